This is an optimization exercise on Yosys and OpenROAD, whose aim is small area, not a production implementation.
RTL that was checked went through simulation tests only; none was proved equivalent to the original.
Order is by start time. A run may have started before the one above it ended, and the first run may already hold edits.
Not every run is shown, and edits may drop behaviour that the tests do not exercise.
Function not checked in run 4: the RTL went through the layout flow alone.
Power is estimated from default activity; no workload was simulated.

[flow/config.mk]
export PLATFORM = sky130hd
export DESIGN_NAME = led_matrix_ctrl
export DESIGN_NICKNAME = led_matrix_ctrl
export VERILOG_FILES = /design/flow/design.v
export SDC_FILE = /design/flow/constraint.sdc
export NUM_CORES = 4
export LEC_CHECK = 0
export CAP_MARGIN = 20
export CORE_MARGIN = 2
export CORE_UTILIZATION = 40
export SLEW_MARGIN = 20
[flow/constraint.sdc]
create_clock -name core_clock -period 4.0 [get_ports {clk_in}]
set_input_delay 0.8000 -clock core_clock [delete_from_list [all_inputs] [get_ports {clk_in}]]
set_output_delay 0.8000 -clock core_clock [all_outputs]
set_load 0.01 [all_outputs]
[flow/design.v]
`default_nettype none
package led_matrix_pkg;
    localparam int PIXEL_WIDTH       = 16;
    localparam int PIXEL_HEIGHT      = 8;
    localparam int BYTES_PER_PIXEL   = 2;
    localparam int BRIGHTNESS_LEVELS = 6;
    localparam int ROW_BITS      = $clog2(PIXEL_HEIGHT);
    localparam int COL_BITS      = $clog2(PIXEL_WIDTH);
    localparam int PIXEL_BITS    = 8 * BYTES_PER_PIXEL;       
    localparam int ROW_BYTES     = PIXEL_WIDTH * BYTES_PER_PIXEL;
    localparam int ROW_BYTE_BITS = $clog2(ROW_BYTES);
    localparam int NUM_BANKS      = 4;
    localparam int BANK_SEL_BITS  = $clog2(NUM_BANKS);
    localparam int BANK_ADDR_BITS = 6;                        
    localparam int BANK_ENTRIES   = 2 ** (BANK_ADDR_BITS - 1);
    localparam logic [7:0] CMD_RED_ON     = "R";
    localparam logic [7:0] CMD_RED_OFF    = "r";
    localparam logic [7:0] CMD_GREEN_ON   = "G";
    localparam logic [7:0] CMD_GREEN_OFF  = "g";
    localparam logic [7:0] CMD_BLUE_ON    = "B";
    localparam logic [7:0] CMD_BLUE_OFF   = "b";
    localparam logic [7:0] CMD_PLANES_OFF = "0";
    localparam logic [7:0] CMD_PLANES_ON  = "9";
    localparam logic [7:0] CMD_PLANE_1    = "1";    
    localparam logic [7:0] CMD_LOAD_ROW   = "L";
    localparam logic [7:0] CMD_LOAD_PIXEL = "P";
    typedef struct packed {
        logic [ROW_BITS-1:0] row;
        logic [COL_BITS-1:0] col;
        logic                byte_sel;
    } pixel_pos_t;
    typedef struct packed {
        pixel_pos_t pos;
        logic [7:0] data;
    } frame_write_t;
    typedef struct packed {
        logic                      en;
        logic [BANK_ADDR_BITS-2:0] entry;
    } bank_read_t;
    typedef struct packed {
        logic [2:0]                   rgb_enable;         
        logic [BRIGHTNESS_LEVELS-1:0] brightness_enable;
    } display_mask_t;
endpackage
`default_nettype wire
`default_nettype none
module command_decoder (
    input  wire logic                         clk_in,
    input  wire logic                         reset,
    input  wire logic [7:0]                   byte_in,
    input  wire logic                         byte_valid,
    input  wire logic                         row_done,
    input  wire led_matrix_pkg::frame_write_t row_write,
    input  wire logic                         row_we,
    input  wire logic                         pixel_done,
    input  wire led_matrix_pkg::frame_write_t pixel_write,
    input  wire logic                         pixel_we,
    output logic                              row_enable,
    output logic                              pixel_enable,
    output led_matrix_pkg::frame_write_t      frame_write,
    output logic [led_matrix_pkg::NUM_BANKS-1:0] bank_we,
    output led_matrix_pkg::display_mask_t     display_mask
);
    typedef enum logic [1:0] {
        ST_IDLE,
        ST_LOAD_ROW,
        ST_LOAD_PIXEL
    } decoder_state_t;
    decoder_state_t state;
    logic [led_matrix_pkg::BRIGHTNESS_LEVELS-1:0] brightness_pending;
    logic [led_matrix_pkg::BRIGHTNESS_LEVELS-1:0] plane_toggle;
    logic [7:0]                                   plane_offset;
    led_matrix_pkg::frame_write_t sel_write;
    logic                         sel_we;
    logic                         sel_done;
    assign row_enable   = (state == ST_LOAD_ROW);
    assign pixel_enable = (state == ST_LOAD_PIXEL);
    always_comb begin
        plane_offset = byte_in - led_matrix_pkg::CMD_PLANE_1;
        plane_toggle = '0;
        for (int i = 0; i < led_matrix_pkg::BRIGHTNESS_LEVELS; i++) begin
            if (plane_offset == led_matrix_pkg::BRIGHTNESS_LEVELS - 1 - i) begin
                plane_toggle[i] = 1'b1;
            end
        end
    end
    always_comb begin
        sel_write = row_write;
        sel_we    = 1'b0;
        sel_done  = 1'b0;
        case (state)
            ST_LOAD_ROW: begin
                sel_we   = row_we;
                sel_done = row_done;
            end
            ST_LOAD_PIXEL: begin
                sel_write = pixel_write;
                sel_we    = pixel_we;
                sel_done  = pixel_done;
            end
            default: begin
            end
        endcase
    end
    always_ff @(posedge clk_in) begin
        if (sel_we) begin
            frame_write <= sel_write;
        end
    end
    always_ff @(posedge clk_in) begin
        if (reset) begin
            state                          <= ST_IDLE;
            bank_we                        <= '0;
            display_mask.rgb_enable        <= 3'b111;
            display_mask.brightness_enable <= '1;
            brightness_pending             <= '1;
        end else begin
            bank_we <= '0;
            if (sel_we) begin
                bank_we[sel_write.pos.row[led_matrix_pkg::BANK_SEL_BITS-1:0]] <= 1'b1;
            end
            if (byte_valid) begin
                display_mask.brightness_enable <= brightness_pending;
                if (state == ST_IDLE) begin
                    case (byte_in)
                        led_matrix_pkg::CMD_RED_ON:     display_mask.rgb_enable[0] <= 1'b1;
                        led_matrix_pkg::CMD_RED_OFF:    display_mask.rgb_enable[0] <= 1'b0;
                        led_matrix_pkg::CMD_GREEN_ON:   display_mask.rgb_enable[1] <= 1'b1;
                        led_matrix_pkg::CMD_GREEN_OFF:  display_mask.rgb_enable[1] <= 1'b0;
                        led_matrix_pkg::CMD_BLUE_ON:    display_mask.rgb_enable[2] <= 1'b1;
                        led_matrix_pkg::CMD_BLUE_OFF:   display_mask.rgb_enable[2] <= 1'b0;
                        led_matrix_pkg::CMD_PLANES_OFF: brightness_pending <= '0;
                        led_matrix_pkg::CMD_PLANES_ON:  brightness_pending <= '1;
                        led_matrix_pkg::CMD_LOAD_ROW:   state <= ST_LOAD_ROW;
                        led_matrix_pkg::CMD_LOAD_PIXEL: state <= ST_LOAD_PIXEL;
                        default: begin
                            brightness_pending <= (brightness_pending & ~plane_toggle) |
                                (~display_mask.brightness_enable & plane_toggle);
                        end
                    endcase
                end else if (sel_done) begin
                    state <= ST_IDLE;    
                end
            end
        end
    end
endmodule
`default_nettype wire
`default_nettype none
module row_loader (
    input  wire logic                    clk_in,
    input  wire logic                    reset,
    input  wire logic [7:0]              byte_in,
    input  wire logic                    byte_valid,
    input  wire logic                    enable,
    output led_matrix_pkg::frame_write_t write,
    output logic                         we,
    output logic                         done
);
    logic                                     have_row;
    logic [led_matrix_pkg::ROW_BITS-1:0]      row;
    logic [led_matrix_pkg::ROW_BYTE_BITS-1:0] byte_count;    
    always_ff @(posedge clk_in) begin
        if (enable && byte_valid && !have_row) begin
            row <= byte_in[led_matrix_pkg::ROW_BITS-1:0];
        end
    end
    always_ff @(posedge clk_in) begin
        if (reset || !enable) begin
            have_row   <= 1'b0;
            byte_count <= '0;
        end else if (byte_valid) begin
            if (!have_row) begin
                have_row <= 1'b1;
            end else begin
                byte_count <= byte_count + 1'b1;
            end
        end
    end
    assign write.pos.row      = row;
    assign write.pos.col      = byte_count[led_matrix_pkg::ROW_BYTE_BITS-1:1];
    assign write.pos.byte_sel = byte_count[0];
    assign write.data         = byte_in;
    assign we   = enable && byte_valid && have_row;
    assign done = we && (&byte_count);     
endmodule
`default_nettype wire
`default_nettype none
module pixel_loader (
    input  wire logic                    clk_in,
    input  wire logic                    reset,
    input  wire logic [7:0]              byte_in,
    input  wire logic                    byte_valid,
    input  wire logic                    enable,
    output led_matrix_pkg::frame_write_t write,
    output logic                         we,
    output logic                         done
);
    logic [1:0]                          step;
    logic [led_matrix_pkg::ROW_BITS-1:0] row;
    logic [led_matrix_pkg::COL_BITS-1:0] col;
    always_ff @(posedge clk_in) begin
        if (enable && byte_valid) begin
            if (step == 2'd0) begin
                row <= byte_in[led_matrix_pkg::ROW_BITS-1:0];
            end
            if (step == 2'd1) begin
                col <= byte_in[led_matrix_pkg::COL_BITS-1:0];
            end
        end
    end
    always_ff @(posedge clk_in) begin
        if (reset || !enable) begin
            step <= 2'd0;
        end else if (byte_valid) begin
            step <= step + 2'd1;
        end
    end
    assign write.pos.row      = row;
    assign write.pos.col      = col;
    assign write.pos.byte_sel = step[0];
    assign write.data         = byte_in;
    assign we   = enable && byte_valid && step[1];
    assign done = we && step[0];
endmodule
`default_nettype wire
`default_nettype none
module frame_bank (
    input  wire logic                         clk_in,
    input  wire led_matrix_pkg::frame_write_t write,
    input  wire logic                         we,
    input  wire led_matrix_pkg::bank_read_t   read,
    output logic [led_matrix_pkg::PIXEL_BITS-1:0] read_data
);
    logic [led_matrix_pkg::PIXEL_BITS-1:0] mem [led_matrix_pkg::BANK_ENTRIES];
    logic [led_matrix_pkg::BANK_ADDR_BITS-2:0] write_entry;
    assign write_entry = {write.pos.row[led_matrix_pkg::ROW_BITS-1:led_matrix_pkg::BANK_SEL_BITS],
                          write.pos.col};
    always_ff @(posedge clk_in) begin
        if (we) begin
            if (write.pos.byte_sel) begin
                mem[write_entry][7:0] <= write.data;
            end else begin
                mem[write_entry][15:8] <= write.data;    
            end
        end
    end
    always_ff @(posedge clk_in) begin
        if (read.en) begin
            read_data <= mem[read.entry];
        end
    end
endmodule
`default_nettype wire
`default_nettype none
module scan_reader (
    input  wire logic                                clk_in,
    input  wire logic                                reset,
    input  wire logic                                read_strobe,
    input  wire logic [led_matrix_pkg::ROW_BITS-1:0] read_row,
    input  wire logic [led_matrix_pkg::COL_BITS-1:0] read_col,
    input  wire logic [led_matrix_pkg::NUM_BANKS-1:0][led_matrix_pkg::PIXEL_BITS-1:0] bank_data,
    input  wire led_matrix_pkg::display_mask_t       display_mask,
    output led_matrix_pkg::bank_read_t               read,
    output logic [led_matrix_pkg::PIXEL_BITS-1:0]    pixel_out,
    output logic                                     pixel_valid
);
    logic [led_matrix_pkg::BANK_SEL_BITS-1:0] bank_sel;
    logic                                     read_pending;
    logic [led_matrix_pkg::PIXEL_BITS-1:0]    raw_pixel;
    logic [4:0]                               red;
    logic [5:0]                               green;
    logic [4:0]                               blue;
    assign read.en    = read_strobe;
    assign read.entry = {read_row[led_matrix_pkg::ROW_BITS-1:led_matrix_pkg::BANK_SEL_BITS],
                         read_col};
    always_ff @(posedge clk_in) begin
        if (read_strobe) begin
            bank_sel <= read_row[led_matrix_pkg::BANK_SEL_BITS-1:0];
        end
    end
    always_ff @(posedge clk_in) begin
        if (reset) begin
            read_pending <= 1'b0;
            pixel_valid  <= 1'b0;
        end else begin
            read_pending <= read_strobe;
            pixel_valid  <= read_pending;
        end
    end
    assign raw_pixel = bank_data[bank_sel];
    always_comb begin
        red   = display_mask.rgb_enable[0] ?
                (raw_pixel[15:11] & display_mask.brightness_enable[5:1]) : 5'd0;
        green = display_mask.rgb_enable[1] ?
                (raw_pixel[10:5] & display_mask.brightness_enable[5:0]) : 6'd0;
        blue  = display_mask.rgb_enable[2] ?
                (raw_pixel[4:0] & display_mask.brightness_enable[5:1]) : 5'd0;
    end
    always_ff @(posedge clk_in) begin
        if (read_pending) begin
            pixel_out <= {red, green, blue};
        end
    end
endmodule
`default_nettype wire
`default_nettype none
module led_matrix_ctrl (
    input  wire logic                                clk_in,
    input  wire logic                                reset,
    input  wire logic [7:0]                          byte_in,
    input  wire logic                                byte_valid,
    input  wire logic                                read_strobe,
    input  wire logic [led_matrix_pkg::ROW_BITS-1:0] read_row,
    input  wire logic [led_matrix_pkg::COL_BITS-1:0] read_col,
    output logic [led_matrix_pkg::PIXEL_BITS-1:0]    pixel_out,
    output logic                                     pixel_valid,
    output logic [2:0]                               rgb_enable,
    output logic [led_matrix_pkg::BRIGHTNESS_LEVELS-1:0] brightness_enable
);
    logic                         row_enable;
    logic                         pixel_enable;
    led_matrix_pkg::frame_write_t row_write;
    led_matrix_pkg::frame_write_t pixel_write;
    logic                         row_we;
    logic                         pixel_we;
    logic                         row_done;
    logic                         pixel_done;
    led_matrix_pkg::frame_write_t             frame_write;
    logic [led_matrix_pkg::NUM_BANKS-1:0]     bank_we;
    led_matrix_pkg::bank_read_t               bank_read;
    logic [led_matrix_pkg::NUM_BANKS-1:0][led_matrix_pkg::PIXEL_BITS-1:0] bank_data;
    led_matrix_pkg::display_mask_t            display_mask;
    command_decoder command_decoder_inst (
        .clk_in      (clk_in),
        .reset       (reset),
        .byte_in     (byte_in),
        .byte_valid  (byte_valid),
        .row_done    (row_done),
        .row_write   (row_write),
        .row_we      (row_we),
        .pixel_done  (pixel_done),
        .pixel_write (pixel_write),
        .pixel_we    (pixel_we),
        .row_enable  (row_enable),
        .pixel_enable(pixel_enable),
        .frame_write (frame_write),
        .bank_we     (bank_we),
        .display_mask(display_mask)
    );
    row_loader row_loader_inst (
        .clk_in    (clk_in),
        .reset     (reset),
        .byte_in   (byte_in),
        .byte_valid(byte_valid),
        .enable    (row_enable),
        .write     (row_write),
        .we        (row_we),
        .done      (row_done)
    );
    pixel_loader pixel_loader_inst (
        .clk_in    (clk_in),
        .reset     (reset),
        .byte_in   (byte_in),
        .byte_valid(byte_valid),
        .enable    (pixel_enable),
        .write     (pixel_write),
        .we        (pixel_we),
        .done      (pixel_done)
    );
    for (genvar i = 0; i < led_matrix_pkg::NUM_BANKS; i++) begin : g_bank
        frame_bank frame_bank_inst (
            .clk_in   (clk_in),
            .write    (frame_write),
            .we       (bank_we[i]),
            .read     (bank_read),
            .read_data(bank_data[i])
        );
    end
    scan_reader scan_reader_inst (
        .clk_in      (clk_in),
        .reset       (reset),
        .read_strobe (read_strobe),
        .read_row    (read_row),
        .read_col    (read_col),
        .bank_data   (bank_data),
        .display_mask(display_mask),
        .read        (bank_read),
        .pixel_out   (pixel_out),
        .pixel_valid (pixel_valid)
    );
    assign rgb_enable        = display_mask.rgb_enable;
    assign brightness_enable = display_mask.brightness_enable;
endmodule
`default_nettype wire
[flow/run.sh]
#!/bin/bash
# synth_recipe.tcl (not shown) runs the flow's synth.tcl, then flattens the netlist and writes it again
# the make line also repeats each setting of config.mk as NAME=value (left out here)
make -C /OpenROAD-flow-scripts/flow DESIGN_CONFIG=/design/flow/config.mk WORK_HOME=/design/flow/orfs CLKGATE_MAP_FILE= SYNTH_SCRIPT=/design/flow/synth_recipe.tcl finish
==> metrics.md, run 1 <==
| Metric | Value |
|---|---|
| # DRC | 0 |
| Net Sw Frac | 0.212 |
| Area Growth Syn to Fin | 15.0% |
| Finished Cell Area | 96,000 sq um |
| Clock power frac | 0.415 |
| Maximum vdd drop | 0.449 mV |
| Clock Latency Late Sink | 0.86 ns |
| Largest net degree at the start of global routing | 160 |
| DR vias/cell | 5.82 |
| CP Cell Sequence | nor2b_1 > nand2_1 > buf_4 > nor2_1 |
| Critical Path Max Stage Delay | 0.70 ns |
| Fin cells | 7,283 |
| Core ar. | 207,000 sq um |
| Post-CTS Resized | 0 |
| Worst setup margin | 0.885 ns |
| First-pass iteration count of the detailed router | 6 |
| Vias in the first global route | 42,000 |
| Post-Synthesis Cells | 3,939 |
| HPWL after DPL | 144,000 microns |
| P_leak | 30.0 nW |
| Sequential share of power | 0.547 |
| Synthesized area per cell | 21.2 sq um |
| Most common cell after layout, fill and taps aside | edfxtp_1 |
| Register area share after synthesis | 0.782 |
| Synth unique cells | 60 |
| Final net count | 4,350 |
| Slew @ Worst Pin | 1.16 ns |
| Power Density | 475 nW/um^2 |
| Fraction of layout cells with a size suffix above 1 | 0.270 |
| CTS tree | built |
| Achievable Freq | 321 MHz |
| CTS Hold Buffers Added | 0 |
| Total GRT Usage | 0.214 |
| Synth Flop Type | edfxtp_1 |
| Initial antenna violation count | 9 |
| Clk root buf | clkbuf_16 |
| Final WL | 227,000 microns |
| Number of synthesized flops with an enable pin | 2,154 |
| Die width | 461 microns |
| Placed insts | 6,900 |
| Initial Util | 0.403 |
| Status | timing/DRC/antenna clean |
| Cell row count | 167 |
| IO Count | 45 |
| YS warnings | 5 |
| DIE AREA | 212,000 sq um |
| Die Span Y | 461 microns |
| Post-DR wirelength/cell | 31.2 microns |
| CP startpoint kind | flop |
| CTS Buffer Depth | 3 |
| Final ANT Viol Nets | 0 |
| CTS sink cnt | 2,185 |
| Comb power frac | 0.038 |
| Mapped cell area | 83,500 sq um |
| Ys async rst share | 0 |
| Min-delay worst type | flop to flop |
| Worst EP required | 4.47 ns |
| Setup Skew | 0.0425 ns |
| Global route overflow | 0 |
| RSZ-0062 raised after global routing | no |
| Crit path max fanout | 8 |
| Post-CTS Setup Repair Bufs | 0 |
| Post-Syn Nets | 3,965 |
| Critical path class | flop to flop |
| Fin. Hold Viols | 0 |
| Crit path buffers/inverters | 1 |
| Via count | 42,400 |
| DR iter-0 viols | 5,307 |
| # setup viols final | 0 |
| P_sw | 9.68 mW |
| # port buffers | 44 |
| Routability Congestion | 0.893 |
| CP delay by family, top | simple AND/OR/NAND/NOR gates |
| Final period utilization | 0.779 |
| Global-route wire length before repair | 321,000 microns |
| Clk pin slew, worst setup/hold paths | 0.06 ns |
| CP max stage cell | nand2_1 |
| Worst setup EP type | flop |
| Post-place setup slack | 0.629 ns |
| Final number of max-transition violations | 0 |
| Max_slew headroom | 0.224 |
| Num CTS Buffers | 210 |
| Final Util | 0.463 |
| Most frequent cells in the layout | edfxtp_1 (2,154), mux4_2 (471), buf_4 (312) |
| Final worst path period need | 3.12 ns |
| Max-cap violation count | 0 |
| Int Power | 35.9 mW |
| H-tree levels | 4 |
| CP arrival | 3.59 ns |
| Synth Register Bits | 2,185 |
| Dpl cell area | 89,500 sq um |
## final timing paths
kind	slack [ns]	from	endpoint	depth (start not counted)
worst min-delay path	0.47	flop	command_decoder_inst.display_mask[5]$_SDFFE_PP1P_	1
worst max register to register	0.88	command_decoder_inst.frame_write[10]$_DFFE_PN_	g_bank[3].frame_bank_inst.mem[13][11]$_DFFE_PP_	4
worst min register to register	0.47	flop	command_decoder_inst.display_mask[5]$_SDFFE_PP1P_	1
worst max-delay path	0.88	command_decoder_inst.frame_write[10]$_DFFE_PN_	g_bank[3].frame_bank_inst.mem[13][11]$_DFFE_PP_	4
## cells by family after synthesis
| logic type | Yosys count | synth area share |
|---|---|---|
| mux | 585 | 0.142 |
| compound gates | 355 | 0.0290 |
| flops | 2185 | 0.782 |
| fa+ha+maj | 7 | 0.00105 |
| xor+xnor | 4 | 0.000420 |
| simple gates | 564 | 0.0316 |
| buf+inv | 239 | 0.0145 |
## registers in the layout (all words and copies together), names as in the netlist, named ones only
register / flops
pixel_loader_inst.step: 2
pixel_loader_inst.col: 4
row_loader_inst.have_row: 1
scan_reader_inst.bank_sel: 2
pixel_loader_inst.row: 3
command_decoder_inst.state: 2
scan_reader_inst.read_pending: 1
command_decoder_inst.frame_write: 14
row_loader_inst.row: 3
command_decoder_inst.display_mask: 9
scan_reader_inst.pixel_out: 16
row_loader_inst.byte_count: 5
g_bank.frame_bank_inst.mem: 2048
command_decoder_inst.bank_we: 4
scan_reader_inst.pixel_valid: 1
g_bank.frame_bank_inst.read_data: 64
## synth_stat cells (3+ instances only)
cell	instances	area, sq um
nor3b_1	4	30.0
dfxtp_1	31	621
inv_1	14	52.6
buf_6	9	101
a21oi_1	8	40.0
or2_2	22	138
ha_1	7	87.6
buf_1	31	116
nand2_1	91	342
and3_1	7	43.8
nor4_1	38	238
nand3_1	18	90.1
nand3b_1	9	67.6
or3b_2	4	35.0
nor2_1	279	1050
a22oi_1	33	248
o221ai_1	3	26.3
o22ai_1	193	1210
and3b_1	4	35.0
clkbuf_1	82	308
mux2i_1	55	551
mux2_2	59	664
nor3_1	13	65.1
a211o_1	7	61.3
or3_1	5	31.3
buf_4	46	345
xor2_1	3	26.3
a221oi_1	21	184
buf_2	57	285
a31oi_1	23	144
a211oi_1	42	315
nand2b_1	17	106
nand4_1	6	37.5
nor2b_1	33	206
o21ai_0	6	30.0
edfxtp_1	2154	64700
and2_1	4	25.0
a221o_1	3	30.0
mux4_2	471	10600
## metrics by stage
| step | hold slack, ns | setup TNS, ns | total power, mW |
|---|---|---|---|
| 6_report | 0.471 | 0 | 45.6 |
| 5_1_grt | 0.478 | 0 | 46.8 |
| 4_1_cts | 0.455 | 0 | 45.9 |
| 3_5_place_dp | 0.446 | 0 | 27.2 |
| 3_3_place_gp | 0.445 | 0 | 27.2 |
| 2_1_floorplan | 0.433 | -93.65 | 26.5 |
## layout make-up
cell class | instances | area (sq um)
clock buffer | 268 | 5490
clock inverter | 110 | 981
antenna | 5 | 12.5
timing repair buffer | 398 | 3620
fill | 17300 | 111000
sequential | 2185 | 65300
multi-input combinational | 1515 | 17100
inverter | 14 | 52.6
tap | 2788 | 3490
## power groups by stage
| stage | clock network [mW] | logic, mW | registers, mW |
|---|---|---|---|
| 2_1_floorplan | 0 | 1.07 | 25.4 |
| 3_3_place_gp | 0 | 1.73 | 25.5 |
| 3_5_place_dp | 0 | 1.73 | 25.4 |
| 4_1_cts | 19.2 | 1.74 | 25.0 |
| 5_1_grt | 20.0 | 1.80 | 24.9 |
| 6_report | 18.9 | 1.74 | 25.0 |
## metal layers
layer | share of wire | vias up | track usage
li1 | - | 17300 | -
met1 | 0.41 | 22800 | 0.300
met2 | 0.47 | 1917 | 0.330
met3 | 0.088 | 358 | 0.0457
met4 | 0.038 | 10 | 0.0794
met5 | 0.00030 | - | 0
==> run 2, diff against run 1 <==
==> flow/design.v (replaced) <==
`default_nettype none
package led_matrix_pkg;
    localparam int PIXEL_WIDTH       = 16;
    localparam int PIXEL_HEIGHT      = 8;
    localparam int BYTES_PER_PIXEL   = 2;
    localparam int BRIGHTNESS_LEVELS = 6;
    localparam int ROW_BITS      = $clog2(PIXEL_HEIGHT);
    localparam int COL_BITS      = $clog2(PIXEL_WIDTH);
    localparam int PIXEL_BITS    = 8 * BYTES_PER_PIXEL;       
    localparam int ROW_BYTES     = PIXEL_WIDTH * BYTES_PER_PIXEL;
    localparam int ROW_BYTE_BITS = $clog2(ROW_BYTES);
    localparam int NUM_BANKS      = 4;
    localparam int BANK_SEL_BITS  = $clog2(NUM_BANKS);
    localparam int BANK_ADDR_BITS = 6;                        
    localparam int BANK_ENTRIES   = 2 ** (BANK_ADDR_BITS - 1);
    localparam logic [7:0] CMD_RED_ON     = "R";
    localparam logic [7:0] CMD_RED_OFF    = "r";
    localparam logic [7:0] CMD_GREEN_ON   = "G";
    localparam logic [7:0] CMD_GREEN_OFF  = "g";
    localparam logic [7:0] CMD_BLUE_ON    = "B";
    localparam logic [7:0] CMD_BLUE_OFF   = "b";
    localparam logic [7:0] CMD_PLANES_OFF = "0";
    localparam logic [7:0] CMD_PLANES_ON  = "9";
    localparam logic [7:0] CMD_PLANE_1    = "1";    
    localparam logic [7:0] CMD_LOAD_ROW   = "L";
    localparam logic [7:0] CMD_LOAD_PIXEL = "P";
    typedef struct packed {
        logic [ROW_BITS-1:0] row;
        logic [COL_BITS-1:0] col;
        logic                byte_sel;
    } pixel_pos_t;
    typedef struct packed {
        pixel_pos_t pos;
        logic [7:0] data;
    } frame_write_t;
    typedef struct packed {
        logic                      en;
        logic [BANK_ADDR_BITS-2:0] entry;
    } bank_read_t;
    typedef struct packed {
        logic [2:0]                   rgb_enable;         
        logic [BRIGHTNESS_LEVELS-1:0] brightness_enable;
    } display_mask_t;
endpackage
`default_nettype wire
`default_nettype none
module write_decode (
    input  wire logic         wpend,
    input  wire logic [7:0]   wpos,
    output logic      [255:0] we,
    output logic      [255:0] wen
);
    logic [15:0] hi, hin, lo, lon;
    always_comb begin
        for (int i = 0; i < 16; i++) begin
            hi[i]  = wpend && (wpos[7:4] == 4'(i));
            hin[i] = !(wpend && (wpos[7:4] == 4'(i)));
            lo[i]  = (wpos[3:0] == 4'(i));
            lon[i] = !(wpos[3:0] == 4'(i));
        end
    end
    for (genvar i = 0; i < 16; i++) begin : g_hi
        for (genvar j = 0; j < 16; j++) begin : g_lo
            write_enable write_enable_inst (
                .hi (hi[i]),
                .lo (lo[j]),
                .hin(hin[i]),
                .lon(lon[j]),
                .we (we[16*i+j]),
                .wen(wen[16*i+j])
            );
        end
    end
endmodule
module write_enable (
    input  wire logic hi,
    input  wire logic lo,
    input  wire logic hin,
    input  wire logic lon,
    output logic      we,
    output logic      wen
);
    assign we  = !(hin || lon);
    assign wen = !(hi && lo);
endmodule
`default_nettype wire
`default_nettype none
module frame_bit (
    input  wire logic clk_in,
    input  wire logic we,
    input  wire logic wen,
    input  wire logic d,
    output logic      q
);
    always_ff @(posedge clk_in) begin
        q <= (we & d) | (wen & q);
    end
endmodule
`default_nettype wire
`default_nettype none
module read_mux (
    input  wire logic [6:0]    raddr,
    input  wire logic [2047:0] mem,
    output logic      [15:0]   rdata
);
    logic [7:0]   rowsel_n;
    logic [15:0]  colsel_n;
    logic [127:0] sel;
    always_comb begin
        for (int r = 0; r < 8; r++)  rowsel_n[r] = !(raddr[6:4] == 3'(r));
        for (int c = 0; c < 16; c++) colsel_n[c] = !(raddr[3:0] == 4'(c));
    end
    for (genvar p = 0; p < 128; p++) begin : g_sel
        nor2_cell nor2_cell_inst (.a(rowsel_n[p/16]), .b(colsel_n[p%16]), .y(sel[p]));
    end
    for (genvar b = 0; b < 16; b++) begin : g_bit
        logic [127:0] d;
        for (genvar p = 0; p < 128; p++) begin : g_p
            assign d[p] = mem[16*p + 8*(b/8) + 7 - (b%8)];
        end
        read_bit read_bit_inst (.sel(sel), .d(d), .y(rdata[15-b]));
    end
endmodule
module read_bit (
    input  wire logic [127:0] sel,
    input  wire logic [127:0] d,
    output logic              y
);
    logic [42:0] t;    
    for (genvar i = 0; i < 42; i++) begin : g_aoi
        aoi222_cell aoi222_cell_inst (
            .a0(sel[3*i]),   .b0(d[3*i]),
            .a1(sel[3*i+1]), .b1(d[3*i+1]),
            .a2(sel[3*i+2]), .b2(d[3*i+2]),
            .y (t[i])
        );
    end
    aoi22_cell aoi22_cell_inst (.a0(sel[126]), .b0(d[126]), .a1(sel[127]), .b1(d[127]), .y(t[42]));
    assign y = !(&t);
endmodule
module aoi222_cell (
    input  wire logic a0, b0, a1, b1, a2, b2,
    output logic      y
);
    assign y = !((a0 && b0) || (a1 && b1) || (a2 && b2));
endmodule
module aoi22_cell (
    input  wire logic a0, b0, a1, b1,
    output logic      y
);
    assign y = !((a0 && b0) || (a1 && b1));
endmodule
module nor2_cell (
    input  wire logic a, b,
    output logic      y
);
    assign y = !(a || b);
endmodule
`default_nettype wire
`default_nettype none
module led_matrix_ctrl (
    input  wire logic       clk_in,
    input  wire logic       reset,
    input  wire logic [7:0] byte_in,
    input  wire logic       byte_valid,
    input  wire logic       read_strobe,
    input  wire logic [2:0] read_row,
    input  wire logic [3:0] read_col,
    output logic [15:0]     pixel_out,
    output logic            pixel_valid,
    output logic [2:0]      rgb_enable,
    output logic [5:0]      brightness_enable
);
    localparam logic [2:0] ST_IDLE  = 3'd0;
    localparam logic [2:0] ST_L_ROW = 3'd1;    
    localparam logic [2:0] ST_L_DAT = 3'd2;    
    localparam logic [2:0] ST_P_ROW = 3'd3;    
    localparam logic [2:0] ST_P_COL = 3'd4;    
    localparam logic [2:0] ST_P_HI  = 3'd5;    
    localparam logic [2:0] ST_P_LO  = 3'd6;    
    logic [2:0] state;
    logic [7:0] wpos;           
    logic [7:0] wdata;          
    logic       wpend;          
    logic [5:0] planes_pending;
    logic take;
    assign take = byte_valid && !reset;
    logic is_data;
    assign is_data = (state == ST_L_DAT) || (state == ST_P_HI) || (state == ST_P_LO);
    logic [5:0] plane_toggle;
    always_comb begin
        plane_toggle = '0;
        for (int i = 0; i < 6; i++) begin
            if (byte_in == 8'(8'd54 - i)) plane_toggle[i] = 1'b1;
        end
    end
    always_ff @(posedge clk_in) begin
        wdata <= byte_in;
        wpend <= take && is_data;
    end
    always_ff @(posedge clk_in) begin
        if (take) begin
            case (state)
                ST_L_ROW: wpos <= {byte_in[2:0], 5'b11111};
                ST_L_DAT: wpos[4:0] <= wpos[4:0] + 5'd1;
                ST_P_ROW: wpos[7:5] <= byte_in[2:0];
                ST_P_COL: wpos[4:0] <= {byte_in[3:0], 1'b0};
                ST_P_LO:  wpos[0] <= 1'b1;
                default: ;
            endcase
        end
    end
    always_ff @(posedge clk_in) begin
        if (reset) begin
            state             <= ST_IDLE;
            rgb_enable        <= 3'b111;
            brightness_enable <= 6'h3f;
            planes_pending    <= 6'h3f;
        end else if (byte_valid) begin
            brightness_enable <= planes_pending;
            case (state)
                ST_IDLE: begin
                    case (byte_in)
                        "R": rgb_enable[0] <= 1'b1;
                        "r": rgb_enable[0] <= 1'b0;
                        "G": rgb_enable[1] <= 1'b1;
                        "g": rgb_enable[1] <= 1'b0;
                        "B": rgb_enable[2] <= 1'b1;
                        "b": rgb_enable[2] <= 1'b0;
                        "0": planes_pending <= 6'h00;
                        "9": planes_pending <= 6'h3f;
                        "L": state <= ST_L_ROW;
                        "P": state <= ST_P_ROW;
                        default: planes_pending <= (planes_pending & ~plane_toggle) |
                                                   (~brightness_enable & plane_toggle);
                    endcase
                end
                ST_L_ROW: state <= ST_L_DAT;
                ST_L_DAT: if (wpos[4:0] == 5'b11110) state <= ST_IDLE;
                ST_P_ROW: state <= ST_P_COL;
                ST_P_COL: state <= ST_P_HI;
                ST_P_HI:  state <= ST_P_LO;
                default:  state <= ST_IDLE;
            endcase
        end
    end
    logic [2047:0] mem;         
    logic [255:0]  wsel;
    logic [255:0]  wseln;
    write_decode write_decode_inst (.wpend(wpend), .wpos(wpos), .we(wsel), .wen(wseln));
    for (genvar k = 0; k < 256; k++) begin : g_byte
        for (genvar b = 0; b < 8; b++) begin : g_bit
            frame_bit frame_bit_inst (
                .clk_in(clk_in),
                .we    (wsel[k]),
                .wen   (wseln[k]),
                .d     (wdata[b]),
                .q     (mem[8*k+b])
            );
        end
    end
    logic [6:0]  raddr;
    logic [15:0] rdata;
    logic [15:0] raw;
    logic        read_pending;
    assign raddr = {read_row, read_col};
    read_mux read_mux_inst (.raddr(raddr), .mem(mem), .rdata(rdata));
    always_ff @(posedge clk_in) begin
        raw <= rdata;
        pixel_out <= {raw[15:11] & {5{rgb_enable[0]}} & brightness_enable[5:1],
                      raw[10:5]  & {6{rgb_enable[1]}} & brightness_enable[5:0],
                      raw[4:0]   & {5{rgb_enable[2]}} & brightness_enable[5:1]};
    end
    always_ff @(posedge clk_in) begin
        if (reset) begin
            read_pending <= 1'b0;
            pixel_valid  <= 1'b0;
        end else begin
            read_pending <= read_strobe;
            pixel_valid  <= read_pending;
        end
    end
endmodule
`default_nettype wire
--- a/flow/config.mk
+++ b/flow/config.mk
@@ -9,3 +9,4 @@
 export CORE_MARGIN = 2
 export CORE_UTILIZATION = 40
 export SLEW_MARGIN = 20
+export SYNTH_HIERARCHICAL = 1
==> run 2 against run 1 <==
Effect of this change:
- critical path depth increased by 8
- power decreased by 7.5%
- sequential power decreased by 15%
- via count increased by 55%
- area after synthesis decreased by 13%
- first-iteration DRC count increased by 110%
- largest power group unchanged
- hold slack got worse by 0.029 ns
- fmax decreased by 18%
- highest routed layer unchanged
==> metrics.md, run 2 <==
| Metric | Value |
|---|---|
| Post-CTS Resized | 0 (unchanged) |
| Cell count of the worst hold path | 1 (unchanged) |
| HPWL after DPL | 197,000 microns (+37%) |
| Synthesized area per cell | 12.1 sq um (-43%) |
| R2R Path Start | wpos[2]$_DFFE_PP_ |
| Final ANT Viol Nets | 0 (unchanged) |
| Initial Util | 0.403 (about the same) |
| Top cells by area, synth | dfxtp_1 (58%), a22o_1 (25%), a222oi_1 (9.2%), nor2_1 (2.1%), nand2_1 (1.5%) |
| Worst setup EP type | flop |
| Post-Synthesis Cells | 6,012 (+53%) |
| Via count | 65,600 (+55%) |
| Most common cell after layout, fill and taps aside | dfxtp_1 |
| Slew @ Worst Pin | 1.26 ns (+0.107 ns) |
| Final setup TNS | 0 ns (unchanged) |
| Most frequent cells in the layout | dfxtp_1 (2,101), a22o_1 (2,048), a222oi_1 (672) |
| Die width | 431 microns (-6.5%) |
| H-tree levels | 4 (unchanged) |
| Status | timing/DRC/antenna clean |
| Count leader, synth | dfxtp_1 |
| CTS Buffer Depth | 3 (unchanged) |
| DR vias/cell | 6.99 (+20%) |
| RSZ-0062 raised after global routing | no |
| Final worst path period need | 3.78 ns (+0.663 ns) |
| Final net count | 6,870 (+58%) |
| Fillers | 15,800 (-8.4%) |
| Finished Cell Area | 89,100 sq um (-7.2%) |
| RR Endpoint | g_byte[95].g_bit[3].frame_bit_inst.q$_DFF_P_ |
| Synth unique cells | 56 (-6.7%) |
| Maximum vdd drop | 0.396 mV (-12%) |
| CP startpoint kind | input pin |
| Final WL | 298,000 microns (+31%) |
| DIE AREA | 186,000 sq um (-13%) |
| Pwr Total | 42.2 mW (-7.5%) |
| Achievable Freq | 265 MHz (-18%) |
| CTS sink cnt | 2,117 (-3.1%) |
| Hold Startpoint | read_pending$_SDFF_PP0_ |
| Mapped cell area | 72,900 sq um (-13%) |
| Area leader, netlist | dfxtp_1 |
| Post-CTS Setup Repair Bufs | 0 (unchanged) |
| Max FFs per register | 2,048 (unchanged) |
| Synth Register Bits | 2,117 (-3.1%) |
| # port buffers | 44 (unchanged) |
| Power Density | 474 nW/um^2 (-0.27%) |
| Final number of max-transition violations | 0 (unchanged) |
| Num CTS Buffers | 210 (unchanged) |
| Crit path max fanout | 13 (+5) |
| DR iter-0 viols | 11,300 (+110%) |
| Synth Flop Type | dfxtp_1 |
| Core ar. | 181,000 sq um (-13%) |
| Register area | 42,500 sq um (-35%) |
| Post-DR wirelength/cell | 31.8 microns (+1.9%) |
| Max-cap violation count | 0 (unchanged) |
| IO Count | 45 (unchanged) |
| Fraction of layout cells with a size suffix above 1 | 0.145 (-0.125) |
| Clk pin slew, worst setup/hold paths | 0.06 ns (about the same) |
| Number of synthesized flops with an enable pin | 8 (-99.6%) |
| Dpl cell area | 82,000 sq um (-8.4%) |
| Global-route wire length before repair | 432,000 microns (+35%) |
| Setup Skew | 0.0367 ns (-0.00589 ns) |
| Largest regs | g_byte.g_bit.frame_bit_inst.q x2048, pixel_out x16, raw x16 |
| YS warnings | 10 (+5) |
| Critical path class | input pin to flop |
| Worst-case reg-to-reg path depth | 5 (+1) |
| Top cells by count, synth | dfxtp_1 (2,109), a22o_1 (2,048), a222oi_1 (672), nor2_1 (417), nand2_1 (298) |
| Ys async rst share | 0 (unchanged) |
| Vias in the first global route | 61,300 (+46%) |
| CP arrival | 4.52 ns (+0.93 ns) |
| Routability Congestion | 1.02 (+14%) |
| Register area share after synthesis | 0.583 (-0.199) |
| Worst hold path endpoint | pixel_valid$_SDFF_PP0_ |
| Total GRT Usage | 0.308 (+0.0941) |
| Clk root buf | clkbuf_16 |
| First-pass iteration count of the detailed router | 14 (+8) |
| Largest net degree at the start of global routing | 84 (-48%) |
| Top-area cell type share of the netlist area | 0.580 (-0.195) |
| Die Span Y | 431 microns (-6.5%) |
| Final period utilization | 0.944 (+0.166) |
| CTS tree | built |
| # setup viols final | 0 (unchanged) |
| Multi-input logic area | 30,500 sq um (+79%) |
| Largest register by flop count | g_byte.g_bit.frame_bit_inst.q |
| Worst EP required | 4.75 ns (+0.28 ns) |
| Cell row count | 156 (-6.6%) |
| R2R Setup Slk | 0.72 ns (-0.16 ns) |
| Fin. Hold Viols | 0 (unchanged) |
| Initial antenna violation count | 12 (+3) |
| # DRC | 0 (unchanged) |
| Global route overflow | 0 (unchanged) |
| Max_slew headroom | 0.155 (-0.0690) |
| Min-delay worst type | flop to flop |
| Area Growth Syn to Fin | 22.3% |
| Clock Latency Late Sink | 0.86 ns (about the same) |
| P_leak | 33.1 nW (+11%) |
| CTS Hold Buffers Added | 0 (unchanged) |
| Post-Syn Nets | 6,033 (+52%) |
==> run 2: changes by cell type in the layout (fill, tap and decap cells not counted), sizes merged, moves of 207 or more <==
cell and change:
buf +241, a22o +2046, dfxtp +2078, edfxtp -2146, a222oi +672, mux4 -471, nand2 +207
==> run 2: per-module statistics from Yosys (local to each module, per instance) <==
module           area, sq um  copies in the design  flip-flops and latches
frame_bit               28.8                  2048                       1
nor2_cell               3.75                   128                       0
read_bit                90.1                    16                       0
write_enable            7.51                   256                       0
read_mux                 246                     1                       0
aoi22_cell              12.5                    16                       0
aoi222_cell             10.0                   672                       0
write_decode             483                     1                       0
led_matrix_ctrl         2420                     1                      69
==> run 2: layout make-up <==
class	count	area share
repair buffers	645	0.0677
inverters	10	0.000421
clock buffers	320	0.0706
flip-flops and latches	2117	0.477
well taps	2370	0.0333
clock inverters	54	0.00855
multi-input cells	3865	0.342
diodes	2	0.0000562
==> run 2: cell families after synthesis <==
logic type	synth area share
buf+inv	0.00177
xor+xnor	0.000601
mux	0.00110
flops	0.583
compound gates	0.345
fa+ha+maj	0.000343
simple gates	0.0686
==> run 2: worst max-delay path by stage <==
| stage | startpoint | end | cells after the start |
|---|---|---|---|
| after floorplan | wdata[0]$_DFF_P_ | g_byte[0].g_bit[0].frame_bit_inst.q$_DFF_P_ | 1 |
| after global placement | read_col[3] | raw[9]$_DFF_P_ | 12 |
| after detailed placement | read_col[1] | raw[13]$_DFF_P_ | 12 |
| after CTS | read_col[1] | raw[13]$_DFF_P_ | 12 |
| after global routing | read_col[3] | raw[3]$_DFF_P_ | 13 |
| final | read_col[1] | raw[13]$_DFF_P_ | 12 |
==> run 2: per-stage QoR <==
stage / utilization / hold slack (ns) / setup WS (ns) / instances
detailed placement: 0.453 / 0.449 / -0.381 / 9006
CTS: 0.492 / 0.440 / 0.507 / 9380
floorplan: - / 0.414 / 1.14 / 6012
global route: 0.492 / 0.470 / 0.358 / 9382
finish: 0.492 / 0.443 / 0.222 / 9383
global placement: 0.453 / 0.421 / -0.973 / 9004
==> run 2: report_power, final <==
part | switching [mW] | internal [mW] | total (mW)
clock | 8.61 | 11.6 | 20.2
combinational | 0.571 | 0.195 | 0.767
sequential | 0.109 | 21.1 | 21.2
==> run 2: critical path: stages <==
cell,delay (ns)
clkdlybuf4s50_1,0.51
buf_12,0.15
buf_4,0.13
nand4bb_1,0.20
buf_4,0.23
nor2_1,0.27
buf_4,0.26
a222oi_1,0.47
nand4_1,0.37
nor4_1,0.82
buf_4,0.24
nand3_1,0.06
==> run 2: layer usage <==
layer / wire length, microns / vias up / GRT usage
li1: - / 27600 / -
met3: 35300 / 923 / 0.0712
met4: 19000 / 6 / 0.171
met5: 39 / - / 0
met1: 120000 / 32400 / 0.421
met2: 124000 / 4668 / 0.447
==> run 3, diff against run 2 <==
--- a/flow/config.mk
+++ b/flow/config.mk
@@ -8,5 +8,8 @@
 export CAP_MARGIN = 20
 export CORE_MARGIN = 2
 export CORE_UTILIZATION = 40
+export CTS_BUF_LIST = sky130_fd_sc_hd__clkbuf_8 sky130_fd_sc_hd__clkbuf_16
+export CTS_CLUSTER_DIAMETER = 100
+export CTS_CLUSTER_SIZE = 30
 export SLEW_MARGIN = 20
 export SYNTH_HIERARCHICAL = 1
==> run 3 against run 2 <==
Effect of this change:
- largest cell class unchanged
- final cell count down 2.9%
- flip-flop and latch count stayed put
- power down 23%
- still clean
- final area decreased by 5.4%
- clock power decreased by 48%
- die area stayed put
- fmax fell by 0.39%
- utilization shrank 2.7 points
- first-iteration DRC count rose by 1.7%
- critical endpoint unchanged
- via count shrank 1.8%
- largest power group unchanged
- combinational power about the same
- sequential power about the same
==> metrics.md, run 3 <==
| Metric | Value |
|---|---|
| Post-CTS Setup Repair Bufs | 0 (unchanged) |
| Final ANT Viol Nets | 0 (unchanged) |
| Synthesized area per cell | 12.1 sq um (unchanged) |
| Via count | 64,400 (-1.8%) |
| Register area share after synthesis | 0.583 (unchanged) |
| Fin. Hold Viols | 0 (unchanged) |
| Top Metal Used | met5 |
| RR Endpoint | g_byte[28].g_bit[6].frame_bit_inst.q$_DFF_P_ |
| Core ar. | 181,000 sq um (unchanged) |
| Final worst path period need | 3.79 ns (+0.0149 ns) |
| Most frequent cells in the layout | dfxtp_1 (2,101), a22o_1 (2,048), a222oi_1 (672) |
| Post-CTS Resized | 0 (unchanged) |
| Mapped cell area | 72,900 sq um (unchanged) |
| Num CTS Buffers | 80 (-62%) |
| CP arrival | 4.48 ns (-0.04 ns) |
| Met2 wire len | 124,000 microns (-0.46%) |
| # port buffers | 44 (unchanged) |
| Top-area cell type share of the netlist area | 0.580 (unchanged) |
| Synth unique cells | 56 (unchanged) |
| Worst hold path endpoint | pixel_valid$_SDFF_PP0_ |
| P_leak | 30.8 nW (-7.2%) |
| Critical path class | input pin to flop |
| Largest net degree at the start of global routing | 84 (unchanged) |
| Post-Synthesis Cells | 6,012 (unchanged) |
| R2R Path Start | wpos[2]$_DFFE_PP_ |
| Fraction of layout cells with a size suffix above 1 | 0.116 (-0.0289) |
| CTS tree | built |
| Min-delay worst type | flop to flop |
| Top cells by count, synth | dfxtp_1 (2,109), a22o_1 (2,048), a222oi_1 (672), nor2_1 (417), nand2_1 (298) |
| Achievable Freq | 264 MHz (-0.39%) |
| Area Growth Syn to Fin | 15.7% |
| Final number of max-transition violations | 0 (unchanged) |
| DR iter-0 viols | 11,500 (+1.7%) |
| HPWL after DPL | 197,000 microns (unchanged) |
| Clk pin slew, worst setup/hold paths | 0.12 ns (+0.06 ns) |
| Routability Congestion | 1.02 (unchanged) |
| Vias in the first global route | 59,700 (-2.6%) |
| Post-Syn Nets | 6,033 (unchanged) |
| Final setup TNS | 0 ns (unchanged) |
| Max_slew headroom | 0.172 (+0.0172) |
| Max-cap violation count | 0 (unchanged) |
| First-pass iteration count of the detailed router | 13 (-1) |
| YS warnings | 10 (unchanged) |
| Worst-case reg-to-reg path depth | 4 (-1) |
| Area leader, netlist | dfxtp_1 |
| # DRC | 0 (unchanged) |
| Die Span Y | 431 microns (unchanged) |
| Max FFs per register | 2,048 (unchanged) |
| CTS sink cnt | 2,117 (unchanged) |
| # setup viols final | 0 (unchanged) |
| Hold slack | 0.456 ns (+0.0133 ns) |
| Maximum vdd drop | 0.337 mV (-15%) |
| H-tree levels | 3 (-1) |
| Power Density | 386 nW/um^2 (-18%) |
| R2R Setup Slk | 0.64 ns (-0.08 ns) |
| IO Count | 45 (unchanged) |
| Global route overflow | 0 (unchanged) |
| Post-DR wirelength/cell | 32.4 microns (+1.8%) |
| RSZ-0062 raised after global routing | no |
| Worst setup EP type | flop |
| Die width | 431 microns (unchanged) |
| Initial Util | 0.403 (unchanged) |
| Fin cells | 9,111 (-2.9%) |
| Initial antenna violation count | 12 (unchanged) |
| Synth Register Bits | 2,117 (unchanged) |
| Hold Startpoint | read_pending$_SDFF_PP0_ |
| Final period utilization | 0.948 (+0.00373) |
| DIE AREA | 186,000 sq um (unchanged) |
| Top cells by area, synth | dfxtp_1 (58%), a22o_1 (25%), a222oi_1 (9.2%), nor2_1 (2.1%), nand2_1 (1.5%) |
| DR vias/cell | 7.07 (+1.1%) |
| Count leader, synth | dfxtp_1 |
| WL met1 | 120,000 microns (+0.26%) |
| CP startpoint kind | input pin |
| CTS Buffer Depth | 3 (unchanged) |
| Number of synthesized flops with an enable pin | 8 (unchanged) |
| Largest register by flop count | g_byte.g_bit.frame_bit_inst.q |
| Setup Skew | 0.0486 ns (+0.0120 ns) |
| Ys async rst share | 0 (unchanged) |
| Slew @ Worst Pin | 1.24 ns (-0.0257 ns) |
| Synth Flop Type | dfxtp_1 |
| Worst EP required | 4.68 ns (-0.07 ns) |
| Status | timing/DRC/antenna clean |
| Cell count of the worst hold path | 1 (unchanged) |
| Clock Latency Late Sink | 0.78 ns (-0.08 ns) |
| Final WL | 295,000 microns (-1.1%) |
| Most common cell after layout, fill and taps aside | dfxtp_1 |
| Placed insts | 9,006 (unchanged) |
| Largest regs | g_byte.g_bit.frame_bit_inst.q x2048, pixel_out x16, raw x16 |
| Crit path max fanout | 13 (unchanged) |
| Cell row count | 156 (unchanged) |
| CTS Hold Buffers Added | 0 (unchanged) |
| Global-route wire length before repair | 427,000 microns (-1.4%) |
| Total GRT Usage | 0.304 (-0.00427) |
| Clk root buf | clkbuf_16 |
| DR WL met3 | 33,000 microns (-6.6%) |
| Final net count | 6,740 (-1.9%) |
==> run 3: Yosys stat by module (local to each module, per instance), excerpt <==
module,flops+latches,copies in the design
led_matrix_ctrl,69,1
write_decode,0,1
read_mux,0,1
aoi22_cell,0,16
aoi222_cell,0,672
write_enable,0,256
nor2_cell,0,128
==> run 3: worst max-delay path by stage <==
| stage | from | endpoint | slack [ns] | cells after the start |
|---|---|---|---|---|
| floorplan | wdata[0]$_DFF_P_ | g_byte[0].g_bit[0].frame_bit_inst.q$_DFF_P_ | 1.14 | 1 |
| global placement | read_col[3] | raw[9]$_DFF_P_ | -0.97 | 12 |
| detailed placement | read_col[1] | raw[13]$_DFF_P_ | -0.38 | 12 |
| CTS | read_col[1] | raw[13]$_DFF_P_ | 0.44 | 12 |
| global route | read_col[3] | raw[3]$_DFF_P_ | 0.30 | 13 |
| finish | read_col[1] | raw[13]$_DFF_P_ | 0.21 | 12 |
==> run 3: layout make-up <==
class                   count  area (sq um)
diodes                     12          30.0
clock buffers              85          2130
clock inverters             7          75.1
inverters                  10          37.5
fillers                 16200         96700
flip-flops and latches   2117         42500
multi-input cells        3865         30500
well taps                2370          2970
repair buffers            645          6030
==> run 3: layer usage <==
metal	up-vias	track usage
li1	27200	-
met1	32000	0.418
met2	4481	0.444
met5	-	0
met3	788	0.0658
met4	4	0.160
==> run 3: kinds of logic after synthesis <==
group                    Yosys count  synth area share
buffers and inverters             30           0.00177
adder cells (fa/ha/maj)            2          0.000343
AO/OA/AOI/OAI                   2774             0.345
multiplexers                       8           0.00110
AND/OR/NAND/NOR                 1076            0.0686
flip-flops                      2117             0.583
XOR/XNOR                           5          0.000601
==> run 3: worst max-delay path, cell delays in order <==
cell	delay, ns
clkdlybuf4s50_1	0.51
buf_12	0.15
buf_4	0.13
nand4bb_1	0.20
buf_4	0.23
nor2_1	0.26
buf_4	0.25
a222oi_1	0.52
nand4_1	0.38
nor4_1	0.73
buf_4	0.23
nand3_1	0.06
==> run 3: stage by stage <==
step                      total power, mW  worst slack [ns]  area (sq um)  utilization
after floorplan                      21.9              1.14         72900            -
after global placement               22.4            -0.973         81900        0.453
after detailed placement             22.4            -0.381         82000        0.453
after CTS                            32.6             0.440         84200        0.465
after global routing                 33.4             0.299         84200        0.466
final                                32.5             0.207         84300        0.466
==> run 3: report_power, final <==
part           internal, mW  switching [mW]
clock                  3.93            6.63
combinational         0.195           0.572
sequential             21.1           0.109
==> run 4, diff against run 3 <==
--- a/flow/design.v
+++ b/flow/design.v
@@ -47,53 +47,49 @@
 module write_decode (
     input  wire logic         wpend,
     input  wire logic [7:0]   wpos,
-    output logic      [255:0] we,
+    input  wire logic [7:0]   wdata,
+    output logic      [15:0]  hi,
+    output logic      [15:0][7:0] lo_data,
     output logic      [255:0] wen
 );
-    logic [15:0] hi, hin, lo, lon;
+    logic [15:0] lo, lon;
+    logic [7:0]  wdata_n;
     always_comb begin
         for (int i = 0; i < 16; i++) begin
             hi[i]  = wpend && (wpos[7:4] == 4'(i));
-            hin[i] = !(wpend && (wpos[7:4] == 4'(i)));
             lo[i]  = (wpos[3:0] == 4'(i));
             lon[i] = !(wpos[3:0] == 4'(i));
         end
+        wdata_n = ~wdata;
+    end
+    for (genvar j = 0; j < 16; j++) begin : g_lo
+        for (genvar b = 0; b < 8; b++) begin : g_bit
+            nor2_cell nor2_cell_inst (.a(lon[j]), .b(wdata_n[b]), .y(lo_data[j][b]));
+        end
     end
     for (genvar i = 0; i < 16; i++) begin : g_hi
         for (genvar j = 0; j < 16; j++) begin : g_lo
-            write_enable write_enable_inst (
-                .hi (hi[i]),
-                .lo (lo[j]),
-                .hin(hin[i]),
-                .lon(lon[j]),
-                .we (we[16*i+j]),
-                .wen(wen[16*i+j])
-            );
-        end
-    end
-endmodule
-module write_enable (
-    input  wire logic hi,
-    input  wire logic lo,
-    input  wire logic hin,
-    input  wire logic lon,
-    output logic      we,
-    output logic      wen
-);
-    assign we  = !(hin || lon);
-    assign wen = !(hi && lo);
+            nand2_cell nand2_cell_inst (.a(hi[i]), .b(lo[j]), .y(wen[16*i+j]));
+        end
+    end
+endmodule
+module nand2_cell (
+    input  wire logic a, b,
+    output logic      y
+);
+    assign y = !(a && b);
 endmodule
 `default_nettype wire
 `default_nettype none
 module frame_bit (
     input  wire logic clk_in,
-    input  wire logic we,
+    input  wire logic a,
+    input  wire logic b,
     input  wire logic wen,
-    input  wire logic d,
     output logic      q
 );
     always_ff @(posedge clk_in) begin
-        q <= (we & d) | (wen & q);
+        q <= (a & b) | (wen & q);
     end
 endmodule
 `default_nettype wire
@@ -245,16 +241,24 @@
         end
     end
     logic [2047:0] mem;         
-    logic [255:0]  wsel;
-    logic [255:0]  wseln;
-    write_decode write_decode_inst (.wpend(wpend), .wpos(wpos), .we(wsel), .wen(wseln));
+    logic [15:0]       whi;
+    logic [15:0][7:0]  wlo_data;
+    logic [255:0]      wen;
+    write_decode write_decode_inst (
+        .wpend  (wpend),
+        .wpos   (wpos),
+        .wdata  (wdata),
+        .hi     (whi),
+        .lo_data(wlo_data),
+        .wen    (wen)
+    );
     for (genvar k = 0; k < 256; k++) begin : g_byte
         for (genvar b = 0; b < 8; b++) begin : g_bit
             frame_bit frame_bit_inst (
                 .clk_in(clk_in),
-                .we    (wsel[k]),
-                .wen   (wseln[k]),
-                .d     (wdata[b]),
+                .a     (whi[k/16]),
+                .b     (wlo_data[k%16][b]),
+                .wen   (wen[k]),
                 .q     (mem[8*k+b])
             );
         end
==> flow/flow/run.sh (new file) <==
#!/bin/bash
# The standard layout, with two changes: the clock tree is built without dummy
# loads and with larger leaf clusters, and the ports get the smallest buffer.
# Each tool's full output is in orfs/logs/; make's own output in standard_flow.log.
set -o pipefail
bash standard.sh \
  "CTS_ARGS=-sink_clustering_enable -repair_clock_nets -sink_clustering_size 25 -sink_clustering_max_diameter 60 -buf_list sky130_fd_sc_hd__clkbuf_16 -dont_use_dummy_load" \
  "BUFFER_PORTS_ARGS=-buffer_cell sky130_fd_sc_hd__buf_1" \
  finish > standard_flow.log 2>&1
==> flow/standard.sh (new file) <==
#!/bin/bash
# synth_recipe.tcl (not shown) runs the flow's synth.tcl, then flattens the netlist and writes it again
# the make line also repeats each setting of config.mk as NAME=value (left out here)
make -C /OpenROAD-flow-scripts/flow DESIGN_CONFIG=/design/flow/config.mk WORK_HOME=/design/flow/orfs CLKGATE_MAP_FILE= SYNTH_SCRIPT=/design/flow/synth_recipe.tcl "${@:-finish}"
--- a/flow/config.mk
+++ b/flow/config.mk
@@ -8,8 +8,6 @@
 export CAP_MARGIN = 20
 export CORE_MARGIN = 2
 export CORE_UTILIZATION = 40
-export CTS_BUF_LIST = sky130_fd_sc_hd__clkbuf_8 sky130_fd_sc_hd__clkbuf_16
-export CTS_CLUSTER_DIAMETER = 100
-export CTS_CLUSTER_SIZE = 30
+export GPL_TIMING_DRIVEN = 0
 export SLEW_MARGIN = 20
 export SYNTH_HIERARCHICAL = 1
removed: flow/run.sh
==> run 4 against run 3 <==
Effect of this change:
- now fails the layout checks on negative setup slack
- clock skew is 0.015 ns higher
- area after synthesis is 0.77% lower
- final cell count is 3.3% lower
- hold slack worse by 0.27 ns
- utilization is 2.1 points higher
- count of clock-buffer cells in the layout is 52 higher
- wire length is 13% higher
- final area is 4.2% higher
- global-route usage is 4.2 points higher
- register-to-register slack worse by 0.40 ns
- sequential share of layout area is 2.0 points lower
- via count is 2.7% higher
==> metrics.md, run 4 <==
| Metric | Value |
|---|---|
| Initial antenna violation count | 9 (-3) |
| Initial Util | 0.401 (-0.00135) |
| Routability Congestion | 0.961 (-5.5%) |
| Final period utilization | 1.08 (+0.134) |
| Area leader, netlist | dfxtp_1 |
| GRT busiest layer | met2 |
| Final worst path period need | 4.33 ns (+0.535 ns) |
| Post-Syn Nets | 5,890 (-2.4%) |
| Final WL | 334,000 microns (+13%) |
| Max FFs per register | 2,048 (unchanged) |
| Post-place setup slack | -1.12 ns (-0.742 ns) |
| Clock Latency Late Sink | 0.84 ns (+0.06 ns) |
| Synth Register Bits | 2,117 (unchanged) |
| Mapped cell area | 72,300 sq um (-0.77%) |
| Largest regs | g_byte.g_bit.frame_bit_inst.q x2048, pixel_out x16, raw x16 |
| HPWL after DPL | 228,000 microns (+16%) |
| Most frequent cells in the layout | dfxtp_1 (2,109), a22o_1 (2,048), a222oi_1 (672) |
| Max-cap violation count | 0 (unchanged) |
| Count leader, synth | dfxtp_1 |
| Slew @ Worst Pin | 1.16 ns (-0.0789 ns) |
| Final number of max-transition violations | 0 (unchanged) |
| Core ar. | 180,000 sq um (-0.43%) |
| Clk root buf | clkbuf_16 |
| CTS sink cnt | 2,117 (unchanged) |
| Top-area cell type share of the netlist area | 0.584 (+0.00447) |
| # setup viols final | 12 (+12) |
| Num CTS Buffers | 137 (+71%) |
| Top cells by count, synth | dfxtp_1 (2,109), a22o_1 (2,048), a222oi_1 (672), nor2_1 (295), nand2_1 (279) |
| Number of synthesized flops with an enable pin | 8 (unchanged) |
| Worst setup margin | -0.327 ns (-0.535 ns) |
| Global route overflow | 0 (unchanged) |
| # port buffers | 43 (-2.3%) |
| Total GRT Usage | 0.345 (+0.0415) |
| Most common cell after layout, fill and taps aside | dfxtp_1 |
| Fin. Hold Viols | 0 (unchanged) |
| Met2 Use GR | 0.473 (+0.0283) |
| Synth Flop Type | dfxtp_1 |
| # DRC | 0 (unchanged) |
| Register area share after synthesis | 0.587 (+0.00450) |
| DR vias/cell | 7.52 (+6.3%) |
| Top cells by area, synth | dfxtp_1 (58%), a22o_1 (25%), a222oi_1 (9.3%), nor2_1 (1.5%), nand2_1 (1.4%) |
| Area Growth Syn to Fin | 21.4% |
| Final net count | 6,449 (-4.3%) |
| Worst setup EP type | flop |
| Largest register by flop count | g_byte.g_bit.frame_bit_inst.q |
| Largest net degree at the start of global routing | 38 (-55%) |
| DR iter-0 viols | 13,600 (+19%) |
| CP arrival | 4.92 ns (+0.44 ns) |
| Final ANT Viol Nets | 0 (unchanged) |
| Via count | 66,200 (+2.7%) |
| Critical path class | input pin to flop |
| H-tree levels | 4 (+1) |
| Vias in the first global route | 61,000 (+2.1%) |
| Ys async rst share | 0 (unchanged) |
| IO Count | 45 (unchanged) |
| Fraction of layout cells with a size suffix above 1 | 0.133 (+0.0174) |
| Violated Checks | negative setup slack |
| Min-delay worst type | input pin to flop |
| YS warnings | 10 (unchanged) |
| CTS Buffer Depth | 3 (unchanged) |
| Max_slew headroom | 0.222 (+0.0504) |
| Worst EP required | 4.59 ns (-0.09 ns) |
| M3 GR Usage | 0.113 (+0.0475) |
| DIE AREA | 184,000 sq um (-0.76%) |
| Cell row count | 156 (unchanged) |
| M1 GR Usage | 0.458 (+0.0394) |
| Status | complete, but fails checks |
| CTS tree | built |
| Setup Skew | 0.0635 ns (+0.0149 ns) |
| Clk pin slew, worst setup/hold paths | 0.09 ns (-0.03 ns) |
| Global-route wire length before repair | 462,000 microns (+8.2%) |
| Crit path max fanout | 10 (-3) |
| Achievable Freq | 231 MHz (-12%) |
| CP startpoint kind | input pin |
| Post-DR wirelength/cell | 37.9 microns (+17%) |
| First-pass iteration count of the detailed router | 11 (-2) |
| Die Span Y | 429 microns (-0.38%) |
| Synthesized area per cell | 12.3 sq um (+1.7%) |
| Synth unique cells | 55 (-1.8%) |
| Post-Synthesis Cells | 5,869 (-2.4%) |
| Die width | 429 microns (-0.38%) |
run 4: changes by cell type after synthesis, sizes merged, moves of 5 or more:
cell   previous run  this run
nor2b             6        12
inv               8        15
mux2i             8         3
nor2            417       295
a211o             0         6
nand2           298       279
nand3            47        42
run 4: layer usage:
metal	vias up	wire [microns]
met1	32700	126000
met3	1331	48300
met4	8	27200
li1	26500	-
met2	5669	133000
met5	-	136
run 4: layout make-up:
| cell class | count | area [sq um] |
|---|---|---|
| Buffer | 19 | 95.1 |
| Fill cell | 15500 | 92400 |
| Clock buffer | 137 | 3430 |
| Antenna cell | 10 | 25.0 |
| Multi-Input combinational cell | 3717 | 31300 |
| Tap cell | 2370 | 2970 |
| Timing Repair Buffer | 420 | 7450 |
| Sequential cell | 2117 | 42500 |
| Inverter | 16 | 60.1 |
run 4: through the flow:
step | cell area [sq um] | instances | TNS (ns) | utilization | hold slack, ns
final | 87800 | 8806 | -1.27 | 0.487 | 0.184
after CTS | 87600 | 8788 | 0 | 0.486 | 0.147
after global routing | 87700 | 8796 | -0.00663 | 0.487 | 0.171
after floorplan | 72400 | 5869 | -1284.84 | - | 0.414
after detailed placement | 84100 | 8648 | -13.32 | 0.467 | 0.444
after global placement | 75500 | 8282 | -6769.65 | 0.419 | 0.434
run 4: cells by family after synthesis:
group,synth area share
AOI/OAI and AO/OA,0.348
xor gates and xnor gates,0.000848
adders and majority gates,0.000346
buffers and inverters,0.00215
DFF,0.587
muxes,0.000415
and+or+nand+nor,0.0614
run 4: final timing paths:
path                           startpoint                                      endpoint  slack, ns  cells after the start
hold / removal                 byte_in[6]                              wdata[6]$_DFF_P_       0.18                      1
setup / recovery              read_col[2]                               raw[13]$_DFF_P_      -0.33                      9
setup reg to reg        wpos[0]$_DFFE_PP_  g_byte[15].g_bit[3].frame_bit_inst.q$_DFF_P_       0.24                      5
hold reg to reg   read_pending$_SDFF_PP0_                        pixel_valid$_SDFF_PP0_       0.47                      1
run 4: timing repair:
action,CTS,global route
hold buffers,0,0
setup buffers,3,7
setup endpoints to repair,10,11
gates resized for setup,4,7
pin swaps,0,2
run 4: Yosys stat by module (local to each module, per instance):
module | flip-flops and latches | cell area (sq um)
led_matrix_ctrl | 69 | 2440
write_decode | 0 | 382
read_mux | 0 | 246
read_bit | 0 | 90.1
frame_bit | 1 | 28.8
aoi22_cell | 0 | 12.5
aoi222_cell | 0 | 10.0
nand2_cell | 0 | 3.75
nor2_cell | 0 | 3.75
run 4: worst max-delay path, stage by stage:
cell      delay, ns
buf_1          0.31
clkbuf_1       0.36
nand4b_1       0.53
nor2_2         0.30
buf_6          0.24
a222oi_1       0.58
nand4_1        0.44
nor4_1         0.93
nand3_1        0.40
Power of run 4 is not shown: the default activity estimate is doubtful for this run.
==> run 5, diff against run 4 <==
--- a/flow/design.v
+++ b/flow/design.v
@@ -47,49 +47,53 @@
 module write_decode (
     input  wire logic         wpend,
     input  wire logic [7:0]   wpos,
-    input  wire logic [7:0]   wdata,
-    output logic      [15:0]  hi,
-    output logic      [15:0][7:0] lo_data,
+    output logic      [255:0] we,
     output logic      [255:0] wen
 );
-    logic [15:0] lo, lon;
-    logic [7:0]  wdata_n;
+    logic [15:0] hi, hin, lo, lon;
     always_comb begin
         for (int i = 0; i < 16; i++) begin
             hi[i]  = wpend && (wpos[7:4] == 4'(i));
+            hin[i] = !(wpend && (wpos[7:4] == 4'(i)));
             lo[i]  = (wpos[3:0] == 4'(i));
             lon[i] = !(wpos[3:0] == 4'(i));
         end
-        wdata_n = ~wdata;
-    end
-    for (genvar j = 0; j < 16; j++) begin : g_lo
-        for (genvar b = 0; b < 8; b++) begin : g_bit
-            nor2_cell nor2_cell_inst (.a(lon[j]), .b(wdata_n[b]), .y(lo_data[j][b]));
-        end
     end
     for (genvar i = 0; i < 16; i++) begin : g_hi
         for (genvar j = 0; j < 16; j++) begin : g_lo
-            nand2_cell nand2_cell_inst (.a(hi[i]), .b(lo[j]), .y(wen[16*i+j]));
+            write_enable write_enable_inst (
+                .hi (hi[i]),
+                .lo (lo[j]),
+                .hin(hin[i]),
+                .lon(lon[j]),
+                .we (we[16*i+j]),
+                .wen(wen[16*i+j])
+            );
         end
     end
 endmodule
-module nand2_cell (
-    input  wire logic a, b,
-    output logic      y
+module write_enable (
+    input  wire logic hi,
+    input  wire logic lo,
+    input  wire logic hin,
+    input  wire logic lon,
+    output logic      we,
+    output logic      wen
 );
-    assign y = !(a && b);
+    assign we  = !(hin || lon);
+    assign wen = !(hi && lo);
 endmodule
 `default_nettype wire
 `default_nettype none
 module frame_bit (
     input  wire logic clk_in,
-    input  wire logic a,
-    input  wire logic b,
+    input  wire logic we,
     input  wire logic wen,
+    input  wire logic d,
     output logic      q
 );
     always_ff @(posedge clk_in) begin
-        q <= (a & b) | (wen & q);
+        q <= (we & d) | (wen & q);
     end
 endmodule
 `default_nettype wire
@@ -99,22 +103,27 @@
     input  wire logic [2047:0] mem,
     output logic      [15:0]   rdata
 );
-    logic [7:0]   rowsel_n;
-    logic [15:0]  colsel_n;
-    logic [127:0] sel;
-    always_comb begin
-        for (int r = 0; r < 8; r++)  rowsel_n[r] = !(raddr[6:4] == 3'(r));
-        for (int c = 0; c < 16; c++) colsel_n[c] = !(raddr[3:0] == 4'(c));
+    logic [1:0][7:0]  rowsel_n;
+    logic [1:0][15:0] colsel_n;
+    logic [127:0]     sel_hi, sel_lo;    
+    for (genvar h = 0; h < 2; h++) begin : g_dec
+        for (genvar r = 0; r < 8; r++) begin : g_row
+            eq3n_cell #(.V(r)) eq3n_cell_inst (.a(raddr[6:4]), .y(rowsel_n[h][r]));
+        end
+        for (genvar c = 0; c < 16; c++) begin : g_col
+            eq4n_cell #(.V(c)) eq4n_cell_inst (.a(raddr[3:0]), .y(colsel_n[h][c]));
+        end
     end
     for (genvar p = 0; p < 128; p++) begin : g_sel
-        nor2_cell nor2_cell_inst (.a(rowsel_n[p/16]), .b(colsel_n[p%16]), .y(sel[p]));
+        nor2_cell nor2_hi_inst (.a(rowsel_n[0][p/16]), .b(colsel_n[0][p%16]), .y(sel_hi[p]));
+        nor2_cell nor2_lo_inst (.a(rowsel_n[1][p/16]), .b(colsel_n[1][p%16]), .y(sel_lo[p]));
     end
     for (genvar b = 0; b < 16; b++) begin : g_bit
         logic [127:0] d;
         for (genvar p = 0; p < 128; p++) begin : g_p
             assign d[p] = mem[16*p + 8*(b/8) + 7 - (b%8)];
         end
-        read_bit read_bit_inst (.sel(sel), .d(d), .y(rdata[15-b]));
+        read_bit read_bit_inst (.sel(b < 8 ? sel_hi : sel_lo), .d(d), .y(rdata[15-b]));
     end
 endmodule
 module read_bit (
@@ -132,7 +141,17 @@
         );
     end
     aoi22_cell aoi22_cell_inst (.a0(sel[126]), .b0(d[126]), .a1(sel[127]), .b1(d[127]), .y(t[42]));
-    assign y = !(&t);
+    logic [10:0] u;    
+    logic [3:0]  v;    
+    for (genvar i = 0; i < 10; i++) begin : g_u
+        nand4_cell nand4_cell_inst (.a(t[4*i]), .b(t[4*i+1]), .c(t[4*i+2]), .d(t[4*i+3]), .y(u[i]));
+    end
+    nand3_cell nand3_u_inst (.a(t[40]), .b(t[41]), .c(t[42]), .y(u[10]));
+    for (genvar i = 0; i < 3; i++) begin : g_v
+        nor3_cell nor3_cell_inst (.a(u[3*i]), .b(u[3*i+1]), .c(u[3*i+2]), .y(v[i]));
+    end
+    nor2_cell nor2_v_inst (.a(u[9]), .b(u[10]), .y(v[3]));
+    nand4_cell nand4_y_inst (.a(v[0]), .b(v[1]), .c(v[2]), .d(v[3]), .y(y));
 endmodule
 module aoi222_cell (
     input  wire logic a0, b0, a1, b1, a2, b2,
@@ -146,6 +165,36 @@
 );
     assign y = !((a0 && b0) || (a1 && b1));
 endmodule
+module eq3n_cell #(parameter int V = 0) (
+    input  wire logic [2:0] a,
+    output logic            y
+);
+    assign y = !(a == 3'(V));
+endmodule
+module eq4n_cell #(parameter int V = 0) (
+    input  wire logic [3:0] a,
+    output logic            y
+);
+    assign y = !(a == 4'(V));
+endmodule
+module nand4_cell (
+    input  wire logic a, b, c, d,
+    output logic      y
+);
+    assign y = !(a && b && c && d);
+endmodule
+module nand3_cell (
+    input  wire logic a, b, c,
+    output logic      y
+);
+    assign y = !(a && b && c);
+endmodule
+module nor3_cell (
+    input  wire logic a, b, c,
+    output logic      y
+);
+    assign y = !(a || b || c);
+endmodule
 module nor2_cell (
     input  wire logic a, b,
     output logic      y
@@ -241,24 +290,16 @@
         end
     end
     logic [2047:0] mem;         
-    logic [15:0]       whi;
-    logic [15:0][7:0]  wlo_data;
+    logic [255:0]      we;
     logic [255:0]      wen;
-    write_decode write_decode_inst (
-        .wpend  (wpend),
-        .wpos   (wpos),
-        .wdata  (wdata),
-        .hi     (whi),
-        .lo_data(wlo_data),
-        .wen    (wen)
-    );
+    write_decode write_decode_inst (.wpend(wpend), .wpos(wpos), .we(we), .wen(wen));
     for (genvar k = 0; k < 256; k++) begin : g_byte
         for (genvar b = 0; b < 8; b++) begin : g_bit
             frame_bit frame_bit_inst (
                 .clk_in(clk_in),
-                .a     (whi[k/16]),
-                .b     (wlo_data[k%16][b]),
+                .we    (we[k]),
                 .wen   (wen[k]),
+                .d     (wdata[b]),
                 .q     (mem[8*k+b])
             );
         end
==> flow/flow/run.sh (replaced) <==
#!/bin/bash
# The standard layout (standard.sh, the standard flow's own ORFS run) with two changes: the
# clock tree is built from clkbuf_16 leaf clusters of up to 28 flip-flops without
# dummy loads, and each port gets a buf_2 as its port buffer. Each tool's full
# output is in orfs/logs/; make's own output is in standard_flow.log.
set -o pipefail
bash standard.sh \
  "CTS_ARGS=-sink_clustering_enable -repair_clock_nets -sink_clustering_size 28 -sink_clustering_max_diameter 60 -buf_list sky130_fd_sc_hd__clkbuf_16 -dont_use_dummy_load" \
  "BUFFER_PORTS_ARGS=-buffer_cell sky130_fd_sc_hd__buf_2" \
  finish > standard_flow.log 2>&1
--- a/flow/config.mk
+++ b/flow/config.mk
@@ -7,7 +7,11 @@
 export LEC_CHECK = 0
 export CAP_MARGIN = 20
 export CORE_MARGIN = 2
-export CORE_UTILIZATION = 40
+export CORE_UTILIZATION = 65
+export CTS_BUF_LIST = sky130_fd_sc_hd__clkbuf_16
+export CTS_CLUSTER_DIAMETER = 60
+export CTS_CLUSTER_SIZE = 28
 export GPL_TIMING_DRIVEN = 0
+export PLACE_DENSITY = 0.75
 export SLEW_MARGIN = 20
 export SYNTH_HIERARCHICAL = 1
==> run 5 against run 4 <==
Effect of this change:
- the layout still fails its checks (negative setup slack)
- synthesized cell count increased by 5.2%
- hold slack improved by 0.036 ns
- first-iteration DRC count decreased by 11%
- via count decreased by 3.9%
- final area decreased by 6.7%
- global-route usage increased by 8.4 points
- count of clock-buffer cells in the layout increased by 2
- wire length decreased by 22%
- flip-flop and latch count unchanged
- register-to-register slack improved by 0.18 ns
- area after synthesis increased by 2.1%
- critical path type unchanged
==> metrics.md, run 5 <==
| Metric | Value |
|---|---|
| Routability Congestion | 1.02 (+5.7%) |
| Count leader, synth | dfxtp_1 |
| Top cells by area, synth | dfxtp_1 (57%), a22o_1 (24%), a222oi_1 (9.1%), nor2_1 (2.9%), nand4_1 (1.5%) |
| Top-area cell type share of the netlist area | 0.572 (-0.0119) |
| Top Metal Used | met5 |
| Fin. Hold Viols | 0 (unchanged) |
| Status | complete, but fails checks |
| Comb power frac | 0.025 |
| Total GRT Usage | 0.429 (+0.0842) |
| Max FFs per register | 2,048 (unchanged) |
| Register area share after synthesis | 0.575 (-0.0120) |
| P_leak | 29.4 nW |
| Met2 wire len | 106,000 microns (-20%) |
| Final number of max-transition violations | 0 (unchanged) |
| # setup viols final | 1 (-11) |
| Post-Syn Nets | 6,197 (+5.2%) |
| Initial antenna violation count | 8 (-1) |
| Critical path class | input pin to flop |
| WL met1 | 99,800 microns (-21%) |
| DR WL met3 | 35,800 microns (-26%) |
| Final net count | 6,496 (+0.73%) |
| Fraction of layout cells with a size suffix above 1 | 0.0687 (-0.0645) |
| Largest regs | g_byte.g_bit.frame_bit_inst.q x2048, pixel_out x16, raw x16 |
| Die width | 341 microns (-21%) |
| Synthesized area per cell | 11.9 sq um (-3.0%) |
| H-tree levels | 4 (unchanged) |
| Top cells by count, synth | dfxtp_1 (2,109), a22o_1 (2,048), a222oi_1 (672), nor2_1 (561), nand2_1 (298) |
| Clock power frac | 0.370 |
| Area leader, netlist | dfxtp_1 |
| Num CTS Buffers | 139 (+1.5%) |
| Fin cells | 7,981 (-9.4%) |
| Slew @ Worst Pin | 1.35 ns (+0.188 ns) |
| HPWL after DPL | 174,000 microns (-24%) |
| Final WL | 261,000 microns (-22%) |
| Clock Latency Late Sink | 0.78 ns (-0.06 ns) |
| Post-CTS Resized | 0 (-4) |
| Max-cap violation count | 0 (unchanged) |
| Most frequent cells in the layout | dfxtp_1 (2,101), a22o_1 (2,048), a222oi_1 (672) |
| Post-CTS Setup Repair Bufs | 0 (-3) |
| Violated Checks | negative setup slack |
| Maximum vdd drop | 0.458 mV |
| Die Span Y | 341 microns (-21%) |
| RSZ-0062 raised after global routing | no |
| Placed insts | 7,833 (-9.4%) |
| DIE AREA | 116,000 sq um (-37%) |
| Final ANT Viol Nets | 0 (unchanged) |
| Worst setup EP type | flop |
| IO Count | 45 (unchanged) |
| CTS tree | built |
| # DRC | 0 (unchanged) |
| Worst setup margin | -0.134 ns (+0.194 ns) |
| Worst EP required | 4.58 ns (about the same) |
| Final worst path period need | 4.13 ns (-0.194 ns) |
| Largest net degree at the start of global routing | 58 (+53%) |
| Synth Flop Type | dfxtp_1 |
| Achievable Freq | 242 MHz (+4.7%) |
| Crit path max fanout | 32 (+22) |
| YS warnings | 9 (-1) |
| Int Power | 27.4 mW |
| Global-route wire length before repair | 383,000 microns (-17%) |
| CTS Hold Buffers Added | 0 (unchanged) |
| Crit path top cell by count | nand4_1 |
| Net Sw Frac | 0.215 |
| CP delay by family, top | simple AND/OR/NAND/NOR gates |
| # port buffers | 43 (unchanged) |
| Mapped cell area | 73,800 sq um (+2.1%) |
| CTS Buffer Depth | 3 (unchanged) |
| Vias in the first global route | 58,300 (-4.4%) |
| DR iter-0 viols | 12,100 (-11%) |
| Max_slew headroom | 0.0983 (-0.124) |
| Synth Register Bits | 2,117 (unchanged) |
| Min-delay worst type | input pin to flop |
| Pwr Total | 34.9 mW |
| Sequential share of power | 0.606 |
| Setup Skew | 0.0388 ns (-0.0247 ns) |
| Clk root buf | clkbuf_16 |
| Post-DR wirelength/cell | 32.7 microns (-14%) |
| Synth unique cells | 54 (-1.8%) |
| Via count | 63,600 (-3.9%) |
| Core ar. | 112,000 sq um (-38%) |
| DR vias/cell | 7.97 (+6.1%) |
| Final period utilization | 1.03 (-0.0484) |
| CP arrival | 4.72 ns (-0.20 ns) |
| CTS sink cnt | 2,117 (unchanged) |
| Post-Synthesis Cells | 6,176 (+5.2%) |
| CP Cell Sequence | buf_2 > or4b_1 > nor2_1 > a222oi_1 > nand4_1 > nor3_2 > nand4_1 |
| Number of synthesized flops with an enable pin | 8 (unchanged) |
| First-pass iteration count of the detailed router | 11 (unchanged) |
| Power Density | 427 nW/um^2 |
| Area Growth Syn to Fin | 10.9% |
| Critical Path Max Stage Delay | 1.07 ns (+0.14 ns) |
| Most common cell after layout, fill and taps aside | dfxtp_1 |
| Cell row count | 123 (-21%) |
| Ys async rst share | 0 (unchanged) |
| CP max stage cell | or4b_1 |
| P_sw | 7.51 mW |
| CP startpoint kind | input pin |
| Largest register by flop count | g_byte.g_bit.frame_bit_inst.q |
| Clk pin slew, worst setup/hold paths | 0.09 ns (about the same) |
| Global route overflow | 0 (unchanged) |
| Crit path buffers/inverters | 1 (-2) |
| Initial Util | 0.656 (+0.255) |
## run 5: changes by cell type after synthesis, moves of 10 or more
cell,delta
nor2_1,+266
nor3_2,+48
nor4_1,-32
nand2_1,+19
nand4_1,+15
nor3_1,-15
nand3_1,-10
## run 5: power by group through the flow
| stage | Clock [mW] | Sequential, mW | Combinational (mW) |
|---|---|---|---|
| 2_1_floorplan | 0 | 21.8 | 0.151 |
| 3_3_place_gp | 0 | 22.0 | 0.306 |
| 3_5_place_dp | 0 | 21.7 | 0.811 |
| 4_1_cts | 13.0 | 21.2 | 0.813 |
| 5_1_grt | 13.7 | 21.2 | 0.860 |
| 6_report | 12.9 | 21.2 | 0.862 |
## run 5: through the flow
step,setup TNS [ns],instance area (sq um),worst slack (ns),hold WS (ns),utilization
after floorplan,0,73800,1.14,0.414,-
after global placement,-3646.84,75900,-3.26,0.450,0.675
after detailed placement,-3.40,78400,-0.381,0.452,0.696
after CTS,0,81800,0.429,0.181,0.727
after global routing,0,81900,0.108,0.208,0.728
final,-0.134,81900,-0.134,0.221,0.728
## run 5: Yosys stat by module, one instance, submodules excluded, excerpt
module | area (sq um) | copies in the design
write_decode | 483 | 1
nand3_cell | 5.00 | 16
nor2_cell | 3.75 | 272
nand4_cell | 6.26 | 176
aoi222_cell | 10.0 | 672
led_matrix_ctrl | 2420 | 1
## run 5: path summary, 6_finish.rpt
path                           from                                           end  slack (ns)  cells past startpoint
setup / recovery        read_col[1]                                raw[0]$_DFF_P_       -0.13                      7
hold / removal           byte_in[5]                              wdata[5]$_DFF_P_        0.22                      1
setup reg to reg  wpos[0]$_DFFE_PP_  g_byte[95].g_bit[5].frame_bit_inst.q$_DFF_P_        0.42                      6
hold reg to reg                flop             brightness_enable[1]$_SDFFE_PP1P_        0.45                      2
## run 5: cells by family (layout without fill, tap and decap cells)
family          count (synthesis)  count (layout)  share of synthesized area
flops                        2117            2117                      0.575
fa+ha+maj                       2               2                   0.000339
other cells                     0               8                          0
xor+xnor                        5               5                   0.000593
buf+inv                        26             323                    0.00144
compound gates               2774            2774                      0.340
simple gates                 1244            1244                     0.0809
mux                             8               8                    0.00109
## run 5: final cells by class
type                    count  area (sq um)
fillers                  7866         30600
diodes                      8          20.0
multi-input cells        4033         31500
clock buffers             139          3480
flip-flops and latches   2117         42500
plain buffers              16          68.8
repair buffers            158          2380
inverters                  10          37.5
well taps                1500          1880
## run 5: layer usage
| layer | track usage | up-vias |
|---|---|---|
| li1 | - | 26900 |
| met1 | 0.590 | 30900 |
| met2 | 0.610 | 4826 |
| met3 | 0.106 | 963 |
| met4 | 0.265 | 8 |
| met5 | 0 | - |
==> run 6, diff against run 5 <==
--- a/flow/config.mk
+++ b/flow/config.mk
@@ -7,11 +7,12 @@
 export LEC_CHECK = 0
 export CAP_MARGIN = 20
 export CORE_MARGIN = 2
-export CORE_UTILIZATION = 65
+export CORE_UTILIZATION = 60
 export CTS_BUF_LIST = sky130_fd_sc_hd__clkbuf_16
 export CTS_CLUSTER_DIAMETER = 60
 export CTS_CLUSTER_SIZE = 28
 export GPL_TIMING_DRIVEN = 0
-export PLACE_DENSITY = 0.75
+export PLACE_DENSITY = 0.7
+export SETUP_SLACK_MARGIN = 0.5
 export SLEW_MARGIN = 20
 export SYNTH_HIERARCHICAL = 1
==> run 6 against run 5 <==
Effect of this change:
- via count is 0.65% lower
- power rose by 0.25%
- final area rose by 0.21%
- clock power hardly changed
- worst setup slack gained 0.43 ns
- count of clock-buffer cells in the layout fell by 1
- first-iteration DRC count up 1.6%
- the run now finishes clean
- critical endpoint is now raw[10]$_DFF_P_
- global-route usage decreased by 2.6 points
==> metrics.md, run 6 <==
| Metric | Value |
|---|---|
| IO Count | 45 (unchanged) |
| Initial antenna violation count | 14 (+6) |
| Setup Skew | 0.0424 ns (+0.00358 ns) |
| Initial Util | 0.606 (-0.0505) |
| Max-cap violation count | 0 (unchanged) |
| Net Sw Frac | 0.218 (+0.00306) |
| First-pass iteration count of the detailed router | 11 (unchanged) |
| Synth Register Bits | 2,117 (unchanged) |
| Synth unique cells | 54 (unchanged) |
| Int Power | 27.4 mW (-0.14%) |
| Clk root buf | clkbuf_16 |
| Die Span Y | 355 microns (+4.0%) |
| CTS tree | built |
| Register area share after synthesis | 0.575 (unchanged) |
| # setup viols final | 0 (-1) |
| Routability Congestion | 0.964 (-5.1%) |
| # DRC | 0 (unchanged) |
| Ys async rst share | 0 (unchanged) |
| Die width | 355 microns (+4.0%) |
| Final WL | 265,000 microns (+1.5%) |
| Comb power frac | 0.025 (about the same) |
| Post-DR wirelength/cell | 32.6 microns (about the same) |
| Final number of max-transition violations | 0 (unchanged) |
| Final ANT Viol Nets | 0 (unchanged) |
| Max_slew headroom | 0.140 (+0.0417) |
| HPWL after DPL | 176,000 microns (+1.2%) |
| Maximum vdd drop | 0.481 mV (+4.9%) |
| Post-Syn Nets | 6,197 (unchanged) |
| Critical Path Max Stage Delay | 0.86 ns (-0.21 ns) |
| Via count | 63,200 (-0.65%) |
| Synth Flop Type | dfxtp_1 |
| Final net count | 6,496 (unchanged) |
| Number of synthesized flops with an enable pin | 8 (unchanged) |
| RSZ-0062 raised after global routing | no |
| Final worst path period need | 3.70 ns (-0.431 ns) |
| Worst setup EP type | flop |
| Status | timing/DRC/antenna clean |
| H-tree levels | 4 (unchanged) |
| Fraction of layout cells with a size suffix above 1 | 0.0703 (+0.00154) |
| DIE AREA | 126,000 sq um (+8.2%) |
| Register area | 42,500 sq um (unchanged) |
| P_leak | 29.4 nW (about the same) |
| Fillers | 9,307 (+18%) |
| Global-route wire length before repair | 388,000 microns (+1.3%) |
| Most common cell after layout, fill and taps aside | dfxtp_1 |
| Global route overflow | 0 (unchanged) |
| Num CTS Buffers | 138 (-0.72%) |
| Post-CTS Setup Repair Bufs | 0 (unchanged) |
| Crit path max fanout | 32 (unchanged) |
| Clock power frac | 0.370 (about the same) |
| Final period utilization | 0.926 (-0.108) |
| Largest regs | g_byte.g_bit.frame_bit_inst.q x2048, pixel_out x16, raw x16 |
| Clk pin slew, worst setup/hold paths | 0.09 ns (about the same) |
| DR vias/cell | 7.80 (-2.2%) |
| Crit path top cell by count | nand4_1 |
| Sequential share of power | 0.604 (-0.002) |
| Top cells by area, synth | dfxtp_1 (57%), a22o_1 (24%), a222oi_1 (9.1%), nor2_1 (2.9%), nand4_1 (1.5%) |
| Mapped cell area | 73,800 sq um (unchanged) |
| CP delay by family, top | simple AND/OR/NAND/NOR gates |
| Crit path buffers/inverters | 1 (unchanged) |
| Slew @ Worst Pin | 1.29 ns (-0.0616 ns) |
| Cell row count | 128 (+4.1%) |
| Largest net degree at the start of global routing | 60 (+3.4%) |
| CTS Buffer Depth | 3 (unchanged) |
| Max FFs per register | 2,048 (unchanged) |
| Vias in the first global route | 57,900 (-0.74%) |
| Fin cells | 8,105 (+1.6%) |
| Largest register by flop count | g_byte.g_bit.frame_bit_inst.q |
| Hold slack | 0.205 ns (-0.0153 ns) |
| Count leader, synth | dfxtp_1 |
| Worst setup margin | 0.297 ns (+0.431 ns) |
| Placed insts | 7,960 (+1.6%) |
| CP arrival | 4.31 ns (-0.41 ns) |
| CP startpoint kind | input pin |
| Final Util | 0.673 (-0.0546) |
| CP max stage cell | or4b_1 |
| Synthesized area per cell | 11.9 sq um (unchanged) |
| Achievable Freq | 270 MHz (+12%) |
| P_sw | 7.63 mW (+1.7%) |
| Top-area cell type share of the netlist area | 0.572 (unchanged) |
| Worst EP required | 4.61 ns (+0.03 ns) |
| DR iter-0 viols | 12,300 (+1.6%) |
| Post-place setup slack | -0.469 ns (-0.0880 ns) |
| CP Cell Sequence | buf_2 > or4b_1 > nor2_1 > a222oi_1 > nand4_1 > nor3_2 > nand4_1 |
| Critical path class | input pin to flop |
| Power Density | 427 nW/um^2 (about the same) |
| Post-Synthesis Cells | 6,176 (unchanged) |
| Top cells by count, synth | dfxtp_1 (2,109), a22o_1 (2,048), a222oi_1 (672), nor2_1 (561), nand2_1 (298) |
| Total GRT Usage | 0.404 (-0.0256) |
| Min-delay worst type | input pin to flop |
| Most frequent cells in the layout | dfxtp_1 (2,101), a22o_1 (2,048), a222oi_1 (672) |
| Area leader, netlist | dfxtp_1 |
| # port buffers | 43 (unchanged) |
| Area Growth Syn to Fin | 11.2% |
| CTS sink cnt | 2,117 (unchanged) |
| Clock Latency Late Sink | 0.81 ns (+0.03 ns) |
| Fin. Hold Viols | 0 (unchanged) |
| Multi-input logic area | 31,500 sq um (+0.11%) |
| YS warnings | 9 (unchanged) |
| Core ar. | 122,000 sq um (+8.3%) |
==> run 6: per-module statistics from Yosys, one instance, submodules excluded, a selection <==
module	area (sq um)	cells inside	flip-flops and latches	copies in the design
led_matrix_ctrl	2420	224	69	1
aoi222_cell	10.0	1	0	672
nor3_cell	10.0	1	0	48
write_enable	7.51	2	0	256
write_decode	483	96	0	1
nand3_cell	5.00	1	0	16
==> run 6: power groups by stage <==
stage	combinational, mW	clock, mW	sequential, mW
after floorplan	0.151	0	21.8
after global placement	0.315	0	22.0
after detailed placement	0.830	0	21.7
after CTS	0.832	13.0	21.2
after global routing	0.881	13.8	21.2
final	0.879	13.0	21.2
==> run 6: logic make-up (layout without fill, tap and decap cells) <==
logic type,after synthesis,after routing,synth area share
DFF,2117,2117,0.575
xor gates and xnor gates,5,5,0.000593
adders and majority gates,2,2,0.000339
other,0,7,0
muxes,8,8,0.00109
buffers and inverters,26,323,0.00144
AOI/OAI and AO/OA,2774,2774,0.340
and+or+nand+nor,1244,1244,0.0809
==> run 6: area by class of cell <==
| type | instances | area share |
|---|---|---|
| well taps | 1625 | 0.0248 |
| diodes | 7 | 0.000214 |
| clock buffers | 138 | 0.0421 |
| inverters | 10 | 0.000488 |
| plain buffers | 16 | 0.000839 |
| repair buffers | 159 | 0.0291 |
| multi-input cells | 4033 | 0.385 |
| flip-flops and latches | 2117 | 0.518 |
==> run 6: path summary, 6_finish.rpt <==
| kind | startpoint | end | slack [ns] | cells past startpoint |
|---|---|---|---|---|
| worst min-delay path | byte_in[5] | wdata[5]$_DFF_P_ | 0.21 | 1 |
| worst max-delay path | read_col[3] | raw[10]$_DFF_P_ | 0.30 | 7 |
| worst min register to register | read_pending$_SDFF_PP0_ | pixel_valid$_SDFF_PP0_ | 0.46 | 1 |
| worst max register to register | wpos[0]$_DFFE_PP_ | g_byte[191].g_bit[0].frame_bit_inst.q$_DFF_P_ | 0.62 | 7 |
==> run 6: repair_timing <==
action	in CTS	in global routing
gates resized for setup	5	5
endpoints found under the setup margin	19	8
hold buffers	0	0
==> run 6: per-layer routing <==
metal	vias up	routed length [microns]	track usage
met5	-	64	0
met4	10	16900	0.219
met2	4634	107000	0.573
met3	899	34800	0.0936
met1	30700	105000	0.570
li1	26900	-	-
==> run 6: stage by stage <==
step | total power, mW | TNS, ns | cell area, sq um
2_1_floorplan | 21.9 | 0 | 73800
3_3_place_gp | 22.4 | -3926.43 | 76100
3_5_place_dp | 22.5 | -5.39 | 78500
4_1_cts | 35.0 | 0 | 82000
5_1_grt | 35.8 | 0 | 82000
6_report | 35.0 | 0 | 82000
==> run 7, diff against run 6 <==
==> flow/run.sh (new file) <==
#!/bin/bash
# synth_recipe.tcl (not shown) runs the flow's synth.tcl, then flattens the netlist and writes it again
# the make line also repeats each setting of config.mk as NAME=value (left out here)
make -C /OpenROAD-flow-scripts/flow DESIGN_CONFIG=/design/flow/config.mk WORK_HOME=/design/flow/orfs CLKGATE_MAP_FILE= SYNTH_SCRIPT=/design/flow/synth_recipe.tcl finish
--- a/flow/config.mk
+++ b/flow/config.mk
@@ -7,7 +7,7 @@
 export LEC_CHECK = 0
 export CAP_MARGIN = 20
 export CORE_MARGIN = 2
-export CORE_UTILIZATION = 60
+export CORE_UTILIZATION = 55
 export CTS_BUF_LIST = sky130_fd_sc_hd__clkbuf_16
 export CTS_CLUSTER_DIAMETER = 60
 export CTS_CLUSTER_SIZE = 28
removed: flow/flow/run.sh
removed: flow/standard.sh
==> run 7 against run 6 <==
Effect of this change:
- critical path type unchanged
- area after synthesis unchanged
- power is 8.0% higher
- count of clock-buffer cells in the layout increased by 7
- still clean
- flip-flop and latch count unchanged
- via count rose by 0.34%
- combinational power increased by 2%
- fmax down 0.81%
==> metrics.md, run 7 <==
| Metric | Value |
|---|---|
| Final WL | 265,000 microns (+0.24%) |
| M3 GR Usage | 0.0892 (-0.00439) |
| # DRC | 0 (unchanged) |
| Maximum vdd drop | 0.534 mV (+11%) |
| Die Span Y | 370 microns (+4.4%) |
| Worst setup margin | 0.267 ns (-0.0301 ns) |
| Fillers | 10,400 (+12%) |
| Total GRT Usage | 0.373 (-0.0313) |
| Achievable Freq | 268 MHz (-0.81%) |
| Worst EP required | 4.59 ns (-0.02 ns) |
| Min-delay worst type | flop to flop |
| HPWL after DPL | 176,000 microns (-0.24%) |
| Synth Flop Type | dfxtp_1 |
| Global-route wire length before repair | 390,000 microns (+0.59%) |
| Setup Skew | 0.0378 ns (-0.00452 ns) |
| Most common cell after layout, fill and taps aside | dfxtp_1 |
| CP startpoint kind | input pin |
| Top cells by area, synth | dfxtp_1 (57%), a22o_1 (24%), a222oi_1 (9.1%), nor2_1 (2.9%), nand4_1 (1.5%) |
| Largest register by flop count | g_byte.g_bit.frame_bit_inst.q |
| Count leader, synth | dfxtp_1 |
| CTS sink cnt | 2,117 (unchanged) |
| Hold slack | 0.439 ns (+0.233 ns) |
| Top cells by count, synth | dfxtp_1 (2,109), a22o_1 (2,048), a222oi_1 (672), nor2_1 (561), nand2_1 (298) |
| RSZ-0062 raised after global routing | yes |
| Post-place setup slack | -1.31 ns (-0.841 ns) |
| Post-Synthesis Cells | 6,176 (unchanged) |
| Routability Congestion | 1.00 (+4.2%) |
| Worst setup EP type | flop |
| GRT busiest layer | met2 |
| YS warnings | 9 (unchanged) |
| Crit path top cell by count | nand4_1 |
| Largest regs | g_byte.g_bit.frame_bit_inst.q x2048, pixel_out x16, raw x16 |
| Initial antenna violation count | 22 (+8) |
| Register area share after synthesis | 0.575 (unchanged) |
| Met2 Use GR | 0.534 (-0.0384) |
| Initial Util | 0.554 (-0.0519) |
| Final number of max-transition violations | 0 (unchanged) |
| Critical Path Max Stage Delay | 0.73 ns (-0.13 ns) |
| CP arrival | 4.32 ns (about the same) |
| Synth unique cells | 54 (unchanged) |
| Number of synthesized flops with an enable pin | 8 (unchanged) |
| Area leader, netlist | dfxtp_1 |
| Crit path buffers/inverters | 1 (unchanged) |
| Post-DR wirelength/cell | 31.7 microns (-2.9%) |
| Crit path max fanout | 32 (unchanged) |
| Power Density | 451 nW/um^2 (+5.6%) |
| Via count | 63,400 (+0.34%) |
| DIE AREA | 137,000 sq um (+9.0%) |
| Final ANT Viol Nets | 0 (unchanged) |
| Post-Syn Nets | 6,197 (unchanged) |
| Most frequent cells in the layout | dfxtp_1 (2,101), a22o_1 (2,048), a222oi_1 (672) |
| CTS Buffer Depth | 3 (unchanged) |
| Synth Register Bits | 2,117 (unchanged) |
| Max_slew headroom | 0.150 (+0.0101) |
| DR iter-0 viols | 11,200 (-8.8%) |
| Final period utilization | 0.933 (+0.00754) |
| DR vias/cell | 7.58 (-2.8%) |
| Mapped cell area | 73,800 sq um (unchanged) |
| # port buffers | 43 (unchanged) |
| Largest net degree at the start of global routing | 55 (-8.3%) |
| Num CTS Buffers | 141 (+2.2%) |
| Clk root buf | clkbuf_16 |
| Clk pin slew, worst setup/hold paths | 0.09 ns (about the same) |
| Vias in the first global route | 58,500 (+1.1%) |
| Fin. Hold Viols | 0 (unchanged) |
| Ys async rst share | 0 (unchanged) |
| Slew @ Worst Pin | 1.27 ns (-0.0158 ns) |
| Critical path class | input pin to flop |
| Global route overflow | 0 (unchanged) |
| Clock Latency Late Sink | 0.81 ns (about the same) |
| CTS Hold Buffers Added | 0 (unchanged) |
| CP Cell Sequence | clkdlybuf4s15_2 > nand4bb_2 > nor2_1 > a222oi_1 > nand4_1 > nor3_2 > nand4_1 |
| Max-cap violation count | 0 (unchanged) |
| Final net count | 6,507 (+0.17%) |
| CP max stage cell | nand4bb_2 |
| CP delay by family, top | simple AND/OR/NAND/NOR gates |
| CTS tree | built |
| Max FFs per register | 2,048 (unchanged) |
| Synthesized area per cell | 11.9 sq um (unchanged) |
| Core ar. | 133,000 sq um (+9.4%) |
| # setup viols final | 0 (unchanged) |
| Cell row count | 134 (+4.7%) |
| Final worst path period need | 3.73 ns (+0.0301 ns) |
| Area Growth Syn to Fin | 13.8% |
| First-pass iteration count of the detailed router | 10 (-1) |
| Top-area cell type share of the netlist area | 0.572 (unchanged) |
| Final setup TNS | 0 ns (unchanged) |
| P_leak | 30.1 nW (+2.4%) |
| Status | timing/DRC/antenna clean |
| IO Count | 45 (unchanged) |
| Die width | 370 microns (+4.4%) |
| H-tree levels | 4 (unchanged) |
| Fraction of layout cells with a size suffix above 1 | 0.0811 (+0.0108) |
| M1 GR Usage | 0.514 (-0.0555) |
[run 7: changes by cell type in the layout (fill, tap and decap cells not counted), sizes merged]
cell,change
buf,-32
bufinv,+10
clkbuf,+7
clkdlybuf4s15,+4
clkdlybuf4s50,+36
clkinv,+38
clkinvlp,+12
inv,+48
[run 7: stage by stage]
stage | instance area [sq um] | utilization | power, mW | instances
floorplan | 73800 | - | 21.9 | 6176
global placement | 76500 | 0.574 | 22.4 | 7987
detailed placement | 78900 | 0.592 | 22.5 | 8098
CTS | 83900 | 0.629 | 37.9 | 8362
global route | 83900 | 0.630 | 38.7 | 8364
finish | 84000 | 0.630 | 37.9 | 8371
[run 7: final timing paths]
check | endpoint | cells after the start | slack [ns] | from
worst max-delay path | raw[1]$_DFF_P_ | 7 | 0.27 | read_col[0]
worst min-delay path | pixel_valid$_SDFF_PP0_ | 1 | 0.44 | read_pending$_SDFF_PP0_
worst max register to register | g_byte[0].g_bit[6].frame_bit_inst.q$_DFF_P_ | 7 | 0.64 | wpos[3]$_DFFE_PP_
worst min register to register | pixel_valid$_SDFF_PP0_ | 1 | 0.44 | read_pending$_SDFF_PP0_
[run 7: area by class of cell]
cell class,instances,area [sq um],area share
clock inverter,108,1260,0.0151
sequential,2117,42500,0.506
buffer,16,68.8,0.000820
timing repair buffer,167,2640,0.0314
multi-input combinational,4033,31600,0.376
inverter,10,37.5,0.000447
tap,1768,2210,0.0263
clock buffer,145,3630,0.0432
antenna,7,17.5,0.000209
[run 7: routing by layer]
metal | wire length (microns) | up-vias | share of wire
met5 | 119 | - | 0.00045
met1 | 105000 | 30900 | 0.40
met3 | 33500 | 910 | 0.13
li1 | - | 27100 | -
met2 | 109000 | 4523 | 0.41
met4 | 17300 | 22 | 0.065
[run 7: logic make-up (layout without fill, tap and decap cells)]
kind of cell / count (synthesis) / count (layout) / synth area share
AOI/OAI and AO/OA: 2774 / 2774 / 0.340
xor gates and xnor gates: 5 / 5 / 0.000593
adders and majority gates: 2 / 2 / 0.000339
buffers and inverters: 26 / 446 / 0.00144
DFF: 2117 / 2117 / 0.575
muxes: 8 / 8 / 0.00109
other: 0 / 7 / 0
and+or+nand+nor: 1244 / 1244 / 0.0809
[run 7: power by group]
part | internal (mW) | total, mW | switching (mW) | leakage [nW]
combinational | 0.211 | 0.897 | 0.686 | 10.7
clock | 7.66 | 15.8 | 8.14 | 2.38
sequential | 21.1 | 21.2 | 0.0737 | 17.1
total | 29.0 | 37.9 | 8.90 | 30.1
[run 7: Yosys stat by module, one instance, submodules excluded, a selection]
module | cell area [sq um] | flip-flops and latches | times used
nand4_cell | 6.26 | 0 | 176
aoi222_cell | 10.0 | 0 | 672
nor2_cell | 3.75 | 0 | 272
led_matrix_ctrl | 2420 | 69 | 1
write_decode | 483 | 0 | 1
frame_bit | 28.8 | 1 | 2048
nand3_cell | 5.00 | 0 | 16
write_enable | 7.51 | 0 | 256
nor3_cell | 10.0 | 0 | 48
aoi22_cell | 12.5 | 0 | 16
[run 7: worst register-to-register path, stage by stage, from the launching register on]
cell and delay, ns:
edfxtp_1 0.52, buf_2 0.27, nor4_4 0.75, buf_6 0.26, buf_4 0.22, inv_2 0.37
nor2_1 0.63, a22o_1 0.26
[run 7: what timing repair did]
item | CTS | global route
endpoints found under the hold margin | 0 | 0
gates resized for setup | 20 | 9
setup buffers | 11 | 2
endpoints found under the setup margin | 16 | 138
pin swaps | 3 | 0
==> run 8, diff against run 7 <==
--- a/flow/config.mk
+++ b/flow/config.mk
@@ -9,8 +9,8 @@
 export CORE_MARGIN = 2
 export CORE_UTILIZATION = 55
 export CTS_BUF_LIST = sky130_fd_sc_hd__clkbuf_16
-export CTS_CLUSTER_DIAMETER = 60
-export CTS_CLUSTER_SIZE = 28
+export CTS_CLUSTER_DIAMETER = 66
+export CTS_CLUSTER_SIZE = 31
 export GPL_TIMING_DRIVEN = 0
 export PLACE_DENSITY = 0.7
 export SETUP_SLACK_MARGIN = 0.5
==> run 8 against run 7 <==
Effect of this change:
- critical path depth stayed put
- highest routed layer unchanged
- utilization decreased by 0.075 points
- largest cell class unchanged
- power shrank 0.66%
- still clean
- sequential share of layout area up 0.060 points
- critical path type unchanged
- flip-flop and latch count did not move
- non-clock buffer count is the same
- die area stayed put
==> metrics.md, run 8 <==
| Metric | Value |
|---|---|
| Number of synthesized flops with an enable pin | 8 (unchanged) |
| Synth Flop Type | dfxtp_1 |
| Routability Congestion | 1.00 (unchanged) |
| Largest regs | g_byte.g_bit.frame_bit_inst.q x2048, pixel_out x16, raw x16 |
| Critical path class | input pin to flop |
| Pwr Total | 37.6 mW (-0.66%) |
| Global-route wire length before repair | 389,000 microns (-0.17%) |
| Num CTS Buffers | 131 (-7.1%) |
| Total GRT Usage | 0.372 (-0.000882) |
| Area Growth Syn to Fin | 13.6% |
| Die Span Y | 370 microns (unchanged) |
| # port buffers | 43 (unchanged) |
| Clk pin slew, worst setup/hold paths | 0.09 ns (about the same) |
| Largest register by flop count | g_byte.g_bit.frame_bit_inst.q |
| Die width | 370 microns (unchanged) |
| Top Metal Used | met5 |
| Hold slack | 0.438 ns (-0.000771 ns) |
| Worst EP required | 4.58 ns (about the same) |
| Final Util | 0.629 (-0.000751) |
| Top cells by count, synth | dfxtp_1 (2,109), a22o_1 (2,048), a222oi_1 (672), nor2_1 (561), nand2_1 (298) |
| Worst setup EP type | flop |
| H-tree levels | 4 (unchanged) |
| IO Count | 45 (unchanged) |
| Most common cell after layout, fill and taps aside | dfxtp_1 |
| CTS tree | built |
| Final worst path period need | 3.71 ns (-0.0197 ns) |
| Post-Synthesis Cells | 6,176 (unchanged) |
| Via count | 63,100 (-0.46%) |
| Register area share after synthesis | 0.575 (unchanged) |
| DIE AREA | 137,000 sq um (unchanged) |
| Synthesized area per cell | 11.9 sq um (unchanged) |
| Max FFs per register | 2,048 (unchanged) |
| # DRC | 0 (unchanged) |
| # setup viols final | 0 (unchanged) |
| Vias in the first global route | 58,200 (-0.57%) |
| Initial Util | 0.554 (unchanged) |
| Post-DR wirelength/cell | 31.6 microns (-0.14%) |
| Clk root buf | clkbuf_16 |
| CP arrival | 4.29 ns (-0.03 ns) |
| Most frequent cells in the layout | dfxtp_1 (2,101), a22o_1 (2,048), a222oi_1 (672) |
| Fillers | 10,400 (+0.34%) |
| Placed insts | 8,098 (unchanged) |
| Slew @ Worst Pin | 1.26 ns (-0.0149 ns) |
| Fin cells | 8,360 (-0.13%) |
| Largest net degree at the start of global routing | 55 (unchanged) |
| WL met1 | 106,000 microns (+0.43%) |
| CTS Buffer Depth | 3 (unchanged) |
| Clock Latency Late Sink | 0.82 ns (about the same) |
| Core ar. | 133,000 sq um (unchanged) |
| Final number of max-transition violations | 0 (unchanged) |
| DR WL met3 | 32,500 microns (-2.9%) |
| RSZ-0062 raised after global routing | yes |
| Met2 wire len | 109,000 microns (-0.47%) |
| HPWL after DPL | 176,000 microns (unchanged) |
| Fin. Hold Viols | 0 (unchanged) |
| Final period utilization | 0.928 (-0.00493) |
| Max-cap violation count | 0 (unchanged) |
| Area leader, netlist | dfxtp_1 |
| Final WL | 264,000 microns (-0.27%) |
| Synth unique cells | 54 (unchanged) |
| Final net count | 6,497 (-0.15%) |
| Achievable Freq | 269 MHz (+0.53%) |
| DR iter-0 viols | 11,100 (-1.3%) |
| Maximum vdd drop | 0.348 mV (-35%) |
| Final ANT Viol Nets | 0 (unchanged) |
| Status | timing/DRC/antenna clean |
| Post-Syn Nets | 6,197 (unchanged) |
| P_leak | 30.1 nW (-0.16%) |
| Setup Skew | 0.0357 ns (-0.00218 ns) |
| Ys async rst share | 0 (unchanged) |
| CP startpoint kind | input pin |
| Top-area cell type share of the netlist area | 0.572 (unchanged) |
| First-pass iteration count of the detailed router | 14 (+4) |
| YS warnings | 9 (unchanged) |
| Fraction of layout cells with a size suffix above 1 | 0.0798 (-0.00135) |
| Count leader, synth | dfxtp_1 |
| Synth Register Bits | 2,117 (unchanged) |
| Top cells by area, synth | dfxtp_1 (57%), a22o_1 (24%), a222oi_1 (9.1%), nor2_1 (2.9%), nand4_1 (1.5%) |
| Final setup TNS | 0 ns (unchanged) |
| DR vias/cell | 7.55 (-0.33%) |
| Crit path max fanout | 32 (unchanged) |
| CTS Hold Buffers Added | 0 (unchanged) |
| Initial antenna violation count | 23 (+4.5%) |
| Max_slew headroom | 0.160 (+0.0104) |
| Mapped cell area | 73,800 sq um (unchanged) |
| Global route overflow | 0 (unchanged) |
| Min-delay worst type | flop to flop |
| CTS sink cnt | 2,117 (unchanged) |
| Power Density | 448 nW/um^2 (-0.55%) |
| Cell row count | 134 (unchanged) |
-- run 8: cell type report --
type | count | area (sq um) | share of cell area
clock inverters | 100 | 1290 | 0.0154
clock buffers | 139 | 3480 | 0.0415
repair buffers | 167 | 2640 | 0.0315
flip-flops and latches | 2117 | 42500 | 0.507
inverters | 10 | 37.5 | 0.000448
plain buffers | 16 | 68.8 | 0.000821
multi-input cells | 4033 | 31600 | 0.377
well taps | 1768 | 2210 | 0.0264
diodes | 10 | 25.0 | 0.000298
-- run 8: path summary, 6_finish.rpt --
kind	startpoint	end	slack, ns	cells after the start
setup / recovery	read_col[2]	raw[1]$_DFF_P_	0.29	7
hold / removal	read_pending$_SDFF_PP0_	pixel_valid$_SDFF_PP0_	0.44	1
setup reg to reg	wpos[3]$_DFFE_PP_	g_byte[0].g_bit[6].frame_bit_inst.q$_DFF_P_	0.58	7
hold reg to reg	read_pending$_SDFF_PP0_	pixel_valid$_SDFF_PP0_	0.44	1
-- run 8: cells by family after synthesis --
| logic type | synth area share |
|---|---|
| flip-flops | 0.575 |
| multiplexers | 0.00109 |
| XOR/XNOR | 0.000593 |
| adder cells (fa/ha/maj) | 0.000339 |
| AND/OR/NAND/NOR | 0.0809 |
| AO/OA/AOI/OAI | 0.340 |
| buffers and inverters | 0.00144 |
-- run 8: repair_timing --
item                       in CTS  in global routing
setup buffers                   8                  5
pin swaps                       3                  0
resized for setup              20                 13
setup endpoints to repair      16                138
-- run 8: worst max-delay path, cell delays in order --
cell and delay (ns):
clkdlybuf4s18_2 0.68, nand4bb_2 0.72, nor2_1 0.28, a222oi_1 0.58
nand4_1 0.30, nor3_2 0.52, nand4_1 0.39
-- run 8: routing by layer --
layer / GRT usage / vias to the layer above
li1: - / 27100
met1: 0.511 / 30800
met2: 0.529 / 4326
met3: 0.0900 / 881
met4: 0.218 / 26
met5: 0.00175 / -
-- run 8: through the flow --
stage / cell area [sq um] / setup slack (ns)
finish: 83900 / 0.287
CTS: 83700 / 0.514
detailed placement: 78900 / -1.31
global placement: 76500 / -3.14
global route: 83800 / 0.475
floorplan: 73800 / 1.14
-- run 8: power breakdown --
group	internal, mW	switching (mW)	leakage, nW
Clock	7.47	8.08	2.33
Combinational	0.212	0.685	10.7
Sequential	21.1	0.0726	17.1
Total	28.8	8.83	30.1
-- run 8: per-module statistics from Yosys (local to each module, per instance), a selection --
module	copies in the design	cells inside
write_decode	1	96
nand4_cell	176	1
aoi22_cell	16	1
nand3_cell	16	1
aoi222_cell	672	1
nor2_cell	272	1
==> run 9, diff against run 8 <==
==> flow/flow/run.sh (new file) <==
#!/bin/bash
# The standard layout (standard.sh, the standard flow's own ORFS run) with two changes: the
# clock tree is built from clkbuf_16 leaf clusters of up to 31 flip-flops without
# dummy loads, and each port gets a buf_2 as its port buffer. Each tool's full
# output is in orfs/logs/; make's own output is in standard_flow.log.
set -o pipefail
bash standard.sh \
  "CTS_ARGS=-sink_clustering_enable -repair_clock_nets -sink_clustering_size 31 -sink_clustering_max_diameter 66 -buf_list sky130_fd_sc_hd__clkbuf_16 -dont_use_dummy_load" \
  "BUFFER_PORTS_ARGS=-buffer_cell sky130_fd_sc_hd__buf_2" \
  finish > standard_flow.log 2>&1
==> flow/standard.sh (new file) <==
#!/bin/bash
# synth_recipe.tcl (not shown) runs the flow's synth.tcl, then flattens the netlist and writes it again
# the make line also repeats each setting of config.mk as NAME=value (left out here)
make -C /OpenROAD-flow-scripts/flow DESIGN_CONFIG=/design/flow/config.mk WORK_HOME=/design/flow/orfs CLKGATE_MAP_FILE= SYNTH_SCRIPT=/design/flow/synth_recipe.tcl "${@:-finish}"
--- a/flow/config.mk
+++ b/flow/config.mk
@@ -7,7 +7,7 @@
 export LEC_CHECK = 0
 export CAP_MARGIN = 20
 export CORE_MARGIN = 2
-export CORE_UTILIZATION = 55
+export CORE_UTILIZATION = 60
 export CTS_BUF_LIST = sky130_fd_sc_hd__clkbuf_16
 export CTS_CLUSTER_DIAMETER = 66
 export CTS_CLUSTER_SIZE = 31
removed: flow/run.sh
==> run 9 against run 8 <==
Effect of this change:
- fmax down 1.9%
- sequential power about the same
- combinational power down 2%
- area after synthesis unchanged
- global-route usage up 2.9 points
- synthesized cell count unchanged
- count of clock-buffer cells in the layout down 22
- via count about the same
- worst setup slack worse by 0.070 ns
- final area down 2.8%
- flip-flop and latch count unchanged
- critical endpoint is now raw[10]$_DFF_P_
- largest cell class unchanged
- highest routed layer unchanged
==> metrics.md, run 9 <==
| Metric | Value |
|---|---|
| Synth Register Bits | 2,117 (unchanged) |
| P_sw | 7.38 mW (-16%) |
| Net Sw Frac | 0.218 (-0.0168) |
| Fin cells | 8,086 (-3.3%) |
| Worst setup margin | 0.217 ns (-0.0702 ns) |
| Power Density | 415 nW/um^2 (-7.4%) |
| Initial antenna violation count | 14 (-39%) |
| Ys async rst share | 0 (unchanged) |
| Core ar. | 122,000 sq um (-8.6%) |
| Max FFs per register | 2,048 (unchanged) |
| Synth Flop Type | dfxtp_1 |
| Largest register by flop count | g_byte.g_bit.frame_bit_inst.q |
| Min-delay worst type | input pin to flop |
| Clk root buf | clkbuf_16 |
| Initial Util | 0.606 (+0.0519) |
| CTS Hold Buffers Added | 0 (unchanged) |
| Hold Startpoint | byte_in[6] |
| Global route overflow | 0 (unchanged) |
| CTS Buffer Depth | 3 (unchanged) |
| Cell row count | 128 (-4.5%) |
| Final number of max-transition violations | 0 (unchanged) |
| Via count | 63,100 (-0.032%) |
| CTS tree | built |
| Total GRT Usage | 0.401 (+0.0289) |
| Finished Cell Area | 81,500 sq um (-2.8%) |
| Achievable Freq | 264 MHz (-1.9%) |
| Crit path max fanout | 32 (unchanged) |
| Die width | 355 microns (-4.2%) |
| DIE AREA | 126,000 sq um (-8.2%) |
| Post-CTS Setup Repair Bufs | 0 (-8) |
| Post-Synthesis Cells | 6,176 (unchanged) |
| Fin. Hold Viols | 0 (unchanged) |
| Status | timing/DRC/antenna clean |
| First-pass iteration count of the detailed router | 12 (-2) |
| Register area share after synthesis | 0.575 (unchanged) |
| Comb power frac | 0.026 (+0.002) |
| RSZ-0062 raised after global routing | yes |
| Slew @ Worst Pin | 1.33 ns (+0.0695 ns) |
| Largest regs | g_byte.g_bit.frame_bit_inst.q x2048, pixel_out x16, raw x16 |
| Final WL | 263,000 microns (-0.46%) |
| Synth unique cells | 54 (unchanged) |
| Area Growth Syn to Fin | 10.5% |
| Worst EP required | 4.58 ns (about the same) |
| Count leader, synth | dfxtp_1 |
| Fraction of layout cells with a size suffix above 1 | 0.0674 (-0.0123) |
| Routability Congestion | 0.964 (-4.0%) |
| DR iter-0 viols | 12,000 (+8.3%) |
| Area leader, netlist | dfxtp_1 |
| P_leak | 29.2 nW (-3.0%) |
| Vias in the first global route | 57,700 (-0.92%) |
| R2R Path Start | wpos[0]$_DFFE_PP_ |
| # DRC | 0 (unchanged) |
| HPWL after DPL | 176,000 microns (+0.24%) |
| IO Count | 45 (unchanged) |
| YS warnings | 9 (unchanged) |
| Final net count | 6,475 (-0.34%) |
| CP Cell Sequence | buf_2 > or4b_1 > nor2_1 > a222oi_1 > nand4_1 > nor3_2 > nand4_1 |
| Largest net degree at the start of global routing | 60 (+9.1%) |
| Max-cap violation count | 0 (unchanged) |
| Final ANT Viol Nets | 0 (unchanged) |
| Post-DR wirelength/cell | 32.5 microns (+2.9%) |
| Critical Path Max Stage Delay | 0.88 ns (+0.16 ns) |
| Most common cell after layout, fill and taps aside | dfxtp_1 |
| Final worst path period need | 3.78 ns (+0.0702 ns) |
| Global-route wire length before repair | 385,000 microns (-0.95%) |
| Final Util | 0.669 (+0.0398) |
| Clock power frac | 0.348 (-0.065) |
| Clk pin slew, worst setup/hold paths | 0.11 ns (+0.02 ns) |
| CP max stage cell | or4b_1 |
| Maximum vdd drop | 0.426 mV (+22%) |
| Sequential share of power | 0.626 (+0.063) |
| Final period utilization | 0.946 (+0.0175) |
| Num CTS Buffers | 117 (-11%) |
| Max_slew headroom | 0.114 (-0.0464) |
| Worst-case reg-to-reg path depth | 7 (unchanged) |
| Int Power | 26.5 mW (-8.0%) |
| # port buffers | 43 (unchanged) |
| Top cells by area, synth | dfxtp_1 (57%), a22o_1 (24%), a222oi_1 (9.1%), nor2_1 (2.9%), nand4_1 (1.5%) |
| CTS sink cnt | 2,117 (unchanged) |
| H-tree levels | 3 (-1) |
| Post-place setup slack | -0.469 ns (+0.841 ns) |
| Synthesized area per cell | 11.9 sq um (unchanged) |
| DR vias/cell | 7.81 (+3.4%) |
| Top-area cell type share of the netlist area | 0.572 (unchanged) |
| Dpl cell area | 78,500 sq um (-0.42%) |
| Placed insts | 7,960 (-1.7%) |
| Post-CTS Resized | 5 (-75%) |
| Cell count of the worst hold path | 1 (unchanged) |
| Crit. Startpoint | read_col[3] |
| # setup viols final | 0 (unchanged) |
| CP arrival | 4.37 ns (+0.08 ns) |
| Post-Syn Nets | 6,197 (unchanged) |
| Top cells by count, synth | dfxtp_1 (2,109), a22o_1 (2,048), a222oi_1 (672), nor2_1 (561), nand2_1 (298) |
| Setup Skew | 0.0538 ns (+0.0181 ns) |
| Crit path top cell by count | nand4_1 |
| Worst setup EP type | flop |
| CP startpoint kind | input pin |
| Critical path class | input pin to flop |
| Clock Latency Late Sink | 0.79 ns (-0.03 ns) |
| Number of synthesized flops with an enable pin | 8 (unchanged) |
| Die Span Y | 355 microns (-4.2%) |
| Most frequent cells in the layout | dfxtp_1 (2,101), a22o_1 (2,048), a222oi_1 (672) |
| Mapped cell area | 73,800 sq um (unchanged) |
==> run 9: cell type report <==
| class | instances | area (sq um) |
|---|---|---|
| flip-flops and latches | 2117 | 42500 |
| fillers | 9358 | 40400 |
| multi-input cells | 4033 | 31600 |
| clock buffers | 117 | 2930 |
| repair buffers | 159 | 2390 |
| well taps | 1625 | 2030 |
| plain buffers | 16 | 68.8 |
| inverters | 10 | 40.0 |
| diodes | 9 | 22.5 |
==> run 9: worst paths after layout <==
path,slack (ns),to
hold reg to reg,0.46,pixel_valid$_SDFF_PP0_
setup / recovery,0.22,raw[10]$_DFF_P_
setup reg to reg,0.65,g_byte[63].g_bit[7].frame_bit_inst.q$_DFF_P_
hold / removal,0.21,wdata[6]$_DFF_P_
==> run 9: critical path: cells and delay by family <==
| family | cells | cell delay (ns) |
|---|---|---|
| compound gates | 1 | 0.55 |
| buf+inv | 1 | 0.58 |
| simple gates | 5 | 2.38 |
==> run 9: power by group through the flow <==
stage | Combinational (mW) | Clock [mW] | Sequential (mW)
floorplan | 0.151 | 0 | 21.8
global placement | 0.315 | 0 | 22.0
detailed placement | 0.830 | 0 | 21.7
CTS | 0.831 | 11.8 | 21.2
global route | 0.882 | 12.6 | 21.2
finish | 0.880 | 11.8 | 21.2
==> run 9: metal layers <==
metal / up-vias / GRT usage / share of wire
met1: 30800 / 0.567 / 0.40
met2: 4520 / 0.566 / 0.41
met3: 878 / 0.0926 / 0.13
met4: 8 / 0.218 / 0.065
met5: - / 0 / 0.00018
li1: 26900 / - / -
==> run 9: Yosys stat by module, one instance, submodules excluded, excerpt <==
module | cells | area [sq um]
aoi22_cell | 1 | 12.5
write_enable | 2 | 7.51
frame_bit | 2 | 28.8
led_matrix_ctrl | 224 | 2420
nand4_cell | 1 | 6.26
nor3_cell | 1 | 10.0
write_decode | 96 | 483
aoi222_cell | 1 | 10.0
nand3_cell | 1 | 5.00
nor2_cell | 1 | 3.75
==> run 9: stage by stage <==
step	power (mW)	hold slack [ns]	setup TNS (ns)
after floorplan	21.9	0.414	0
after global placement	22.4	0.437	-3926.43
after detailed placement	22.5	0.441	-5.39
after CTS	33.8	0.186	0
after global routing	34.6	0.192	0
final	33.8	0.212	0
==> run 9: cells by family (layout without fill, tap and decap cells) <==
kind of cell,count (synthesis),after routing,synth area share
compound gates,2774,2774,0.340
xor+xnor,5,5,0.000593
fa+ha+maj,2,2,0.000339
buf+inv,26,302,0.00144
flops,2117,2117,0.575
mux,8,8,0.00109
other cells,0,9,0
simple gates,1244,1244,0.0809

==> re-timing with driven ports <==
How much do the figures lean on ideal ports? The routed layouts below were timed once more, with nothing changed but the port constraints.
Step 1 (the two cells are an assumption about what drives the block):
set clk [get_ports {clk_in}]
set_driving_cell -lib_cell sky130_fd_sc_hd__clkbuf_16 $clk
set_driving_cell -lib_cell sky130_fd_sc_hd__buf_2 [delete_from_list [all_inputs] $clk]
Step 2 times the ports against the registers' clock, not the clock port: input delays grow and output delays shrink by t, the midpoint of the rising clock arrivals with the driver on.
a / b / c = ideal / step 1 / step 2; a / b = the first two.
run | t (ns) | setup slack, ns | worst register clock-pin slew, ns
run 1 | 0.913 | 0.885 / 0.885 / 0.463 | 0.07 / 0.07
run 2 | 0.924 | 0.222 / 0.275 / -0.650 | 0.07 / 0.07
run 3 | 0.836 | 0.207 / 0.258 / -0.577 | 0.12 / 0.12
run 4 | 0.889 | -0.327 / -0.263 / -1.151 | 0.10 / 0.10
run 5 | 0.842 | -0.134 / -0.113 / -0.955 | 0.10 / 0.10
run 6 | 0.873 | 0.297 / 0.350 / -0.523 | 0.10 / 0.10
run 7 | 0.873 | 0.267 / 0.221 / -0.652 | 0.10 / 0.10
run 8 | 0.888 | 0.287 / 0.254 / -0.634 | 0.11 / 0.11
run 9 | 0.840 | 0.217 / 0.271 / -0.568 | 0.11 / 0.11
With both steps, setup timing fails in 6 of these runs, where it was met with ideal ports. The setup slack of run 8, which loses most, moves by -0.033 ns with the drivers and by -0.921 ns with both steps.
